This design comes from an exercise in tuning for small area and a short achievable clock period on the open sky130 flow, not from production work.
At most, simulation tests tie the RTL to the original design; equivalence was not proved.
The runs stand in the order in which they began. Some may have run side by side, so a run need not build on the results above it, and the first need not be the original design.
Not every run is shown, and edits may drop behaviour that the tests do not exercise.
The RTL of runs 2 and 3 was laid out without a check of its function.
Power is estimated from default activity; no workload was simulated.

===== design/flow/config.mk =====
export PLATFORM = sky130hd
export DESIGN_NAME = tile_map_ctrl
export DESIGN_NICKNAME = tile_map_ctrl
export VERILOG_FILES = /design/flow/design.v
export SDC_FILE = /design/flow/constraint.sdc
export NUM_CORES = 4
export LEC_CHECK = 0
export CAP_MARGIN = 20
export CORE_MARGIN = 2
export CORE_UTILIZATION = 40
export SLEW_MARGIN = 20

===== design/flow/constraint.sdc =====
create_clock -name core_clock -period 4.6 [get_ports {clk}]
set_input_delay 0.9200 -clock core_clock [delete_from_list [all_inputs] [get_ports {clk}]]
set_output_delay 0.9200 -clock core_clock [all_outputs]
set_load 0.01 [all_outputs]

===== design/flow/design.v =====
module tile_map_ctrl #(
  parameter int COLS       = 20,
  parameter int ROWS       = 15,
  parameter int TW         = 4,
  parameter int TILE_SHIFT = 5,
  parameter int RESET_FILL = 1
) (
  input  logic          clk,
  input  logic          rst,
  input  logic          fill_start,
  input  logic [TW-1:0] fill_val,
  output logic          busy,
  output logic          fill_done,
  input  logic          req0_valid,
  input  logic [4:0]    req0_x,
  input  logic [3:0]    req0_y,
  input  logic [TW-1:0] req0_data,
  output logic          req0_ready,
  input  logic          req1_valid,
  input  logic [4:0]    req1_x,
  input  logic [3:0]    req1_y,
  input  logic [TW-1:0] req1_data,
  output logic          req1_ready,
  input  logic [9:0]    h_cnt,
  input  logic [9:0]    v_cnt,
  input  logic          valid,
  output logic [TW-1:0] pix_tile
);
  localparam int            DEPTH     = COLS * ROWS;
  localparam int            AW        = $clog2(DEPTH);
  localparam logic [AW-1:0] LAST_ADDR = AW'(DEPTH - 1);
  localparam logic [TW-1:0] RESET_VAL = TW'(RESET_FILL);
  typedef enum logic {
    ST_FILL = 1'b0,
    ST_IDLE = 1'b1
  } state_t;
  state_t        state_reg, state_next;
  logic [AW-1:0] fill_cnt_reg, fill_cnt_next;
  logic [TW-1:0] fill_val_reg, fill_val_next;
  logic          last_grant_reg, last_grant_next;
  logic          fill_done_reg, fill_done_next;
  logic          fill_last;
  logic          req_valid    [2];
  logic [4:0]    req_x        [2];
  logic [3:0]    req_y        [2];
  logic [TW-1:0] req_data     [2];
  logic          req_in_range [2];
  logic [AW-1:0] req_addr     [2];
  logic [1:0]    grant;
  logic          wr_en;
  logic [AW-1:0] wr_addr;
  logic [TW-1:0] wr_data;
  logic [9:0]    tx;
  logic [9:0]    ty;
  logic          rd_hit;
  logic [AW-1:0] rd_addr;
  logic [TW-1:0] pix_tile_reg;
  logic [TW-1:0] mem [DEPTH];
  assign req_valid[0] = req0_valid;
  assign req_valid[1] = req1_valid;
  assign req_x[0]     = req0_x;
  assign req_x[1]     = req1_x;
  assign req_y[0]     = req0_y;
  assign req_y[1]     = req1_y;
  assign req_data[0]  = req0_data;
  assign req_data[1]  = req1_data;
  generate
    for (genvar gi = 0; gi < 2; gi++) begin : g_req
      assign req_in_range[gi] = (req_x[gi] < 5'(COLS)) && (req_y[gi] < 4'(ROWS));
      assign req_addr[gi]     = AW'(req_y[gi]) * AW'(COLS) + AW'(req_x[gi]);
    end
  endgenerate
  assign fill_last  = (fill_cnt_reg == LAST_ADDR);
  assign req0_ready = grant[0];
  assign req1_ready = grant[1];
  assign fill_done  = fill_done_reg;
  assign pix_tile   = pix_tile_reg;
  always_ff @(posedge clk) begin
    if (rst) begin
      state_reg <= ST_FILL;
    end else begin
      state_reg <= state_next;
    end
  end
  always_comb begin
    state_next = state_reg;
    case (state_reg)
      ST_FILL: begin
        if (fill_last) begin
          state_next = ST_IDLE;
        end
      end
      ST_IDLE: begin
        if (fill_start) begin
          state_next = ST_FILL;
        end
      end
      default: state_next = ST_FILL;
    endcase
  end
  always_comb begin
    busy    = 1'b0;
    grant   = 2'b00;
    wr_en   = 1'b0;
    wr_addr = '0;
    wr_data = '0;
    if (rst) begin
      busy = 1'b1;
    end else begin
      case (state_reg)
        ST_FILL: begin
          busy    = 1'b1;
          wr_en   = 1'b1;
          wr_addr = fill_cnt_reg;
          wr_data = fill_val_reg;
        end
        ST_IDLE: begin
          if (!fill_start) begin
            if (req_valid[0] && req_valid[1]) begin
              grant = last_grant_reg ? 2'b01 : 2'b10;
            end else if (req_valid[0]) begin
              grant = 2'b01;
            end else if (req_valid[1]) begin
              grant = 2'b10;
            end
            if (grant[0] && req_in_range[0]) begin
              wr_en   = 1'b1;
              wr_addr = req_addr[0];
              wr_data = req_data[0];
            end else if (grant[1] && req_in_range[1]) begin
              wr_en   = 1'b1;
              wr_addr = req_addr[1];
              wr_data = req_data[1];
            end
          end
        end
        default: busy = 1'b1;
      endcase
    end
  end
  always_comb begin
    fill_cnt_next   = fill_cnt_reg;
    fill_val_next   = fill_val_reg;
    last_grant_next = last_grant_reg;
    fill_done_next  = 1'b0;
    case (state_reg)
      ST_FILL: begin
        fill_cnt_next  = fill_last ? '0 : fill_cnt_reg + 1'b1;
        fill_done_next = fill_last;
      end
      ST_IDLE: begin
        if (fill_start) begin
          fill_cnt_next = '0;
          fill_val_next = fill_val;
        end else if (grant[0]) begin
          last_grant_next = 1'b0;
        end else if (grant[1]) begin
          last_grant_next = 1'b1;
        end
      end
      default: fill_cnt_next = '0;
    endcase
  end
  always_ff @(posedge clk) begin
    if (rst) begin
      fill_cnt_reg   <= '0;
      fill_val_reg   <= RESET_VAL;
      last_grant_reg <= 1'b1;
      fill_done_reg  <= 1'b0;
    end else begin
      fill_cnt_reg   <= fill_cnt_next;
      fill_val_reg   <= fill_val_next;
      last_grant_reg <= last_grant_next;
      fill_done_reg  <= fill_done_next;
    end
  end
  assign tx      = h_cnt >> TILE_SHIFT;
  assign ty      = v_cnt >> TILE_SHIFT;
  assign rd_hit  = valid && (tx < 10'(COLS)) && (ty < 10'(ROWS));
  assign rd_addr = rd_hit ? (AW'(ty) * AW'(COLS) + AW'(tx)) : '0;
  always_ff @(posedge clk) begin
    if (wr_en) begin
      mem[wr_addr] <= wr_data;
    end
  end
  always_ff @(posedge clk) begin
    if (rst) begin
      pix_tile_reg <= '0;
    end else begin
      pix_tile_reg <= rd_hit ? mem[rd_addr] : '0;
    end
  end
endmodule

===== design/flow/run.sh =====
#!/bin/bash
# synth_recipe.tcl (not shown) runs the flow's synth.tcl, then flattens the netlist and writes it again
# the make line also repeats each setting of config.mk as NAME=value (left out here)
make -C /OpenROAD-flow-scripts/flow DESIGN_CONFIG=/design/flow/config.mk WORK_HOME=/design/flow/orfs CLKGATE_MAP_FILE= SYNTH_SCRIPT=/design/flow/synth_recipe.tcl finish

==> results.yml, run 1 <==
outcome:
  status: "timing/DRC/antenna clean"
place:
  gp_congestion: 0.886
  dpl.hpwl_um: 101000
  port_buffers: 53
  placed_cell_area_mm2: 0.0591
worst_setup_path:
  crit_type: "input port to register"
  cp-end-kind: "register"
  cpMaxStageDelayCell: "nor2b_4"
  crit_chain: "clkdlybuf4s50_1 -> buf_4 -> nor2b_4 -> nand4_1 -> buf_12 -> buf_12 -> o221ai_1 -> o31a_1 -> a211oi_1 -> buf_4 -> a311oi_1 -> and4_1 -> nor3_1"
  cp.required_ns: 5.22
  slowest_delay_ns: 0.65
  crit_arrival_ns: 4.89
  critPathTopFamily: "simple AND/OR/NAND/NOR gates"
  startpoint_type: "input port"
  crit_path_max_fanout: 18
  cp.buffers_inverters: 5
  rrSetupSlack_ns: 1.44
layout:
  layout-drive-gt1-share: 0.241
  nFillCells: 11081
  largest_reg_flops: 1200
  final_core_utilization: 0.489
  finalInstanceArea_mm2: 0.0631
  syn2layout_area_growth_pct: 21.8
  final_nets: 4155
route:
  wirelength_um: 159000
  drt_iter0_drc: 4479
  via_count: 34853
  route.detailed.drc: 0
  postRouteAntennaNets: 0
  wire_per_inst_um: 27.0
  drt_first_pass_iters: 5
  vias_per_cell: 5.91
power_and_ir_drop:
  p_leak_nw: 22.8
  switchingPower_mw: 5.40
  power_density_mw_per_mm2: 381
  intPower_mw: 18.7
  p_clk_frac: 0.424
  pwr-share-comb: 0.074
  p_total_mw: 24.1
  seqPwrFrac: 0.502
  sw_frac_of_total: 0.224
  max-vdd-ir-drop_mv: 0.265
floorplanning:
  rows: 132
  die_area_mm2: 0.133
  io_pins: 64
  die_x_um: 364
  chipHeight_um: 364
  core-area_mm2: 0.129
  start_util: 0.401
synth:
  syn-num-nets: 3591
  synth_top_area_share: 0.695
  async_flop_share: 0
  yosysUniqueCellTypes: 95
  yosysMostFrequentCell: "edfxtp_1"
  synthFlopType: "edfxtp_1"
  synth_seq_area_share: 0.703
  syn_area_per_cell_um2: 14.8
  netlist_top_cells_count: "edfxtp_1, nor2_1, mux2i_1"
  synth-seq-cells: 1220
  syn_inst: 3505
  synth_area_mm2: 0.0519
  yosysWarnings: 7
  synth_edf_count: 1200
  yosysTopAreaCell: "edfxtp_1"
  synth_area_leaders: "edfxtp_1, mux2i_1, nor2_1, o221ai_1, mux4_2"
clock_network:
  max-clock-path-buffers: 3
  cts_buffers: 131
  post_cts_buffers: 0
  path_clk_slew_ns: 0.05
  cts_num_sinks: 1220
  cts_root_buf: "clkbuf_16"
  cts_resized: 0
  ctsHoldBuffers: 0
  htreeDepth: 4
  clk_latency_ns: 0.76
  cts_tree: "built"
run:
  maxCapViolCount: 0
grt:
  antenna_found_initial: 3
  grt_pass1_wl_um: 230000
  grt-ovfl-total: 0
  grt_use_total: 0.239
  grt_start_max_net_pins: 135
  grt_pass1_vias: 34006
hold_path:
  min_path_type: "register to register"
timing:
  slew_violations: 0
  tightest_slew_ns: 0.879
  hold_viol_final: 0
  setup_viol: 0
  fmax_mhz: 234
  fin_crit_sh: 0.928
  finalClockSkew_ns: 0.0372
  min_period_ns: 4.27
  grt_setup_unrepaired: "no"
  max_slew_margin: 0.412
area by class of cell:
cell class / count / area (µm²) / area share
multi-input cells: 1995 / 14100 / 0.223
clock inverters: 48 / 546 / 0.00864
clock buffers: 175 / 3540 / 0.0560
diodes: 1 / 2.50 / 0.0000396
well taps: 1742 / 2180 / 0.0345
flip-flops and latches: 1220 / 36400 / 0.577
repair buffers: 702 / 6270 / 0.0993
inverters: 19 / 71.3 / 0.00113
power by group through the flow:
stage               Sequential, mW  Clock (mW)  Combinational (mW)
floorplan                     12.3           0               0.973
global placement              12.3           0                1.74
detailed placement            12.3           0                1.75
CTS                           12.1        10.3                1.76
global route                  12.1        10.8                1.88
finish                        12.1        10.2                1.79
stage by stage:
stage / worst slack (ns) / hold slack (ns) / cells / TNS (ns)
detailed placement: -0.271 / 0.450 / 5678 / -165.35
finish: 0.331 / 0.462 / 5902 / 0
CTS: 0.505 / 0.465 / 5901 / 0
global route: 0.229 / 0.492 / 5901 / 0
floorplan: -0.344 / 0.435 / 3505 / -412.37
global placement: -0.217 / 0.444 / 5678 / -95.91
cells in the final DEF (no fill, tap or decap), types with 14 or more instances in the layout:
| cell | instances |
|---|---|
| a211oi_1 | 41 |
| a21o_1 | 17 |
| a21oi_1 | 136 |
| a221oi_1 | 23 |
| a22oi_1 | 14 |
| a31oi_1 | 23 |
| a41oi_1 | 15 |
| and3_1 | 14 |
| buf_12 | 69 |
| buf_4 | 581 |
| clkbuf_1 | 39 |
| clkbuf_16 | 135 |
| clkdlybuf4s50_1 | 51 |
| clkinv_1 | 16 |
| dfxtp_1 | 20 |
| edfxtp_1 | 1200 |
| ha_1 | 23 |
| inv_1 | 17 |
| mux2_2 | 47 |
| mux2i_1 | 198 |
| mux4_2 | 39 |
| nand2_1 | 75 |
| nand2_2 | 14 |
| nand2b_1 | 19 |
| nand3_1 | 30 |
| nand4_1 | 26 |
| nor2_1 | 443 |
| nor2b_1 | 22 |
| nor3_1 | 80 |
| o2111ai_1 | 18 |
| o211ai_1 | 53 |
| o21ai_0 | 109 |
| o221ai_1 | 106 |
| o22ai_1 | 109 |
| o31ai_1 | 15 |
| o32ai_1 | 26 |
routing by layer:
layer	track usage	up-vias	wire (µm)
met5	0	-	0
met4	0.0760	0	4540
met3	0.0451	269	15200
met2	0.373	1775	72900
met1	0.338	17681	66800
li1	-	15128	-
logic make-up (layout without fill, tap and decap cells):
group / after synthesis / after routing / share of synthesized area
other: 0 / 1 / 0
AOI/OAI and AO/OA: 841 / 841 / 0.115
adders and majority gates: 30 / 30 / 0.00811
DFF: 1220 / 1220 / 0.703
and+or+nand+nor: 823 / 823 / 0.0773
buffers and inverters: 290 / 944 / 0.0283
xor gates and xnor gates: 17 / 17 / 0.00316
muxes: 284 / 284 / 0.0654
final timing paths:
| check | startpoint | cells past startpoint | endpoint |
|---|---|---|---|
| setup reg to reg | state_reg | 7 | mem[41][0] |
| hold / removal | fill_val_reg[0] | 1 | fill_val_reg[0] |
| setup / recovery | v_cnt[9] | 13 | pix_tile_reg[3] |
| hold reg to reg | fill_val_reg[0] | 1 | fill_val_reg[0] |
==> inputs of run 2 (changes only) <==
==> design/flow/design.v (replaced) <==
module tile_map_ctrl #(
  parameter int COLS       = 20,
  parameter int ROWS       = 15,
  parameter int TW         = 4,
  parameter int TILE_SHIFT = 5,
  parameter int RESET_FILL = 1
) (
  input  logic          clk,
  input  logic          rst,
  input  logic          fill_start,
  input  logic [TW-1:0] fill_val,
  output logic          busy,
  output logic          fill_done,
  input  logic          req0_valid,
  input  logic [4:0]    req0_x,
  input  logic [3:0]    req0_y,
  input  logic [TW-1:0] req0_data,
  output logic          req0_ready,
  input  logic          req1_valid,
  input  logic [4:0]    req1_x,
  input  logic [3:0]    req1_y,
  input  logic [TW-1:0] req1_data,
  output logic          req1_ready,
  input  logic [9:0]    h_cnt,
  input  logic [9:0]    v_cnt,
  input  logic          valid,
  output logic [TW-1:0] pix_tile
);
  localparam logic [TW-1:0] RESET_VAL = TW'(RESET_FILL);
  logic          filling;       
  logic [4:0]    fill_x;        
  logic [3:0]    fill_y;        
  logic [TW-1:0] fill_val_reg;
  logic          last_grant;    
  logic          fill_done_reg;
  logic [TW-1:0] pix_tile_reg;
  logic          fill_last;
  logic          fill_wr;
  logic          arb_ok;
  logic          grant0, grant1;
  logic [ROWS-1:0] wr_row;
  logic [COLS-1:0] wr_col;
  logic [TW-1:0]   wr_data;
  logic [4:0]      tx, ty;
  logic [ROWS-1:0] rd_row;
  logic [COLS-1:0] rd_col;
  logic [TW-1:0]   row_val [ROWS];
  logic [TW-1:0]   rd_val;
  logic [TW-1:0]   mem [ROWS][COLS];
  assign fill_last = (fill_x == 5'(COLS - 1)) && (fill_y == 4'(ROWS - 1));
  assign fill_wr   = filling && !rst;
  assign arb_ok    = !filling && !rst && !fill_start;
  assign grant0    = arb_ok && req0_valid && (!req1_valid || last_grant);
  assign grant1    = arb_ok && req1_valid && (!req0_valid || !last_grant);
  assign busy       = rst || filling;
  assign fill_done  = fill_done_reg;
  assign req0_ready = grant0;
  assign req1_ready = grant1;
  assign pix_tile   = pix_tile_reg;
  always_ff @(posedge clk) begin
    if (rst) begin
      filling       <= 1'b1;
      fill_x        <= '0;
      fill_y        <= '0;
      fill_val_reg  <= RESET_VAL;
      last_grant    <= 1'b1;
      fill_done_reg <= 1'b0;
    end else begin
      fill_done_reg <= filling && fill_last;
      if (filling) begin
        if (fill_x == 5'(COLS - 1)) begin
          fill_x <= '0;
          fill_y <= (fill_y == 4'(ROWS - 1)) ? '0 : fill_y + 1'b1;
        end else begin
          fill_x <= fill_x + 1'b1;
        end
        if (fill_last) filling <= 1'b0;
      end else if (fill_start) begin
        filling      <= 1'b1;
        fill_val_reg <= fill_val;
      end else if (grant0) begin
        last_grant <= 1'b0;
      end else if (grant1) begin
        last_grant <= 1'b1;
      end
    end
  end
  always_comb begin
    for (int r = 0; r < ROWS; r++) begin
      wr_row[r] = (fill_wr && fill_y == 4'(r)) ||
                  (grant0 && req0_y == 4'(r)) ||
                  (grant1 && req1_y == 4'(r));
    end
    for (int c = 0; c < COLS; c++) begin
      wr_col[c] = (fill_wr && fill_x == 5'(c)) ||
                  (grant0 && req0_x == 5'(c)) ||
                  (grant1 && req1_x == 5'(c));
    end
    wr_data = fill_wr ? fill_val_reg : (grant0 ? req0_data : req1_data);
  end
  always_ff @(posedge clk) begin
    for (int r = 0; r < ROWS; r++) begin
      for (int c = 0; c < COLS; c++) begin
        if (wr_row[r] && wr_col[c]) begin
          mem[r][c] <= wr_data;
        end
      end
    end
  end
  assign tx = h_cnt[9:TILE_SHIFT];
  assign ty = v_cnt[9:TILE_SHIFT];
  always_comb begin
    for (int r = 0; r < ROWS; r++) begin
      rd_row[r] = valid && !rst && (ty == 5'(r));
    end
    for (int c = 0; c < COLS; c++) begin
      rd_col[c] = (tx == 5'(c));
    end
    for (int r = 0; r < ROWS; r++) begin
      row_val[r] = '0;
      for (int c = 0; c < COLS; c++) begin
        row_val[r] = row_val[r] | (mem[r][c] & {TW{rd_col[c]}});
      end
    end
    rd_val = '0;
    for (int r = 0; r < ROWS; r++) begin
      rd_val = rd_val | (row_val[r] & {TW{rd_row[r]}});
    end
  end
  always_ff @(posedge clk) begin
    pix_tile_reg <= rd_val;
  end
endmodule
==> run 2 against run 1 <==
Net effect:
- still clean on timing, DRC and antenna
- die area shrank 8.2%
- clock skew shrank 0.0085 ns
- sequential cell count is the same
- utilization shrank 1.9 points
- cell area shrank 12%
- worst hold slack gained 0.033 ns
- first-iteration DRC count grew 8.1%
- count of clock-buffer cells in the layout shrank 27
- critical path depth shrank 1
- combinational power shrank about 40%
- setup slack gained 0.34 ns
- register-to-register slack lost 0.12 ns
- critical path type unchanged
- critical endpoint is now pix_tile_reg[0]
- largest cell class unchanged
==> results.yml, run 2 <==
worst_setup_path:
  crit_type: "input port to register"
  crit_arrival_ns: 4.48
  cp-end-kind: "register"
  crit_path_max_fanout: 27
  cp.required_ns: 5.16
  startpoint_type: "input port"
place:
  gp_congestion: 0.917
  port_buffers: 53
  dp_slack_ns: 0.172
  dpl.hpwl_um: 106000
layout:
  regMostFlops: "mem"
  final_nets: 3272
  final_cell_mix: "edfxtp_1, nor2_1, a22oi_1"
  seq_area_mm2: 0.0364
  syn2layout_area_growth_pct: 16.6
  multi_input_area_mm2: 0.0106
  layout-drive-gt1-share: 0.154
  largest_reg_flops: 1200
  final_core_utilization: 0.470
  layout_commonest_cell: "edfxtp_1"
  nFillCells: 10076
hold_path:
  min_path_type: "register to register"
synth:
  synthFlopType: "edfxtp_1"
  async_flop_share: 0
  synth-compound-area-share: 0.106
  synth_edf_count: 1200
  synth_mux_area_frac: 0.0329
  synth_area_mm2: 0.0475
  syn_area_per_cell_um2: 15.8
  netlist_top_cells_count: "edfxtp_1, nor2_1, a22oi_1"
  yosysMostFrequentCell: "edfxtp_1"
  synth_fa_ha_area_frac: 0.00132
  synth_area_leaders: "edfxtp_1, a22oi_1, nor2_1, mux2i_1, a22o_1"
  yosysUniqueCellTypes: 82
  syn_inst: 3011
  synth_seq_area_share: 0.766
  synth_xor_area_frac: 0.000184
  synthSimpleGateAreaFrac: 0.0720
  yosysTopAreaCell: "edfxtp_1"
  synth_comb_area_leader: "compound AO/OA/AOI/OAI gates"
  synth_top_area_share: 0.758
  syn-num-nets: 3072
  yosysWarnings: 3
  synth-seq-cells: 1220
power_and_ir_drop:
  seqPwrFrac: 0.539
  p_total_mw: 22.7
  switchingPower_mw: 4.95
  max-vdd-ir-drop_mv: 0.334
  power_density_mw_per_mm2: 410
  intPower_mw: 17.8
  pwr-share-comb: 0.048
  p_leak_nw: 17.3
  sw_frac_of_total: 0.218
  p_clk_frac: 0.413
grt:
  grt_pass1_vias: 29643
  grt_pass1_wl_um: 229000
  grt_start_max_net_pins: 100
  antenna_found_initial: 7
  grt_use_total: 0.267
  grt-ovfl-total: 0
route:
  route.detailed.drc: 0
  drt_iter0_drc: 4843
  via_count: 30810
  wire_per_inst_um: 33.9
  postRouteAntennaNets: 0
  wirelength_um: 164000
  vias_per_cell: 6.36
  drt_first_pass_iters: 7
clock_network:
  cts_tree: "built"
  clk_latency_ns: 0.72
  path_clk_slew_ns: 0.06
  htreeDepth: 3
  cts_root_buf: "clkbuf_16"
  cts_num_sinks: 1220
  cts_buffers: 121
  ctsHoldBuffers: 0
  post_cts_buffers: 0
  cts_resized: 0
  max-clock-path-buffers: 3
timing:
  grt_setup_unrepaired: "no"
  fmax_mhz: 255
  setup_viol: 0
  setup_ws_ns: 0.672
  slew_violations: 0
  min_period_ns: 3.93
  hold_viol_final: 0
  fin_crit_sh: 0.854
  tns_ns: 0
  tightest_slew_ns: 1.21
  finalClockSkew_ns: 0.0287
  max_slew_margin: 0.194
  whs_ns: 0.495
run:
  maxCapViolCount: 0
outcome:
  status: "timing/DRC/antenna clean"
floorplanning:
  start_util: 0.403
  die_area_mm2: 0.122
  core-area_mm2: 0.118
  chipHeight_um: 349
  die_x_um: 349
  io_pins: 64
  rows: 126
run 2: cell families after synthesis:
group	Yosys count
buf+inv	210
simple gates	754
fa+ha+maj	5
xor+xnor	1
flops	1220
mux	148
compound gates	673
run 2: cell type report:
| cell class | instances | area share |
|---|---|---|
| well taps | 1536 | 0.0347 |
| inverters | 12 | 0.00104 |
| multi-input cells | 1581 | 0.191 |
| flip-flops and latches | 1220 | 0.657 |
| clock inverters | 71 | 0.00950 |
| diodes | 2 | 0.0000903 |
| clock buffers | 148 | 0.0568 |
| repair buffers | 275 | 0.0500 |
run 2: through the flow:
| step | std cells | cell area, µm² |
|---|---|---|
| floorplan | 3011 | 47700 |
| global placement | 4623 | 51700 |
| detailed placement | 4623 | 51700 |
| CTS | 4842 | 55400 |
| global route | 4843 | 55400 |
| finish | 4845 | 55500 |
run 2: final timing paths:
check	from	endpoint	slack, ns	cells past startpoint
min reg2reg	fill_val_reg[1]	fill_val_reg[1]	0.49	2
max	h_cnt[6]	pix_tile_reg[0]	0.67	12
min	fill_val_reg[1]	fill_val_reg[1]	0.49	2
max reg2reg	filling	mem[73][1]	1.32	10
run 2: layer usage:
| metal | GRT usage | vias up | wire (µm) |
|---|---|---|---|
| met4 | 0.111 | 6 | 7930 |
| met2 | 0.414 | 2236 | 73800 |
| met3 | 0.0626 | 418 | 20300 |
| li1 | - | 12479 | - |
| met1 | 0.364 | 15671 | 62300 |
| met5 | 0 | - | 35 |
run 2: worst max-delay path, cell delays in order:
cell,delay (ns)
buf_6,0.35
nand2b_1,0.19
buf_4,0.39
nor2_4,0.21
buf_4,0.28
nand2_1,0.13
o21ai_0,0.10
a2111oi_0,0.62
buf_4,0.22
a21oi_1,0.14
a2111o_1,0.42
or3_1,0.44
run 2: power by group through the flow:
stage               combinational [mW]  sequential, mW  clock [mW]
finish                            1.08            12.3        9.40
global route                      1.11            12.2        9.86
CTS                               1.05            12.3        9.44
detailed placement                1.05            12.5           0
global placement                  1.04            12.5           0
floorplan                        0.453            12.5           0
==> inputs of run 3 (changes only) <==
--- a/design/flow/config.mk
+++ b/design/flow/config.mk
@@ -7,5 +7,7 @@
 export LEC_CHECK = 0
+export ABC_CLOCK_PERIOD_IN_PS = 2600
 export CAP_MARGIN = 20
 export CORE_MARGIN = 2
-export CORE_UTILIZATION = 40
+export CORE_UTILIZATION = 55
+export SETUP_SLACK_MARGIN = 2.0
 export SLEW_MARGIN = 20
==> run 3 against run 2 <==
Net effect:
- largest power group unchanged
- area after synthesis is the same
- still clean
- fmax grew 23%
- count of clock-buffer cells in the layout shrank 1
- non-clock buffer count grew 178
- wire length grew 6.0%
- global-route usage grew 12 points
- sequential cell count is the same
==> results.yml, run 3 <==
outcome:
  status: "timing/DRC/antenna clean"
worst_setup_path:
  crit_path_max_fanout: 6
  cp.required_ns: 5.18
  critPathTopFamily: "simple AND/OR/NAND/NOR gates"
  slowest_delay_ns: 0.54
  cp.buffers_inverters: 5
  crit_arrival_ns: 3.78
  rrSetupSlack_ns: 1.67
  cp-end-kind: "register"
  crit_chain: "buf_12 -> bufbuf_16 -> buf_4 -> and3b_2 -> buf_12 -> a222oi_1 -> a31oi_1 -> buf_4 -> or4b_4 -> or4_1"
  reg2reg_depth: 7
  cpMaxStageDelayCell: "or4b_4"
  reg2reg_from: "mem[275][2]"
  r2r-end: "pix_tile_reg[2]"
  crit_type: "input port to register"
  startpoint_type: "input port"
grt:
  grt_pass1_wl_um: 239000
  grt_start_max_net_pins: 105
  grt_pass1_vias: 30984
  grt_use_total: 0.386
  grt-ovfl-total: 0
  antenna_found_initial: 4
floorplanning:
  io_pins: 64
  start_util: 0.557
  chipHeight_um: 298
  die_area_mm2: 0.0888
  core-area_mm2: 0.0854
  die_x_um: 298
  rows: 107
synth:
  yosysTopAreaCell: "edfxtp_1"
  syn_inst: 3011
  yosysWarnings: 3
  synth_top_area_share: 0.758
  netlist_top_cells_count: "edfxtp_1, nor2_1, a22oi_1"
  yosysMostFrequentCell: "edfxtp_1"
  async_flop_share: 0
  syn_area_per_cell_um2: 15.8
  synth_area_leaders: "edfxtp_1, a22oi_1, nor2_1, mux2i_1, a22o_1"
  synth_seq_area_share: 0.766
  syn-num-nets: 3072
  synth-seq-cells: 1220
  synth_edf_count: 1200
  yosysUniqueCellTypes: 82
  synthFlopType: "edfxtp_1"
  synth_area_mm2: 0.0475
place:
  dpl.hpwl_um: 110000
  gp_congestion: 0.937
  placed_cells: 4263
  port_buffers: 53
layout:
  syn2layout_area_growth_pct: 26.5
  layout_commonest_cell: "edfxtp_1"
  final_core_utilization: 0.704
  final_cell_mix: "edfxtp_1, nor2_4, a22oi_1"
  layout-drive-gt1-share: 0.317
  stdcell_count: 4634
  nFillCells: 5695
  regMostFlops: "mem"
  final_nets: 3453
  largest_reg_flops: 1200
power_and_ir_drop:
  max-vdd-ir-drop_mv: 0.360
  p_leak_nw: 18.9
  power_density_mw_per_mm2: 381
clock_network:
  path_clk_slew_ns: 0.06
  cts_tree: "built"
  cts_buffers: 120
  htreeDepth: 3
  clk_latency_ns: 0.71
  cts_root_buf: "clkbuf_16"
  max-clock-path-buffers: 3
  cts_num_sinks: 1220
  ctsHoldBuffers: 0
timing:
  grt_setup_unrepaired: "yes"
  max_slew_margin: 0.396
  slew_violations: 0
  hold_viol_final: 0
  fin_crit_sh: 0.695
  whs_ns: 0.518
  tightest_slew_ns: 0.906
  min_period_ns: 3.20
  setup_viol: 0
  fmax_mhz: 313
  tns_ns: 0
  finalClockSkew_ns: 0.0333
hold_path:
  whs_endpoint: "fill_val_reg[1]"
  min_path_type: "register to register"
  hp-start: "fill_val_reg[1]"
  worstHoldPathCells: 2
route:
  postRouteAntennaNets: 0
  drt_iter0_drc: 5213
  drt_first_pass_iters: 9
  wirelength_um: 174000
  vias_per_cell: 7.01
  via_count: 32500
  wire_per_inst_um: 37.6
  route.detailed.drc: 0
run:
  maxCapViolCount: 0
[run 3: cells by family (layout without fill, tap and decap cells)]
family,count (synthesis),after routing,synth area share
AOI/OAI and AO/OA,673,676,0.106
xor gates and xnor gates,1,1,0.000184
adders and majority gates,5,5,0.00132
buffers and inverters,210,682,0.0210
DFF,1220,1220,0.766
muxes,148,148,0.0329
other,0,3,0
and+or+nand+nor,754,755,0.0720
[run 3: repair_timing]
action | CTS | global route
setup buffers | 95 | 45
gates cloned | 6 | 5
gates resized for setup | 473 | 358
setup endpoints to repair | 2033 | 1177
pin swaps | 50 | 81
[run 3: stage by stage]
step / total power [mW] / worst slack [ns] / instance area [µm²]
after floorplan: 13.0 / -0.780 / 47700
after global placement: 13.5 / -0.145 / 51400
after detailed placement: 13.5 / -0.140 / 51600
after CTS: 22.8 / 1.52 / 58000
after global routing: 23.3 / 1.45 / 60100
final: 22.9 / 1.40 / 60100
[run 3: metal layers]
| metal | track usage | part of all wire | wire length, µm | vias up |
|---|---|---|---|---|
| met5 | 0 | 0.000075 | 13 | - |
| met4 | 0.160 | 0.052 | 9090 | 2 |
| met3 | 0.115 | 0.14 | 24700 | 433 |
| met2 | 0.578 | 0.44 | 77100 | 2687 |
| met1 | 0.533 | 0.36 | 63200 | 16483 |
| li1 | - | - | - | 12895 |
[run 3: area by class of cell]
class / instances / area (µm²) / share of cell area
clock buffer: 147 / 3100 / 0.0516
clock inverter: 70 / 578 / 0.00961
timing repair buffer: 453 / 5150 / 0.0857
antenna: 3 / 7.51 / 0.000125
sequential: 1220 / 36400 / 0.606
multi-input combinational: 1585 / 13400 / 0.222
tap: 1144 / 1430 / 0.0238
inverter: 12 / 60.1 / 0.000999
[run 3: report_power, final]
part | switching (mW) | leakage, nW | total, mW | internal, mW
Sequential | 0.00665 | 11.0 | 12.3 | 12.2
Combinational | 0.855 | 6.11 | 1.26 | 0.405
Clock | 4.20 | 1.79 | 9.38 | 5.17
[run 3: how the worst max path moves through the flow]
stage,from,end,slack (ns),cells past startpoint
after global placement,h_cnt[7],pix_tile_reg[2],-0.15,12
after CTS,h_cnt[7],pix_tile_reg[2],1.52,11
final,h_cnt[7],pix_tile_reg[2],1.40,10
after global routing,h_cnt[7],pix_tile_reg[2],1.45,10
after floorplan,rst,mem[0][0],-0.78,7
after detailed placement,h_cnt[7],pix_tile_reg[2],-0.14,12
[run 3: worst register-to-register path, delay by kind of cell (launching register included)]
family | cells | cell delay (ns)
simple gates | 2 | 1.09
compound gates | 3 | 0.86
flops | 1 | 0.37
mux | 1 | 0.28
buf+inv | 1 | 0.20
==> inputs of run 4 (changes only) <==
--- a/design/flow/design.v
+++ b/design/flow/design.v
@@ -38,3 +38,2 @@
   logic          fill_wr;
-  logic          arb_ok;
   logic          grant0, grant1;
@@ -43,6 +42,7 @@
   logic [TW-1:0]   wr_data;
-  logic [4:0]      tx, ty;
+  logic [ROWS-1:0] wr_row_n;
+  logic [TW-1:0]   wr_cd_n [COLS];    
   logic [ROWS-1:0] rd_row;
   logic [COLS-1:0] rd_col;
-  logic [TW-1:0]   row_val [ROWS];
+  logic [TW-1:0]   rd_col_n [COLS];   
   logic [TW-1:0]   rd_val;
@@ -51,9 +51,24 @@
   assign fill_wr   = filling && !rst;
-  assign arb_ok    = !filling && !rst && !fill_start;
-  assign grant0    = arb_ok && req0_valid && (!req1_valid || last_grant);
-  assign grant1    = arb_ok && req1_valid && (!req0_valid || !last_grant);
+  tmc_grant u_grant (
+    .rst        (rst),
+    .fill_start (fill_start),
+    .filling    (filling),
+    .last_grant (last_grant),
+    .v0         (req0_valid),
+    .v1         (req1_valid),
+    .g0         (grant0),
+    .g1         (grant1)
+  );
   assign busy       = rst || filling;
   assign fill_done  = fill_done_reg;
-  assign req0_ready = grant0;
-  assign req1_ready = grant1;
+  tmc_grant u_ready (
+    .rst        (rst),
+    .fill_start (fill_start),
+    .filling    (filling),
+    .last_grant (last_grant),
+    .v0         (req0_valid),
+    .v1         (req1_valid),
+    .g0         (req0_ready),
+    .g1         (req1_ready)
+  );
   assign pix_tile   = pix_tile_reg;
@@ -92,2 +107,3 @@
                   (grant1 && req1_y == 4'(r));
+      wr_row_n[r] = !wr_row[r];
     end
@@ -99,8 +115,21 @@
     wr_data = fill_wr ? fill_val_reg : (grant0 ? req0_data : req1_data);
-  end
-  always_ff @(posedge clk) begin
-    for (int r = 0; r < ROWS; r++) begin
-      for (int c = 0; c < COLS; c++) begin
-        if (wr_row[r] && wr_col[c]) begin
-          mem[r][c] <= wr_data;
+    for (int c = 0; c < COLS; c++) begin
+      wr_cd_n[c] = ~(wr_data & {TW{wr_col[c]}});
+    end
+  end
+  generate
+    for (genvar r = 0; r < ROWS; r++) begin : g_row
+      for (genvar c = 0; c < COLS; c++) begin : g_col
+        logic hold;
+        tmc_nand2 u_hold (.a(wr_row[r]), .b(wr_col[c]), .y(hold));
+        for (genvar b = 0; b < TW; b++) begin : g_bit
+          logic u;
+          tmc_nand2 u_keep (.a(mem[r][c][b]), .b(hold), .y(u));
+          tmc_bit u_bit (
+            .clk   (clk),
+            .row_n (wr_row_n[r]),
+            .cd_n  (wr_cd_n[c][b]),
+            .u     (u),
+            .q     (mem[r][c][b])
+          );
         end
@@ -108,21 +137,36 @@
     end
-  end
-  assign tx = h_cnt[9:TILE_SHIFT];
-  assign ty = v_cnt[9:TILE_SHIFT];
+  endgenerate
   always_comb begin
     for (int r = 0; r < ROWS; r++) begin
-      rd_row[r] = valid && !rst && (ty == 5'(r));
+      rd_row[r] = valid && !rst && (v_cnt[9:TILE_SHIFT] == 5'(r));
     end
     for (int c = 0; c < COLS; c++) begin
-      rd_col[c] = (tx == 5'(c));
-    end
-    for (int r = 0; r < ROWS; r++) begin
-      row_val[r] = '0;
+      rd_col[c] = (h_cnt[9:TILE_SHIFT] == 5'(c));
+    end
+  end
+  generate
+    for (genvar c = 0; c < COLS; c++) begin : g_rcol
+      for (genvar b = 0; b < TW; b++) begin : g_rbit
+        logic [4:0] tri_n;
+        logic [1:0] part;
+        for (genvar t = 0; t < 5; t++) begin : g_tri
+          tmc_ao222n u_tri (
+            .a0 (mem[3*t][c][b]),   .s0 (rd_row[3*t]),
+            .a1 (mem[3*t+1][c][b]), .s1 (rd_row[3*t+1]),
+            .a2 (mem[3*t+2][c][b]), .s2 (rd_row[3*t+2]),
+            .y  (tri_n[t])
+          );
+        end
+        tmc_nand3 u_p0 (.a(tri_n[0]), .b(tri_n[1]), .c(tri_n[2]), .y(part[0]));
+        tmc_nand2 u_p1 (.a(tri_n[3]), .b(tri_n[4]), .y(part[1]));
+        tmc_oa21n u_col (.a(part[0]), .b(part[1]), .s(rd_col[c]), .y(rd_col_n[c][b]));
+      end
+    end
+  endgenerate
+  always_comb begin
+    for (int b = 0; b < TW; b++) begin
+      rd_val[b] = 1'b0;
       for (int c = 0; c < COLS; c++) begin
-        row_val[r] = row_val[r] | (mem[r][c] & {TW{rd_col[c]}});
-      end
-    end
-    rd_val = '0;
-    for (int r = 0; r < ROWS; r++) begin
-      rd_val = rd_val | (row_val[r] & {TW{rd_row[r]}});
+        rd_val[b] = rd_val[b] | !rd_col_n[c][b];
+      end
     end
@@ -133 +177,61 @@
 endmodule
+module tmc_grant (
+  input  logic rst,
+  input  logic fill_start,
+  input  logic filling,
+  input  logic last_grant,
+  input  logic v0,
+  input  logic v1,
+  output logic g0,
+  output logic g1
+);
+  logic ok;
+  assign ok = !filling && !rst && !fill_start;
+  assign g0 = ok && v0 && (!v1 || last_grant);
+  assign g1 = ok && v1 && (!v0 || !last_grant);
+endmodule
+module tmc_bit (
+  input  logic clk,
+  input  logic row_n,
+  input  logic cd_n,
+  input  logic u,
+  output logic q
+);
+  always_ff @(posedge clk) begin
+    q <= !((row_n | cd_n) & u);
+  end
+endmodule
+module tmc_nand2 (
+  input  logic a,
+  input  logic b,
+  output logic y
+);
+  assign y = !(a & b);
+endmodule
+module tmc_nand3 (
+  input  logic a,
+  input  logic b,
+  input  logic c,
+  output logic y
+);
+  assign y = !(a & b & c);
+endmodule
+module tmc_ao222n (
+  input  logic a0,
+  input  logic s0,
+  input  logic a1,
+  input  logic s1,
+  input  logic a2,
+  input  logic s2,
+  output logic y
+);
+  assign y = !((a0 & s0) | (a1 & s1) | (a2 & s2));
+endmodule
+module tmc_oa21n (
+  input  logic a,
+  input  logic b,
+  input  logic s,
+  output logic y
+);
+  assign y = !((a | b) & s);
+endmodule
--- a/design/flow/config.mk
+++ b/design/flow/config.mk
@@ -7,7 +7,7 @@
 export LEC_CHECK = 0
-export ABC_CLOCK_PERIOD_IN_PS = 2600
 export CAP_MARGIN = 20
 export CORE_MARGIN = 2
-export CORE_UTILIZATION = 55
-export SETUP_SLACK_MARGIN = 2.0
+export CORE_UTILIZATION = 50
+export SETUP_SLACK_MARGIN = 1.9
 export SLEW_MARGIN = 20
+export SYNTH_HIERARCHICAL = 1
==> run 4 against run 3 <==
Net effect:
- non-clock buffer count fell by 67
- still clean
- synthesized cell count rose by 67%
- combinational power fell by 62%
- critical path depth rose by 2
- clock power rose by 15%
- area after synthesis fell by 7.8%
- largest cell class unchanged
==> results.yml, run 4 <==
place:
  dpl.hpwl_um: 106000
  dp_slack_ns: 0.117
  gp_congestion: 0.925
  placed_cell_area_mm2: 0.0482
  port_buffers: 53
  placed_cells: 6408
timing:
  hold_viol_final: 0
  fin_crit_sh: 0.634
  tns_ns: 0
  setup_viol: 0
  finalClockSkew_ns: 0.0213
  max_slew_margin: 0.357
  grt_setup_unrepaired: "yes"
  min_period_ns: 2.91
  setup_ws_ns: 1.69
  fmax_mhz: 343
  tightest_slew_ns: 0.957
  slew_violations: 0
worst_setup_path:
  crit_chain: "buf_6 -> nor4bb_4 -> nand2b_1 -> nor3_4 -> buf_4 -> buf_12 -> a222oi_1 -> nand3_1 -> o21ai_1 -> nand4_1 -> nor3_4 -> nand2_1"
  reg2reg_depth: 11
  slowest_delay_ns: 0.45
  cpMaxStageDelayCell: "nand4_1"
  cp.required_ns: 5.21
  path_common_cell: "nor3_4"
  crit_path_max_fanout: 16
  crit_type: "input port to register"
  critPathTopFamily: "simple AND/OR/NAND/NOR gates"
  endpoint: "pix_tile_reg[1]"
  r2r-end: "g_row[9].g_col[9].g_bit[1].u_bit.q"
  startpoint_type: "input port"
  cp.buffers_inverters: 3
  crit_start: "valid"
  crit_arrival_ns: 3.52
  cp_num_cells: 12
  cp-end-kind: "register"
  rrSetupSlack_ns: 1.93
  reg2reg_from: "filling"
synth:
  synth-seq-cells: 1220
  yosysUniqueCellTypes: 60
  syn_area_per_cell_um2: 8.74
  synthFlopType: "dfxtp_1"
  synth_area_leaders: "dfxtp_1, o21ai_1, nand2_1, a222oi_1, nand3_1"
  syn_inst: 5015
  synth_area_mm2: 0.0439
  yosysTopAreaCell: "dfxtp_1"
  syn-num-nets: 5076
  synth_seq_area_share: 0.557
  yosysMostFrequentCell: "nand2_1"
  yosysWarnings: 12
  synth_top_area_share: 0.557
  async_flop_share: 0
  netlist_top_cells_count: "nand2_1, o21ai_1, dfxtp_1"
  synth_edf_count: 0
power_and_ir_drop:
  pwr-share-comb: 0.022
  power_density_mw_per_mm2: 398
  sw_frac_of_total: 0.212
  switchingPower_mw: 4.65
  seqPwrFrac: 0.486
  intPower_mw: 17.3
  p_leak_nw: 18.4
  p_clk_frac: 0.492
  max-vdd-ir-drop_mv: 0.384
clock_network:
  clk_latency_ns: 0.74
  path_clk_slew_ns: 0.06
  cts_buffers: 131
  cts_root_buf: "clkbuf_16"
  max-clock-path-buffers: 3
  cts_num_sinks: 1220
  ctsHoldBuffers: 0
  cts_tree: "built"
  htreeDepth: 4
grt:
  grt_use_total: 0.380
  grt_pass1_wl_um: 257000
  grt_start_max_net_pins: 81
  antenna_found_initial: 10
  grt-ovfl-total: 0
  grt_pass1_vias: 40022
route:
  drt_iter0_drc: 7087
  drt_first_pass_iters: 12
  wire_per_inst_um: 27.1
  postRouteAntennaNets: 0
  vias_per_cell: 6.41
  via_count: 43423
  route.detailed.drc: 0
  wirelength_um: 184000
floorplanning:
  die_area_mm2: 0.0901
  start_util: 0.505
  core-area_mm2: 0.0869
  chipHeight_um: 300
  rows: 108
  io_pins: 64
  die_x_um: 300
layout:
  regMostFlops: "g_row.g_col.g_bit.u_bit.q"
  layout_commonest_cell: "nand2_1"
  stdcell_count: 6774
  syn2layout_area_growth_pct: 25.7
  final_cell_mix: "nand2_1, o21ai_1, dfxtp_1"
  final_nets: 5578
  layout-drive-gt1-share: 0.136
  finalInstanceArea_mm2: 0.0551
  largest_reg_flops: 1200
run:
  maxCapViolCount: 0
hold_path:
  min_path_type: "register to register"
outcome:
  status: "timing/DRC/antenna clean"
==> run 4: how the worst min path moves through the flow <==
| stage | from | to | slack [ns] | cells past startpoint |
|---|---|---|---|---|
| 3_5_place_dp | g_row[10].g_col[4].g_bit[2].u_bit.q | g_row[10].g_col[4].g_bit[2].u_bit.q | 0.45 | 2 |
| 6_report | g_row[4].g_col[5].g_bit[1].u_bit.q | g_row[4].g_col[5].g_bit[1].u_bit.q | 0.46 | 2 |
| 5_1_grt | rst | last_grant | 0.47 | 2 |
| 4_1_cts | rst | last_grant | 0.44 | 2 |
| 3_3_place_gp | g_row[5].g_col[14].g_bit[3].u_bit.q | g_row[5].g_col[14].g_bit[3].u_bit.q | 0.44 | 2 |
| 2_1_floorplan | g_row[0].g_col[9].g_bit[0].u_bit.q | g_row[0].g_col[9].g_bit[0].u_bit.q | 0.43 | 2 |
==> run 4: layout make-up <==
cell class / count / area (µm²)
inverter: 5 / 18.8
antenna: 3 / 7.51
sequential: 1220 / 24400
clock buffer: 203 / 3980
fill: 7651 / 31700
timing repair buffer: 386 / 4220
clock inverter: 29 / 422
multi-input combinational: 3773 / 20600
tap: 1155 / 1450
==> run 4: layer usage <==
layer	GRT usage	part of all wire	vias to the layer above
li1	-	-	19738
met2	0.554	0.41	2695
met5	0	0.0013	-
met4	0.164	0.044	12
met3	0.0938	0.13	476
met1	0.534	0.41	20502
==> run 4: timing repair <==
item,CTS,global route
hold endpoints to repair,0,0
gates cloned,9,41
setup buffers,34,47
endpoints found under the setup margin,1207,1149
pin swaps,49,27
gates resized for setup,146,234
==> run 4: metrics by stage <==
step            util  hold slack, ns  total power, mW
3_3_place_gp   0.554           0.443             11.3
3_5_place_dp   0.555           0.449             11.3
4_1_cts        0.616           0.440             21.9
2_1_floorplan      -           0.433             11.1
5_1_grt        0.635           0.468             22.5
6_report       0.635           0.456             21.9
==> run 4: worst reg2reg max path, delay by kind of cell (launching register included) <==
family / cells / cell delay [ns]
AND/OR/NAND/NOR: 6 / 1.18
AO/OA/AOI/OAI: 2 / 0.47
buffers and inverters: 3 / 0.53
flip-flops: 1 / 0.36
==> run 4: power by group through the flow <==
stage                     logic, mW  clock network [mW]  registers (mW)
final                         0.475                10.8            10.7
after global routing          0.490                11.3            10.7
after CTS                     0.401                10.9            10.7
after detailed placement      0.361                   0            10.9
after global placement        0.354                   0            10.9
after floorplan               0.175                   0            10.9
==> run 4: Yosys stat by module, one instance, submodules excluded <==
module | copies in the design | flops+latches
tmc_bit | 1200 | 1
tmc_ao222n | 400 | 0
tmc_nand2 | 1580 | 0
tmc_nand3 | 80 | 0
tmc_oa21n | 80 | 0
tmc_grant | 2 | 0
tile_map_ctrl | 1 | 20
==> run 4: cell families (layout without fill, tap and decap cells) <==
group                      after synthesis  in the layout  share of synthesized area
and+or+nand+nor                       1920           1930                      0.178
other                                    0              3                          0
buffers and inverters                   34            623                    0.00322
xor gates and xnor gates                 1              1                   0.000200
muxes                                   12             13                    0.00297
AOI/OAI and AO/OA                     1823           1824                      0.257
DFF                                   1220           1220                      0.557
adders and majority gates                5              5                    0.00143
==> inputs of run 5 (changes only) <==
==> design/flow/flow/run.sh (new file) <==
#!/bin/bash
# Layout flow: the standard ORFS flow, with the port buffers inserted as
# plain buffers (buf_4) so the resizer can size them, instead of the delay
# cells buffer_ports picks by default.
set -o pipefail
cp standard.sh flow/standard_sh.txt 2>/dev/null
export BUFFER_PORTS_ARGS="-buffer_cell sky130_fd_sc_hd__buf_4"
bash standard.sh finish > standard.log 2>&1
==> design/flow/flow/standard_sh.txt (new file) <==
#!/bin/bash
# The standard flow's own layout of this design, on the ORFS make targets given (by default finish). After
# finish it leaves the final layout's DEF at /design/flow/out/final.def.
set -euo pipefail
make -C /OpenROAD-flow-scripts/flow DESIGN_CONFIG=/design/flow/config.mk WORK_HOME=/design/flow/orfs CLKGATE_MAP_FILE= SYNTH_SCRIPT=/design/flow/synth_recipe.tcl CAP_MARGIN=20 CORE_MARGIN=2 CORE_UTILIZATION=50 CTS_BUF_LIST=sky130_fd_sc_hd__clkbuf_16 CTS_CLUSTER_SIZE=24 SETUP_SLACK_MARGIN=1.9 SLEW_MARGIN=20 SYNTH_HIERARCHICAL=1 "${@:-finish}"
if [[ -f /design/flow/orfs/results/sky130hd/tile_map_ctrl/base/6_final.odb ]]; then
  : # left out here: write the final layout as DEF
fi
==> design/flow/standard.sh (new file) <==
#!/bin/bash
# synth_recipe.tcl (not shown) runs the flow's synth.tcl, then flattens the netlist and writes it again
# the make line also repeats each setting of config.mk as NAME=value (left out here)
make -C /OpenROAD-flow-scripts/flow DESIGN_CONFIG=/design/flow/config.mk WORK_HOME=/design/flow/orfs CLKGATE_MAP_FILE= SYNTH_SCRIPT=/design/flow/synth_recipe.tcl "${@:-finish}"
--- a/design/flow/config.mk
+++ b/design/flow/config.mk
@@ -10,2 +10,4 @@
 export CORE_UTILIZATION = 50
+export CTS_BUF_LIST = sky130_fd_sc_hd__clkbuf_16
+export CTS_CLUSTER_SIZE = 24
 export SETUP_SLACK_MARGIN = 1.9
removed: design/flow/run.sh
==> run 5 against run 4 <==
Net effect:
- largest power group is now registers
- sequential share of layout area is 2.0 points higher
- die area unchanged
- register-to-register slack about the same
- utilization shrank 2.7 points
- count of clock-buffer cells in the layout fell by 64
- via count is 3.1% lower
- worst hold slack got worse by 0.018 ns
==> results.yml, run 5 <==
worst_setup_path:
  crit_type: "input port to register"
  cpMaxStageDelayCell: "nor3_4"
  crit_arrival_ns: 3.54
  slowest_delay_ns: 0.42
  cp-end-kind: "register"
  r2r-end: "g_row[11].g_col[18].g_bit[2].u_bit.q"
  reg2reg_depth: 11
  crit_start: "valid"
  rrSetupSlack_ns: 1.93
  crit_chain: "buf_6 -> nor4bb_4 -> nand2b_1 -> nor3_4 -> buf_12 -> buf_12 -> buf_4 -> a222oi_1 -> nand3_1 -> o21ai_1 -> nand4_1 -> nor3_4 -> nand2_1"
  endpoint: "pix_tile_reg[3]"
  cp_num_cells: 13
  crit_path_max_fanout: 6
  startpoint_type: "input port"
  critPathTopFamily: "simple AND/OR/NAND/NOR gates"
  cp.buffers_inverters: 4
  cp.required_ns: 5.21
  reg2reg_from: "filling"
timing:
  setup_viol: 0
  finalClockSkew_ns: 0.0275
  tns_ns: 0
  fmax_mhz: 341
  hold_viol_final: 0
  tightest_slew_ns: 1.02
  grt_setup_unrepaired: "yes"
  slew_violations: 0
  max_slew_margin: 0.316
  fin_crit_sh: 0.637
  min_period_ns: 2.93
layout:
  stdcell_count: 6661
  final_cell_mix: "nand2_1, o21ai_1, dfxtp_1"
  regMostFlops: "g_row.g_col.g_bit.u_bit.q"
  layout-drive-gt1-share: 0.112
  syn2layout_area_growth_pct: 20.4
  largest_reg_flops: 1200
  layout_commonest_cell: "nand2_1"
  nFillCells: 7888
  final_nets: 5470
route:
  via_count: 42086
  wirelength_um: 171000
  drt_first_pass_iters: 13
  postRouteAntennaNets: 0
  wire_per_inst_um: 25.7
  wl_met2_um: 74300
  top_layer: "met5"
  route.detailed.drc: 0
  vias_per_cell: 6.32
  drt_iter0_drc: 6226
  wl_met1_um: 70700
  wl_met3_um: 18700
clock_network:
  htreeDepth: 4
  cts_root_buf: "clkbuf_16"
  cts_num_sinks: 1220
  cts_buffers: 132
  clk_latency_ns: 0.73
  cts_tree: "built"
  path_clk_slew_ns: 0.06
  max-clock-path-buffers: 3
power_and_ir_drop:
  p_leak_nw: 17.5
  p_clk_frac: 0.473
  sw_frac_of_total: 0.217
  seqPwrFrac: 0.508
  switchingPower_mw: 4.55
  p_total_mw: 21.0
  max-vdd-ir-drop_mv: 0.363
  intPower_mw: 16.4
  pwr-share-comb: 0.018
  power_density_mw_per_mm2: 398
synth:
  syn_area_per_cell_um2: 8.74
  synth_area_mm2: 0.0439
  netlist_top_cells_count: "nand2_1, o21ai_1, dfxtp_1"
  yosysWarnings: 12
  synth_edf_count: 0
  syn_inst: 5015
  synth_top_area_share: 0.557
  synth_seq_area_share: 0.557
  yosysUniqueCellTypes: 60
  synth_area_leaders: "dfxtp_1, o21ai_1, nand2_1, a222oi_1, nand3_1"
  synthFlopType: "dfxtp_1"
  synth-seq-cells: 1220
  syn-num-nets: 5076
  yosysTopAreaCell: "dfxtp_1"
  yosysMostFrequentCell: "nand2_1"
  async_flop_share: 0
grt:
  grt-ovfl-total: 0
  grt_start_max_net_pins: 81
  grt_use_total: 0.369
  antenna_found_initial: 14
  grt_pass1_wl_um: 251000
  grt_pass1_vias: 39448
floorplanning:
  core-area_mm2: 0.0869
  io_pins: 64
  die_area_mm2: 0.0901
  rows: 108
  chipHeight_um: 300
  die_x_um: 300
  start_util: 0.505
hold_path:
  min_path_type: "input port to register"
place:
  gp_congestion: 0.957
  placed_cells: 6386
  port_buffers: 53
  dpl.hpwl_um: 106000
run:
  maxCapViolCount: 0
outcome:
  status: "timing/DRC/antenna clean"
## run 5: cell counts after synthesis
No cell type changed its count.
## run 5: power groups by stage
stage | Sequential [mW] | Clock (mW) | Combinational [mW]
floorplan | 10.9 | 0 | 0.175
global placement | 10.9 | 0 | 0.341
detailed placement | 10.9 | 0 | 0.347
CTS | 10.7 | 10.1 | 0.361
global route | 10.7 | 10.5 | 0.402
finish | 10.7 | 9.94 | 0.385
## run 5: kinds of logic (layout without fill, tap and decap cells)
kind of cell,after synthesis,in the layout,synth area share
AO/OA/AOI/OAI,1823,1824,0.257
XOR/XNOR,1,1,0.000200
adder cells (fa/ha/maj),5,5,0.00143
buffers and inverters,34,516,0.00322
flip-flops,1220,1220,0.557
multiplexers,12,12,0.00297
other,0,6,0
AND/OR/NAND/NOR,1920,1922,0.178
## run 5: worst min-delay path by stage
stage | to | depth (start not counted) | slack (ns) | startpoint
floorplan | g_row[0].g_col[9].g_bit[0].u_bit.q | 2 | 0.43 | g_row[0].g_col[9].g_bit[0].u_bit.q
global placement | g_row[4].g_col[6].g_bit[0].u_bit.q | 2 | 0.44 | g_row[4].g_col[6].g_bit[0].u_bit.q
detailed placement | g_row[7].g_col[15].g_bit[3].u_bit.q | 2 | 0.45 | g_row[7].g_col[15].g_bit[3].u_bit.q
CTS | fill_val_reg[0] | 2 | 0.40 | fill_val[0]
global route | fill_val_reg[0] | 2 | 0.43 | fill_val[0]
finish | fill_val_reg[0] | 2 | 0.44 | fill_val[0]
## run 5: routing by layer
| metal | GRT usage | vias up |
|---|---|---|
| met1 | 0.498 | 19915 |
| met3 | 0.0874 | 445 |
| li1 | - | 19498 |
| met2 | 0.563 | 2214 |
| met4 | 0.164 | 14 |
| met5 | 0 | - |
## run 5: area by class of cell
cell class,instances,area (µm²),area share
clock inverters,86,512,0.00969
well taps,1155,1450,0.0274
flip-flops and latches,1220,24400,0.462
multi-input cells,3764,20200,0.382
repair buffers,286,2760,0.0523
inverters,5,18.8,0.000355
diodes,6,15.0,0.000284
clock buffers,139,3480,0.0659
## run 5: per-stage QoR
stage                      util  worst slack [ns]  area (µm²)  hold slack [ns]
final                     0.608              1.67       52800            0.438
after detailed placement  0.550             0.466       47800            0.449
after global routing      0.608              1.63       52800            0.428
after global placement    0.550             0.509       47800            0.444
after CTS                 0.602              1.83       52300            0.399
after floorplan               -             0.860       44100            0.433
## run 5: modules after synthesis, one instance, submodules excluded
module         cells inside  flops+latches  cell area, µm²
tmc_nand3                 1              0            5.00
tmc_bit                   2              1            25.0
tile_map_ctrl           465             20            3020
tmc_ao222n                1              0            10.0
tmc_grant                 5              0            32.5
tmc_nand2                 1              0            3.75
tmc_oa21n                 1              0            5.00
## run 5: timing repair
action / 4_1_cts / 5_1_grt
gates resized for setup: 86 / 62
gates cloned: 3 / 1
setup buffers: 19 / 21
endpoints found under the setup margin: 987 / 1113
hold buffers: 0 / 0
pin swaps: 35 / 30
==> inputs of run 6 (changes only) <==
--- a/design/flow/design.v
+++ b/design/flow/design.v
@@ -43,4 +43,9 @@
   logic [ROWS-1:0] wr_row_n;
+  logic [COLS-1:0] wr_col_n;
+  logic [TW-1:0]   wr_data_n;
+  logic [ROWS-1:0] d0_row, d1_row, f_row;
+  logic [COLS-1:0] d0_col, d1_col, f_col;
   logic [TW-1:0]   wr_cd_n [COLS];    
-  logic [ROWS-1:0] rd_row;
+  logic            rd_off;
+  logic [ROWS-1:0] rd_row [4];
   logic [COLS-1:0] rd_col;
@@ -102,19 +107,42 @@
   end
-  always_comb begin
-    for (int r = 0; r < ROWS; r++) begin
-      wr_row[r] = (fill_wr && fill_y == 4'(r)) ||
-                  (grant0 && req0_y == 4'(r)) ||
-                  (grant1 && req1_y == 4'(r));
-      wr_row_n[r] = !wr_row[r];
-    end
-    for (int c = 0; c < COLS; c++) begin
-      wr_col[c] = (fill_wr && fill_x == 5'(c)) ||
-                  (grant0 && req0_x == 5'(c)) ||
-                  (grant1 && req1_x == 5'(c));
-    end
-    wr_data = fill_wr ? fill_val_reg : (grant0 ? req0_data : req1_data);
-    for (int c = 0; c < COLS; c++) begin
-      wr_cd_n[c] = ~(wr_data & {TW{wr_col[c]}});
-    end
-  end
+  tmc_dec #(.N(ROWS), .W(4)) u_d0_row (.a(req0_y), .y(d0_row));
+  tmc_dec #(.N(ROWS), .W(4)) u_d1_row (.a(req1_y), .y(d1_row));
+  tmc_dec #(.N(ROWS), .W(4)) u_f_row  (.a(fill_y), .y(f_row));
+  tmc_dec #(.N(COLS), .W(5)) u_d0_col (.a(req0_x), .y(d0_col));
+  tmc_dec #(.N(COLS), .W(5)) u_d1_col (.a(req1_x), .y(d1_col));
+  tmc_dec #(.N(COLS), .W(5)) u_f_col  (.a(fill_x), .y(f_col));
+  generate
+    for (genvar r = 0; r < ROWS; r++) begin : g_wrow
+      tmc_ao222n u_sel (
+        .a0 (d0_row[r]), .s0 (grant0),
+        .a1 (d1_row[r]), .s1 (grant1),
+        .a2 (f_row[r]),  .s2 (fill_wr),
+        .y  (wr_row_n[r])
+      );
+      tmc_inv u_inv (.a(wr_row_n[r]), .y(wr_row[r]));
+    end
+    for (genvar c = 0; c < COLS; c++) begin : g_wcol
+      tmc_ao222n u_sel (
+        .a0 (d0_col[c]), .s0 (grant0),
+        .a1 (d1_col[c]), .s1 (grant1),
+        .a2 (f_col[c]),  .s2 (fill_wr),
+        .y  (wr_col_n[c])
+      );
+      tmc_inv u_inv (.a(wr_col_n[c]), .y(wr_col[c]));
+    end
+    for (genvar b = 0; b < TW; b++) begin : g_wdata
+      tmc_ao222n u_sel (
+        .a0 (req0_data[b]),    .s0 (grant0),
+        .a1 (req1_data[b]),    .s1 (grant1),
+        .a2 (fill_val_reg[b]), .s2 (fill_wr),
+        .y  (wr_data_n[b])
+      );
+      tmc_inv u_inv (.a(wr_data_n[b]), .y(wr_data[b]));
+    end
+    for (genvar c = 0; c < COLS; c++) begin : g_wcd
+      for (genvar b = 0; b < TW; b++) begin : g_bit
+        tmc_nand2 u_cd (.a(wr_col[c]), .b(wr_data[b]), .y(wr_cd_n[c][b]));
+      end
+    end
+  endgenerate
   generate
@@ -138,10 +166,9 @@
   endgenerate
-  always_comb begin
-    for (int r = 0; r < ROWS; r++) begin
-      rd_row[r] = valid && !rst && (v_cnt[9:TILE_SHIFT] == 5'(r));
-    end
-    for (int c = 0; c < COLS; c++) begin
-      rd_col[c] = (h_cnt[9:TILE_SHIFT] == 5'(c));
-    end
-  end
+  assign rd_off = !valid || rst;
+  generate
+    for (genvar g = 0; g < 4; g++) begin : g_rdg
+      tmc_dec #(.N(ROWS), .W(5)) u_rd_row (.a(v_cnt[9:TILE_SHIFT]), .y(rd_row[g]));
+    end
+  endgenerate
+  tmc_dec    #(.N(COLS), .W(5)) u_rd_col (.a(h_cnt[9:TILE_SHIFT]), .y(rd_col));
   generate
@@ -153,5 +180,5 @@
           tmc_ao222n u_tri (
-            .a0 (mem[3*t][c][b]),   .s0 (rd_row[3*t]),
-            .a1 (mem[3*t+1][c][b]), .s1 (rd_row[3*t+1]),
-            .a2 (mem[3*t+2][c][b]), .s2 (rd_row[3*t+2]),
+            .a0 (mem[3*t][c][b]),   .s0 (rd_row[c/5][3*t]),
+            .a1 (mem[3*t+1][c][b]), .s1 (rd_row[c/5][3*t+1]),
+            .a2 (mem[3*t+2][c][b]), .s2 (rd_row[c/5][3*t+2]),
             .y  (tri_n[t])
@@ -165,10 +192,11 @@
   endgenerate
-  always_comb begin
-    for (int b = 0; b < TW; b++) begin
-      rd_val[b] = 1'b0;
-      for (int c = 0; c < COLS; c++) begin
-        rd_val[b] = rd_val[b] | !rd_col_n[c][b];
-      end
-    end
-  end
+  generate
+    for (genvar b = 0; b < TW; b++) begin : g_rout
+      logic [COLS-1:0] col_n;
+      for (genvar c = 0; c < COLS; c++) begin : g_c
+        assign col_n[c] = rd_col_n[c][b];
+      end
+      tmc_rdout u_or (.a(col_n), .off(rd_off), .y(rd_val[b]));
+    end
+  endgenerate
   always_ff @(posedge clk) begin
@@ -237 +265,25 @@
 endmodule
+module tmc_inv (
+  input  logic a,
+  output logic y
+);
+  assign y = !a;
+endmodule
+module tmc_dec #(
+  parameter int N = 15,
+  parameter int W = 4
+) (
+  input  logic [W-1:0] a,
+  output logic [N-1:0] y
+);
+  always_comb begin
+    for (int i = 0; i < N; i++) y[i] = (a == W'(i));
+  end
+endmodule
+module tmc_rdout (
+  input  logic [19:0] a,
+  input  logic        off,
+  output logic        y
+);
+  assign y = !off && !(&a);
+endmodule
==> design/flow/flow/run.sh (replaced) <==
#!/bin/bash
# Layout flow: the standard ORFS flow (standard.sh, unchanged synthesis),
# with two resizer settings changed:
#  - port buffers are plain buf_4 cells, which the resizer can size, instead
#    of the delay cells buffer_ports picks by default;
#  - the resizer may swap a cell for one of another footprint.
# All of ORFS's output goes to standard.log in this folder.
set -o pipefail
export BUFFER_PORTS_ARGS="-buffer_cell sky130_fd_sc_hd__buf_4"
bash standard.sh MATCH_CELL_FOOTPRINT=0 finish > standard.log 2>&1
--- a/design/flow/config.mk
+++ b/design/flow/config.mk
@@ -9,6 +9,7 @@
 export CORE_MARGIN = 2
-export CORE_UTILIZATION = 50
+export CORE_UTILIZATION = 55
 export CTS_BUF_LIST = sky130_fd_sc_hd__clkbuf_16
-export CTS_CLUSTER_SIZE = 24
-export SETUP_SLACK_MARGIN = 1.9
+export CTS_CLUSTER_DIAMETER = 60
+export CTS_CLUSTER_SIZE = 22
+export SETUP_SLACK_MARGIN = 2.1
 export SLEW_MARGIN = 20
removed: design/flow/flow/standard_sh.txt
==> run 6 against run 5 <==
Net effect:
- still clean
- utilization is 4.4 points higher
- fmax increased by 12%
- sequential share of layout area increased by 0.36 points
- count of clock-buffer cells in the layout decreased by 56
- register-to-register slack better by 0.06 ns
- critical path depth shrank 3
- sequential power about the same
- critical endpoint is now g_row[11].g_col[8].g_bit[2].u_bit.q
- largest power group unchanged
==> results.yml, run 6 <==
outcome:
  status: "timing/DRC/antenna clean"
grt:
  grt-ovfl-total: 0
  grt_use_total: 0.384
  grt_start_max_net_pins: 81
  antenna_found_initial: 4
  grt_pass1_vias: 39273
  grt_pass1_wl_um: 243000
layout:
  regMostFlops: "g_row.g_col.g_bit.u_bit.q"
  layout_commonest_cell: "nand2_1"
  nFillCells: 7025
  final_cell_mix: "nand2_1, o21ai_1, dfxtp_1"
  layout-drive-gt1-share: 0.124
  finalInstanceArea_mm2: 0.0524
  syn2layout_area_growth_pct: 17.6
  stdcell_count: 6584
  final_core_utilization: 0.652
  largest_reg_flops: 1200
  final_nets: 5525
synth:
  synth_top_area_share: 0.548
  synth_edf_count: 0
  synth_area_mm2: 0.0446
  yosysTopAreaCell: "dfxtp_1"
  syn_area_per_cell_um2: 8.74
  async_flop_share: 0
  syn-num-nets: 5160
  yosysMostFrequentCell: "nand2_1"
  netlist_top_cells_count: "nand2_1, o21ai_1, dfxtp_1"
  synth-seq-cells: 1220
  yosysUniqueCellTypes: 40
  synth_area_leaders: "dfxtp_1, o21ai_1, nand2_1, a222oi_1, nand3_1"
  yosysWarnings: 15
  synth_seq_area_share: 0.548
  syn_inst: 5103
  synthFlopType: "dfxtp_1"
worst_setup_path:
  r2r-end: "g_row[11].g_col[8].g_bit[2].u_bit.q"
  crit_path_max_fanout: 11
  crit_arrival_ns: 3.20
  rrSetupSlack_ns: 1.99
  crit_start: "filling"
  startpoint_type: "register"
  cp-end-kind: "register"
  cp.required_ns: 5.18
  reg2reg_from: "filling"
  endpoint: "g_row[11].g_col[8].g_bit[2].u_bit.q"
  reg2reg_depth: 10
  crit_type: "register to register"
power_and_ir_drop:
  seqPwrFrac: 0.564
  p_total_mw: 18.8
  sw_frac_of_total: 0.232
  p_clk_frac: 0.410
  max-vdd-ir-drop_mv: 0.331
  intPower_mw: 14.4
  switchingPower_mw: 4.36
  pwr-share-comb: 0.026
  p_leak_nw: 17.6
  power_density_mw_per_mm2: 358
floorplanning:
  io_pins: 64
  die_x_um: 289
  rows: 104
  start_util: 0.554
  die_area_mm2: 0.0833
  chipHeight_um: 289
  core-area_mm2: 0.0804
hold_path:
  min_path_type: "register to register"
route:
  wirelength_um: 167000
  drt_first_pass_iters: 10
  route.detailed.drc: 0
  wire_per_inst_um: 25.4
  vias_per_cell: 6.48
  via_count: 42650
  drt_iter0_drc: 6236
  postRouteAntennaNets: 0
clock_network:
  path_clk_slew_ns: 0.09
  clk_latency_ns: 0.65
  cts_tree: "built"
  cts_root_buf: "clkbuf_16"
  cts_num_sinks: 1220
  htreeDepth: 3
  cts_buffers: 81
  ctsHoldBuffers: 0
  max-clock-path-buffers: 3
timing:
  fin_crit_sh: 0.568
  slew_violations: 0
  fmax_mhz: 382
  setup_viol: 0
  min_period_ns: 2.61
  whs_ns: 0.455
  tns_ns: 0
  hold_viol_final: 0
  grt_setup_unrepaired: "yes"
  max_slew_margin: 0.247
  finalClockSkew_ns: 0.0224
  setup_ws_ns: 1.99
  tightest_slew_ns: 1.12
place:
  port_buffers: 53
  placed_cell_area_mm2: 0.0477
  dpl.hpwl_um: 102000
  placed_cells: 6354
  dp_slack_ns: 0.654
  gp_congestion: 0.900
run:
  maxCapViolCount: 0
-- run 6: changes by cell type after synthesis, sizes merged, moves of 34 or more --
cell	change
o21ai	-77
nand2	+63
nor2	+43
inv	+40
a222oi	+39
nor3	+34
-- run 6: repair_timing --
action                                  in CTS  in global routing
pin swaps                                   58                 65
cloned                                      11                  9
setup buffers                               41                 30
endpoints found under the setup margin    1207                826
gates resized for setup                    255                 91
endpoints found under the hold margin        0                  0
-- run 6: area by class of cell --
cell class / instances / area [µm²] / area share
inverters: 45 / 206 / 0.00394
clock inverters: 55 / 613 / 0.0117
clock buffers: 83 / 2080 / 0.0396
well taps: 1060 / 1330 / 0.0253
multi-input cells: 3817 / 20800 / 0.396
repair buffers: 303 / 3020 / 0.0577
flip-flops and latches: 1220 / 24400 / 0.466
diodes: 1 / 2.50 / 0.0000477
-- run 6: worst min-delay path by stage --
stage	from	to	slack (ns)	cells past startpoint
floorplan	g_row[10].g_col[0].g_bit[0].u_bit.q	g_row[10].g_col[0].g_bit[0].u_bit.q	0.43	2
global placement	g_row[0].g_col[0].g_bit[1].u_bit.q	g_row[0].g_col[0].g_bit[1].u_bit.q	0.44	2
detailed placement	g_row[11].g_col[0].g_bit[0].u_bit.q	g_row[11].g_col[0].g_bit[0].u_bit.q	0.45	2
CTS	fill_val[0]	fill_val_reg[0]	0.46	2
global route	g_row[11].g_col[14].g_bit[1].u_bit.q	g_row[11].g_col[14].g_bit[1].u_bit.q	0.47	2
finish	g_row[0].g_col[0].g_bit[1].u_bit.q	g_row[0].g_col[0].g_bit[1].u_bit.q	0.46	2
-- run 6: per-module statistics from Yosys (local to each module, per instance), a selection --
module / area, µm² / copies in the design
tile_map_ctrl: 795 / 1
tmc_ao222n: 10.0 / 439
tmc_bit: 25.0 / 1200
tmc_grant: 32.5 / 2
tmc_inv: 3.75 / 39
tmc_nand2: 3.75 / 1660
tmc_nand3: 5.00 / 80
tmc_oa21n: 5.00 / 80
tmc_rdout: 45.0 / 4
-- run 6: logic make-up after synthesis --
| group | share of synthesized area |
|---|---|
| buf+inv | 0.00965 |
| flops | 0.548 |
| xor+xnor | 0.000196 |
| mux | 0.000674 |
| simple gates | 0.196 |
| fa+ha+maj | 0.000281 |
| compound gates | 0.245 |
-- run 6: per-layer routing --
metal / vias up / share of wire / routed length (µm) / track usage
met4: 6 / 0.041 / 6860 / 0.147
met1: 20269 / 0.41 / 68200 / 0.535
met3: 376 / 0.12 / 20200 / 0.0848
met2: 2292 / 0.43 / 72100 / 0.583
li1: 19707 / - / - / -
met5: - / 0.00019 / 32 / 0
-- run 6: critical path, stage by stage (launching register included) --
cell and delay [ns]:
dfxtp_4 0.42, nor3_4 0.07, buf_12 0.14, and3_4 0.24, a222oi_1 0.92, inv_2 0.06, buf_6 0.19, buf_4 0.20
nand2_1 0.15, nand2_1 0.07, o21ai_1 0.08
-- run 6: power groups by stage --
stage                     clock network (mW)  logic [mW]  registers [mW]
after floorplan                            0       0.188            10.8
after global placement                     0       0.350            10.8
after detailed placement                   0       0.353            10.8
after CTS                               7.76       0.420            10.6
after global routing                    8.17       0.493            10.6
final                                   7.70       0.480            10.6
==> inputs of run 7 (changes only) <==
--- a/design/flow/design.v
+++ b/design/flow/design.v
@@ -43,4 +43,2 @@
   logic [ROWS-1:0] wr_row_n;
-  logic [COLS-1:0] wr_col_n;
-  logic [TW-1:0]   wr_data_n;
   logic [ROWS-1:0] d0_row, d1_row, f_row;
@@ -115,3 +113,3 @@
     for (genvar r = 0; r < ROWS; r++) begin : g_wrow
-      tmc_ao222n u_sel (
+      tmc_sel3 u_sel (
         .a0 (d0_row[r]), .s0 (grant0),
@@ -119,8 +117,8 @@
         .a2 (f_row[r]),  .s2 (fill_wr),
-        .y  (wr_row_n[r])
+        .y  (wr_row[r])
       );
-      tmc_inv u_inv (.a(wr_row_n[r]), .y(wr_row[r]));
+      tmc_inv u_inv (.a(wr_row[r]), .y(wr_row_n[r]));
     end
     for (genvar c = 0; c < COLS; c++) begin : g_wcol
-      tmc_ao222n u_sel (
+      tmc_sel3 u_sel (
         .a0 (d0_col[c]), .s0 (grant0),
@@ -128,8 +126,7 @@
         .a2 (f_col[c]),  .s2 (fill_wr),
-        .y  (wr_col_n[c])
+        .y  (wr_col[c])
       );
-      tmc_inv u_inv (.a(wr_col_n[c]), .y(wr_col[c]));
     end
     for (genvar b = 0; b < TW; b++) begin : g_wdata
-      tmc_ao222n u_sel (
+      tmc_sel3 u_sel (
         .a0 (req0_data[b]),    .s0 (grant0),
@@ -137,5 +134,4 @@
         .a2 (fill_val_reg[b]), .s2 (fill_wr),
-        .y  (wr_data_n[b])
+        .y  (wr_data[b])
       );
-      tmc_inv u_inv (.a(wr_data_n[b]), .y(wr_data[b]));
     end
@@ -289 +285,16 @@
 endmodule
+module tmc_sel3 (
+  input  logic a0,
+  input  logic s0,
+  input  logic a1,
+  input  logic s1,
+  input  logic a2,
+  input  logic s2,
+  output logic y
+);
+  logic [2:0] t;
+  tmc_nand2 u_t0 (.a(a0), .b(s0), .y(t[0]));
+  tmc_nand2 u_t1 (.a(a1), .b(s1), .y(t[1]));
+  tmc_nand2 u_t2 (.a(a2), .b(s2), .y(t[2]));
+  tmc_nand3 u_y  (.a(t[0]), .b(t[1]), .c(t[2]), .y(y));
+endmodule
--- a/design/flow/config.mk
+++ b/design/flow/config.mk
@@ -7,3 +7,3 @@
 export LEC_CHECK = 0
-export CAP_MARGIN = 20
+export CAP_MARGIN = 10
 export CORE_MARGIN = 2
@@ -13,4 +13,4 @@
 export CTS_CLUSTER_SIZE = 22
-export SETUP_SLACK_MARGIN = 2.1
-export SLEW_MARGIN = 20
+export SETUP_SLACK_MARGIN = 2.3
+export SLEW_MARGIN = 10
 export SYNTH_HIERARCHICAL = 1
==> run 7 against run 6 <==
Net effect:
- non-clock buffer count grew 71
- wire length grew 4.6%
- worst hold slack gained 0.0043 ns
- critical path depth grew 1
- combinational power grew 6.0%
- sequential cell count is the same
==> results.yml, run 7 <==
power_and_ir_drop:
  power_density_mw_per_mm2: 360
  switchingPower_mw: 4.66
  p_clk_frac: 0.431
  p_leak_nw: 18.2
  max-vdd-ir-drop_mv: 0.357
  pwr-share-comb: 0.026
  p_total_mw: 19.5
  sw_frac_of_total: 0.239
  seqPwrFrac: 0.543
  intPower_mw: 14.8
clock_network:
  cts_num_sinks: 1220
  max-clock-path-buffers: 3
  path_clk_slew_ns: 0.09
  cts_root_buf: "clkbuf_16"
  clk_latency_ns: 0.69
  ctsHoldBuffers: 0
  cts_tree: "built"
  htreeDepth: 3
  cts_buffers: 87
timing:
  finalClockSkew_ns: 0.0440
  min_period_ns: 2.81
  setup_viol: 0
  fin_crit_sh: 0.611
  whs_ns: 0.459
  grt_setup_unrepaired: "yes"
  fmax_mhz: 356
  tightest_slew_ns: 0.991
  tns_ns: 0
  slew_violations: 0
  max_slew_margin: 0.335
  setup_ws_ns: 1.79
  hold_viol_final: 0
layout:
  final_nets: 5703
  final_core_utilization: 0.672
  layout_commonest_cell: "nand2_1"
  largest_reg_flops: 1200
  stdcell_count: 6779
  syn2layout_area_growth_pct: 20.9
  layout-drive-gt1-share: 0.139
  final_cell_mix: "nand2_1, o21ai_1, dfxtp_1"
  finalInstanceArea_mm2: 0.0541
  regMostFlops: "g_row.g_col.g_bit.u_bit.q"
synth:
  yosysWarnings: 15
  synth_xor_area_frac: 0.000196
  synth_mux_area_frac: 0.000671
  syn_inst: 5196
  synth_area_leaders: "dfxtp_1, nand2_1, o21ai_1, a222oi_1, nand3_1"
  yosysUniqueCellTypes: 40
  netlist_top_cells_count: "nand2_1, o21ai_1, dfxtp_1"
  synthSimpleGateAreaFrac: 0.209
  syn_area_per_cell_um2: 8.61
  synth_comb_area_leader: "compound AO/OA/AOI/OAI gates"
  synth_seq_area_share: 0.546
  synth_area_mm2: 0.0447
  synth_top_area_share: 0.546
  yosysTopAreaCell: "dfxtp_1"
  synth_edf_count: 0
  synth-seq-cells: 1220
  yosysMostFrequentCell: "nand2_1"
  synthFlopType: "dfxtp_1"
  synth_fa_ha_area_frac: 0.000280
  async_flop_share: 0
  synth-compound-area-share: 0.236
  syn-num-nets: 5253
worst_setup_path:
  reg2reg_depth: 12
  critPathTopFamily: "simple AND/OR/NAND/NOR gates"
  cp-end-kind: "register"
  r2r-end: "g_row[2].g_col[2].g_bit[0].u_bit.q"
  startpoint_type: "input port"
  endpoint: "pix_tile_reg[1]"
  cp.buffers_inverters: 3
  cp.required_ns: 5.15
  reg2reg_from: "filling"
  cpMaxStageDelayCell: "a222oi_1"
  crit_start: "v_cnt[5]"
  crit_type: "input port to register"
  slowest_delay_ns: 0.46
  crit_path_max_fanout: 8
  rrSetupSlack_ns: 2.32
  cp_num_cells: 11
  crit_chain: "buf_16 -> or3_4 -> nor3_4 -> buf_12 -> buf_4 -> a222oi_1 -> nand3_1 -> o21ai_4 -> nand4_1 -> nor3_2 -> a21oi_2"
  crit_arrival_ns: 3.36
place:
  placed_cells: 6477
  port_buffers: 53
  placed_cell_area_mm2: 0.0485
  gp_congestion: 0.904
  dp_slack_ns: 0.676
  dpl.hpwl_um: 106000
route:
  wirelength_um: 175000
  via_count: 43738
  drt_first_pass_iters: 10
  drt_iter0_drc: 6441
  vias_per_cell: 6.45
  route.detailed.drc: 0
  wire_per_inst_um: 25.8
  postRouteAntennaNets: 0
grt:
  grt_pass1_vias: 40639
  antenna_found_initial: 11
  grt_use_total: 0.407
  grt-ovfl-total: 0
  grt_start_max_net_pins: 61
  grt_pass1_wl_um: 256000
floorplanning:
  die_x_um: 289
  rows: 104
  core-area_mm2: 0.0805
  start_util: 0.555
  die_area_mm2: 0.0836
  io_pins: 64
  chipHeight_um: 289
run:
  maxCapViolCount: 0
outcome:
  status: "timing/DRC/antenna clean"
hold_path:
  min_path_type: "register to register"
==> run 7: cell count changes in the layout (fill, tap and decap cells not counted), sizes merged, moves of 2 or more <==
cell | before | now
nand3 | 83 | 122
nand2 | 1677 | 1794
nor2 | 105 | 114
a222oi | 439 | 400
diode | 1 | 7
clkinv | 22 | 26
inv | 64 | 37
clkinvlp | 10 | 19
bufinv | 4 | 6
buf | 294 | 371
==> run 7: cell families (layout without fill, tap and decap cells) <==
logic type | count (synthesis) | after routing
and+or+nand+nor | 2217 | 2233
AOI/OAI and AO/OA | 1704 | 1704
DFF | 1220 | 1220
buffers and inverters | 50 | 550
muxes | 3 | 3
adders and majority gates | 1 | 1
xor gates and xnor gates | 1 | 1
other | 0 | 7
==> run 7: worst reg2reg max path, delay by kind of cell, from the launching register on <==
kind	cells	cell delay, ns
DFF	1	0.40
AOI/OAI and AO/OA	1	0.08
buffers and inverters	6	1.02
and+or+nand+nor	5	0.66
==> run 7: layer usage <==
layer	up-vias	wire length (µm)	track usage
li1	20148	-	-
met1	20743	68200	0.529
met2	2313	77400	0.631
met3	524	18500	0.0852
met4	10	10700	0.228
met5	-	61	0
==> run 7: worst min path at each step <==
| stage | from | endpoint | cells after the start |
|---|---|---|---|
| after detailed placement | g_row[13].g_col[15].g_bit[0].u_bit.q | g_row[13].g_col[15].g_bit[0].u_bit.q | 2 |
| after CTS | fill_val[0] | fill_val_reg[0] | 2 |
| after floorplan | g_row[0].g_col[10].g_bit[0].u_bit.q | g_row[0].g_col[10].g_bit[0].u_bit.q | 2 |
| final | g_row[1].g_col[17].g_bit[3].u_bit.q | g_row[1].g_col[17].g_bit[3].u_bit.q | 2 |
| after global placement | g_row[11].g_col[4].g_bit[2].u_bit.q | g_row[11].g_col[4].g_bit[2].u_bit.q | 2 |
| after global routing | fill_val[0] | fill_val_reg[0] | 2 |
==> run 7: what timing repair did <==
item                       in CTS  in global routing
resized for setup             182                 72
setup endpoints to repair    1207                928
gates cloned                   14                  5
setup buffers                 106                 15
pin swaps                      63                 18
==> run 7: final cells by class <==
class / instances / area [µm²]
antenna: 7 / 17.5
clock buffer: 88 / 2200
clock inverter: 67 / 872
fill: 6837 / 26500
inverter: 21 / 139
multi-input combinational: 3942 / 21400
sequential: 1220 / 24400
tap: 1060 / 1330
timing repair buffer: 374 / 3660
==> run 7: power groups by stage <==
stage | Clock, mW | Sequential, mW | Combinational [mW]
finish | 8.39 | 10.6 | 0.509
global placement | 0 | 10.8 | 0.388
floorplan | 0 | 10.8 | 0.214
CTS | 8.46 | 10.6 | 0.470
detailed placement | 0 | 10.8 | 0.392
global route | 8.85 | 10.6 | 0.520
==> run 7: Yosys stat by module, one instance, submodules excluded, excerpt <==
module / copies in the design / cell area [µm²]
tile_map_ctrl: 1 / 795
tmc_rdout: 4 / 45.0
tmc_grant: 2 / 32.5
tmc_bit: 1200 / 25.0
tmc_ao222n: 400 / 10.0
tmc_nand3: 119 / 5.00
tmc_oa21n: 80 / 5.00
tmc_inv: 15 / 3.75
tmc_nand2: 1777 / 3.75
==> inputs of run 8 (changes only) <==
--- a/design/flow/design.v
+++ b/design/flow/design.v
@@ -37,2 +37,4 @@
   logic          fill_last;
+  logic          filling_next;
+  logic          filling_o;     
   logic          fill_wr;
@@ -64,3 +66,3 @@
   );
-  assign busy       = rst || filling;
+  assign busy       = rst || filling_o;
   assign fill_done  = fill_done_reg;
@@ -69,3 +71,3 @@
     .fill_start (fill_start),
-    .filling    (filling),
+    .filling    (filling_o),
     .last_grant (last_grant),
@@ -77,2 +79,11 @@
   assign pix_tile   = pix_tile_reg;
+  always_comb begin
+    filling_next = filling;
+    if (filling) begin
+      if (fill_last) filling_next = 1'b0;
+    end else if (fill_start) begin
+      filling_next = 1'b1;
+    end
+  end
+  tmc_flag u_filling_o (.clk(clk), .rst(rst), .d(filling_next), .q(filling_o));
   always_ff @(posedge clk) begin
@@ -300 +311,12 @@
 endmodule
+module tmc_flag (
+  input  logic clk,
+  input  logic rst,
+  input  logic d,
+  output logic q
+);
+  always_ff @(posedge clk) begin
+    if (rst) q <= 1'b1;
+    else     q <= d;
+  end
+endmodule
--- a/design/flow/config.mk
+++ b/design/flow/config.mk
@@ -7,3 +7,3 @@
 export LEC_CHECK = 0
-export CAP_MARGIN = 10
+export CAP_MARGIN = 20
 export CORE_MARGIN = 2
@@ -13,4 +13,4 @@
 export CTS_CLUSTER_SIZE = 22
-export SETUP_SLACK_MARGIN = 2.3
-export SLEW_MARGIN = 10
+export SETUP_SLACK_MARGIN = 2.1
+export SLEW_MARGIN = 20
 export SYNTH_HIERARCHICAL = 1
==> run 8 against run 7 <==
Net effect:
- register-to-register slack worse by 0.15 ns
- non-clock buffer count is 83 lower
- critical endpoint unchanged
- highest routed layer unchanged
- die area rose by 0.11%
==> results.yml, run 8 <==
synth:
  yosysTopAreaCell: "dfxtp_1"
  yosysWarnings: 16
  synth_edf_count: 0
  syn-num-nets: 5253
  yosysMostFrequentCell: "nand2_1"
  synthFlopType: "dfxtp_1"
  synth_seq_area_share: 0.546
  syn_inst: 5196
  synth-seq-cells: 1221
  netlist_top_cells_count: "nand2_1, o21ai_1, dfxtp_1"
  synth_top_area_share: 0.546
  yosysUniqueCellTypes: 39
  syn_area_per_cell_um2: 8.62
  synth_area_leaders: "dfxtp_1, nand2_1, o21ai_1, a222oi_1, nand3_1"
  async_flop_share: 0
  synth_area_mm2: 0.0448
worst_setup_path:
  crit_arrival_ns: 3.38
  cp.required_ns: 5.13
  cp-end-kind: "register"
  rrSetupSlack_ns: 2.17
  startpoint_type: "input port"
  crit_path_max_fanout: 6
  crit_type: "input port to register"
grt:
  met2_usage: 0.596
  top_usage_layer: "met2"
  grt_pass1_vias: 40171
  use_met3: 0.110
  grt-ovfl-total: 0
  grt_start_max_net_pins: 57
  grt_use_total: 0.404
  antenna_found_initial: 4
  grt_pass1_wl_um: 254000
  grt_use_met1: 0.545
power_and_ir_drop:
  p_total_mw: 18.7
  p_leak_nw: 17.5
  pwr-share-comb: 0.027
  sw_frac_of_total: 0.235
  max-vdd-ir-drop_mv: 0.493
  intPower_mw: 14.3
  power_density_mw_per_mm2: 353
  p_clk_frac: 0.405
  seqPwrFrac: 0.568
  switchingPower_mw: 4.39
run:
  maxCapViolCount: 0
timing:
  finalClockSkew_ns: 0.0391
  hold_viol_final: 0
  setup_viol: 0
  fin_crit_sh: 0.620
  slew_violations: 0
  grt_setup_unrepaired: "yes"
  tightest_slew_ns: 1.24
  min_period_ns: 2.85
  fmax_mhz: 351
  tns_ns: 0
  max_slew_margin: 0.169
clock_network:
  path_clk_slew_ns: 0.09
  cts_buffers: 82
  cts_num_sinks: 1221
  cts_tree: "built"
  htreeDepth: 3
  clk_latency_ns: 0.67
  ctsHoldBuffers: 0
  cts_root_buf: "clkbuf_16"
  max-clock-path-buffers: 3
place:
  port_buffers: 53
  gp_congestion: 0.889
  dpl.hpwl_um: 103000
layout:
  regMostFlops: "g_row.g_col.g_bit.u_bit.q"
  final_nets: 5619
  layout_commonest_cell: "nand2_1"
  final_cell_mix: "nand2_1, o21ai_1, dfxtp_1"
  layout-drive-gt1-share: 0.126
  syn2layout_area_growth_pct: 17.8
  largest_reg_flops: 1200
  final_core_utilization: 0.655
floorplanning:
  die_area_mm2: 0.0837
  io_pins: 64
  die_x_um: 289
  rows: 104
  start_util: 0.556
  chipHeight_um: 289
  core-area_mm2: 0.0805
hold_path:
  min_path_type: "register to register"
route:
  route.detailed.drc: 0
  wirelength_um: 174000
  vias_per_cell: 6.54
  drt_iter0_drc: 6674
  via_count: 43665
  drt_first_pass_iters: 11
  wire_per_inst_um: 26.0
  postRouteAntennaNets: 0
outcome:
  status: "timing/DRC/antenna clean"
==> run 8: path summary, 6_finish.rpt <==
kind,from,endpoint,depth (start not counted)
hold reg to reg,g_row[10].g_col[4].g_bit[0].u_bit.q,g_row[10].g_col[4].g_bit[0].u_bit.q,2
setup reg to reg,last_grant,g_row[12].g_col[1].g_bit[3].u_bit.q,7
setup / recovery,v_cnt[5],pix_tile_reg[1],12
hold / removal,g_row[10].g_col[4].g_bit[0].u_bit.q,g_row[10].g_col[4].g_bit[0].u_bit.q,2
==> run 8: cells by family (layout without fill, tap and decap cells) <==
group           after synthesis  count (layout)  synth area share
mux                           4               4          0.000894
compound gates             1701            1701             0.235
simple gates               2219            2239             0.210
flops                      1221            1221             0.546
other cells                   0               6                 0
fa+ha+maj                     1               1          0.000279
xor+xnor                      2               2          0.000391
buf+inv                      48             447           0.00754
==> run 8: cell type report <==
cell class,count,area [µm²]
fillers,7130,27800
flip-flops and latches,1221,24500
multi-input cells,3947,21500
repair buffers,291,2760
clock buffers,84,2100
well taps,1060,1330
clock inverters,53,500
inverters,19,128
diodes,6,15.0
==> run 8: repair_timing <==
| item | in CTS | in global routing |
|---|---|---|
| setup endpoints to repair | 1207 | 971 |
| pin swaps | 74 | 46 |
| gates resized for setup | 176 | 38 |
| cloned | 18 | 6 |
| setup buffers | 93 | 16 |
==> run 8: layer usage <==
layer	routed length [µm]	vias to the layer above	part of all wire
met3	22900	476	0.13
met2	72800	2543	0.42
li1	-	19963	-
met5	13	-	0.000075
met4	9690	2	0.056
met1	68700	20681	0.39
==> run 8: power by group through the flow <==
stage / clock (mW) / sequential, mW / combinational (mW)
floorplan: 0 / 10.8 / 0.213
global placement: 0 / 10.8 / 0.378
detailed placement: 0 / 10.8 / 0.382
CTS: 7.60 / 10.6 / 0.461
global route: 7.98 / 10.6 / 0.510
finish: 7.56 / 10.6 / 0.499
==> run 8: critical path: stages <==
cell and delay, ns:
buf_12 0.13, buf_8 0.13, or3b_4 0.28, nor3_4 0.07
buf_12 0.14, clkbuf_16 0.14, a222oi_1 0.31, nand3_1 0.20
o21ai_2 0.26, nand4_1 0.28, nor3_4 0.41, a21oi_2 0.08
==> run 8: per-stage QoR <==
| step | instances | setup slack, ns | cell area [µm²] | hold WS (ns) |
|---|---|---|---|---|
| 3_5_place_dp | 6405 | 0.445 | 48000 | 0.449 |
| 3_3_place_gp | 6405 | 0.503 | 48000 | 0.444 |
| 5_1_grt | 6675 | 1.78 | 52800 | 0.471 |
| 6_report | 6681 | 1.75 | 52800 | 0.459 |
| 2_1_floorplan | 5196 | 1.52 | 45500 | 0.434 |
| 4_1_cts | 6653 | 1.93 | 52400 | 0.459 |
==> run 8: per-module statistics from Yosys (local to each module, per instance), a selection <==
module / area [µm²] / cells inside
tile_map_ctrl: 818 / 84
tmc_flag: 26.3 / 2
tmc_bit: 25.0 / 2
tmc_ao222n: 10.0 / 1
tmc_nand2: 3.75 / 1
tmc_grant: 32.5 / 5
tmc_rdout: 45.0 / 8
tmc_nand3: 5.00 / 1
tmc_oa21n: 5.00 / 1
tmc_inv: 3.75 / 1
==> inputs of run 9 (changes only) <==
--- a/design/flow/config.mk
+++ b/design/flow/config.mk
@@ -12,4 +12,4 @@
 export CTS_CLUSTER_DIAMETER = 60
-export CTS_CLUSTER_SIZE = 22
-export SETUP_SLACK_MARGIN = 2.1
+export CTS_CLUSTER_SIZE = 26
+export SETUP_SLACK_MARGIN = 2.0
 export SLEW_MARGIN = 20
==> run 9 against run 8 <==
Net effect:
- count of clock-buffer cells in the layout is 2 lower
- clock skew is 0.0069 ns lower
- power increased by 2.6%
- sequential power about the same
- still clean on timing, DRC and antenna
- area after synthesis is the same
==> results.yml, run 9 <==
synth:
  synthSimpleGateAreaFrac: 0.210
  yosysWarnings: 16
  synth_fa_ha_area_frac: 0.000279
  async_flop_share: 0
  netlist_top_cells_count: "nand2_1, o21ai_1, dfxtp_1"
  synth_area_leaders: "dfxtp_1, nand2_1, o21ai_1, a222oi_1, nand3_1"
  yosysTopAreaCell: "dfxtp_1"
  synth_edf_count: 0
  yosysUniqueCellTypes: 39
  synth-seq-cells: 1221
  synth_comb_area_leader: "compound AO/OA/AOI/OAI gates"
  synth_xor_area_frac: 0.000391
  synth_area_mm2: 0.0448
  syn_area_per_cell_um2: 8.62
  synth-compound-area-share: 0.235
  syn-num-nets: 5253
  syn_inst: 5196
  synthFlopType: "dfxtp_1"
  synth_top_area_share: 0.546
  synth_mux_area_frac: 0.000894
  yosysMostFrequentCell: "nand2_1"
  synth_seq_area_share: 0.546
timing:
  min_period_ns: 2.77
  slew_violations: 0
  tns_ns: 0
  grt_setup_unrepaired: "yes"
  fin_crit_sh: 0.602
  hold_viol_final: 0
  max_slew_margin: 0.196
  tightest_slew_ns: 1.20
  setup_viol: 0
  fmax_mhz: 361
  finalClockSkew_ns: 0.0322
clock_network:
  path_clk_slew_ns: 0.09
  cts_tree: "built"
  max-clock-path-buffers: 3
  htreeDepth: 3
  clk_latency_ns: 0.69
  cts_buffers: 82
  cts_root_buf: "clkbuf_16"
  cts_num_sinks: 1221
route:
  drt_first_pass_iters: 10
  wire_per_inst_um: 25.4
  postRouteAntennaNets: 0
  drt_iter0_drc: 6557
  vias_per_cell: 6.46
  wirelength_um: 171000
  via_count: 43505
  route.detailed.drc: 0
worst_setup_path:
  cp.required_ns: 5.16
  cp-end-kind: "register"
  crit_type: "input port to register"
  crit_arrival_ns: 3.33
  reg2reg_from: "filling"
  startpoint_type: "input port"
  endpoint: "pix_tile_reg[0]"
  rrSetupSlack_ns: 2.01
  crit_path_max_fanout: 16
  r2r-end: "g_row[5].g_col[8].g_bit[1].u_bit.q"
  reg2reg_depth: 8
  crit_start: "v_cnt[7]"
grt:
  antenna_found_initial: 6
  grt_pass1_vias: 40853
  grt-ovfl-total: 0
  grt_pass1_wl_um: 253000
  grt_use_total: 0.399
  grt_start_max_net_pins: 81
layout:
  final_cell_mix: "nand2_1, o21ai_1, dfxtp_1"
  regMostFlops: "g_row.g_col.g_bit.u_bit.q"
  finalInstanceArea_mm2: 0.0530
  layout-drive-gt1-share: 0.120
  final_nets: 5658
  syn2layout_area_growth_pct: 18.4
  stdcell_count: 6731
  nFillCells: 7045
  multi_input_area_mm2: 0.0211
  largest_reg_flops: 1200
  seq_area_mm2: 0.0245
  layout_commonest_cell: "nand2_1"
power_and_ir_drop:
  power_density_mw_per_mm2: 361
  p_total_mw: 19.1
  p_leak_nw: 17.6
  max-vdd-ir-drop_mv: 0.371
floorplanning:
  start_util: 0.556
  core-area_mm2: 0.0805
  io_pins: 64
  die_x_um: 289
  rows: 104
  die_area_mm2: 0.0837
  chipHeight_um: 289
place:
  placed_cells: 6492
  dpl.hpwl_um: 106000
  port_buffers: 53
  gp_congestion: 0.934
  placed_cell_area_mm2: 0.0485
hold_path:
  min_path_type: "input port to register"
  hp-start: "fill_val[0]"
run:
  maxCapViolCount: 0
outcome:
  status: "timing/DRC/antenna clean"
-- run 9: changes by cell type in the layout (fill, tap and decap cells not counted), moves of 6 or more --
cell,change
nand2_1,+59
o21ai_2,-12
inv_6,+6
buf_4,+40
o21ai_1,+13
buf_12,+6
nor2_2,+6
nand2_2,-59
nor2_4,-12
-- run 9: power by group --
part / switching, mW / total [mW] / internal, mW
Combinational: 0.324 / 0.475 / 0.151
Sequential: 0.0196 / 10.6 / 10.6
Clock: 4.33 / 8.06 / 3.73
-- run 9: cell type report --
class,count,share of cell area
Sequential cell,1221,0.461
Multi-Input combinational cell,3942,0.398
Timing Repair Buffer,334,0.0586
Clock buffer,82,0.0387
Tap cell,1060,0.0250
Clock inverter,69,0.0158
Inverter,19,0.00241
Timing Repair inverter,1,0.000142
Antenna cell,3,0.000142
-- run 9: how the worst min path moves through the flow --
| stage | to | slack (ns) | depth (start not counted) |
|---|---|---|---|
| 4_1_cts | fill_val_reg[0] | 0.42 | 2 |
| 3_5_place_dp | g_row[10].g_col[5].g_bit[1].u_bit.q | 0.45 | 2 |
| 3_3_place_gp | g_row[13].g_col[15].g_bit[0].u_bit.q | 0.44 | 2 |
| 5_1_grt | fill_val_reg[0] | 0.43 | 2 |
| 2_1_floorplan | g_row[0].g_col[0].g_bit[0].u_bit.q | 0.43 | 2 |
| 6_report | fill_val_reg[0] | 0.43 | 2 |
-- run 9: critical path, cell delays in order --
cell	delay (ns)
buf_12	0.13
or3b_4	0.34
nor3_4	0.06
buf_6	0.14
a222oi_1	0.37
nand3_1	0.24
o21ai_2	0.27
nand4_1	0.31
nor3_4	0.40
a21oi_1	0.12
-- run 9: metal layers --
layer / routed length [µm] / track usage
met2: 74400 / 0.614
met3: 19300 / 0.0825
met1: 67600 / 0.534
met4: 9380 / 0.195
met5: 39 / 0
-- run 9: Yosys stat by module (local to each module, per instance), excerpt --
module	flops+latches	copies in the design
tmc_flag	1	1
tmc_nand3	0	119
tmc_grant	0	2
tmc_bit	1	1200
tmc_ao222n	0	400
tmc_inv	0	15
tile_map_ctrl	20	1
tmc_nand2	0	1777
tmc_oa21n	0	80
tmc_rdout	0	4
-- run 9: metrics by stage --
step	hold slack, ns	util	worst slack, ns
floorplan	0.434	-	1.52
global placement	0.442	0.602	0.604
detailed placement	0.447	0.603	0.570
CTS	0.422	0.654	1.95
global route	0.426	0.658	1.88
finish	0.435	0.658	1.83
-- run 9: what timing repair did --
item | 4_1_cts | 5_1_grt
setup endpoints to repair | 1205 | 457
cloned | 18 | 1
setup buffers | 51 | 15
hold buffers | 0 | 0
gates resized for setup | 120 | 40
pin swaps | 41 | 32
-- run 9: cell families after synthesis --
family                     count (synthesis)
buffers and inverters                     48
and+or+nand+nor                         2219
adders and majority gates                  1
AOI/OAI and AO/OA                       1701
muxes                                      4
DFF                                     1221
xor gates and xnor gates                   2
==> inputs of run 10 (changes only) <==
==> design/flow/design.v: back to that of run 6 <==
--- a/design/flow/config.mk
+++ b/design/flow/config.mk
@@ -9,7 +9,7 @@
 export CORE_MARGIN = 2
-export CORE_UTILIZATION = 55
+export CORE_UTILIZATION = 62
 export CTS_BUF_LIST = sky130_fd_sc_hd__clkbuf_16
 export CTS_CLUSTER_DIAMETER = 60
-export CTS_CLUSTER_SIZE = 26
-export SETUP_SLACK_MARGIN = 2.0
+export CTS_CLUSTER_SIZE = 22
+export SETUP_SLACK_MARGIN = 2.1
 export SLEW_MARGIN = 20
==> run 10 against run 9 <==
Net effect:
- synthesized cell count decreased by 1.8%
- utilization increased by 8.1 points
- setup slack got worse by 0.022 ns
- combinational power increased by 6.3%
- worst hold slack improved by 0.025 ns
- global-route usage increased by 3.2 points
- sequential cell count decreased by 1
- fmax decreased by 0.79%
- clock skew decreased by 0.0094 ns
- via count increased by 1.5%
- wire length decreased by 1.0%
- power decreased by 4.0%
- largest cell class unchanged
==> results.yml, run 10 <==
outcome:
  status: "timing/DRC/antenna clean"
worst_setup_path:
  crit_type: "input port to register"
  crit_arrival_ns: 3.33
  crit_start: "v_cnt[9]"
  cp.required_ns: 5.14
  startpoint_type: "input port"
  reg2reg_from: "filling"
  reg2reg_depth: 9
  crit_path_max_fanout: 16
  cp-end-kind: "register"
synth:
  synth-seq-cells: 1220
  netlist_top_cells_count: "nand2_1, o21ai_1, dfxtp_1"
  synth_area_mm2: 0.0446
  synth_top_area_share: 0.548
  syn-num-nets: 5160
  syn_area_per_cell_um2: 8.74
  synthFlopType: "dfxtp_1"
  yosysMostFrequentCell: "nand2_1"
  synth_edf_count: 0
  synth_seq_area_share: 0.548
  synth_area_leaders: "dfxtp_1, o21ai_1, nand2_1, a222oi_1, nand3_1"
  yosysTopAreaCell: "dfxtp_1"
  async_flop_share: 0
  yosysUniqueCellTypes: 40
  syn_inst: 5103
  yosysWarnings: 15
floorplanning:
  rows: 98
  start_util: 0.625
  die_area_mm2: 0.0741
  die_x_um: 272
  core-area_mm2: 0.0714
  chipHeight_um: 272
  io_pins: 64
route:
  drt_iter0_drc: 7325
  drt_first_pass_iters: 15
  wire_per_inst_um: 25.9
  route.detailed.drc: 0
  via_count: 44144
  postRouteAntennaNets: 0
  vias_per_cell: 6.77
  wirelength_um: 169000
timing:
  tightest_slew_ns: 0.967
  finalClockSkew_ns: 0.0229
  slew_violations: 0
  hold_viol_final: 0
  max_slew_margin: 0.355
  grt_setup_unrepaired: "yes"
  fin_crit_sh: 0.607
  min_period_ns: 2.79
  fmax_mhz: 358
  setup_viol: 0
  whs_ns: 0.460
layout:
  largest_reg_flops: 1200
  final_nets: 5584
  stdcell_count: 6520
  final_cell_mix: "nand2_1, o21ai_1, dfxtp_1"
  syn2layout_area_growth_pct: 18.3
  final_core_utilization: 0.739
  regMostFlops: "g_row.g_col.g_bit.u_bit.q"
  layout-drive-gt1-share: 0.128
  finalInstanceArea_mm2: 0.0527
  layout_commonest_cell: "nand2_1"
power_and_ir_drop:
  seqPwrFrac: 0.576
  power_density_mw_per_mm2: 349
  switchingPower_mw: 4.14
  intPower_mw: 14.2
  sw_frac_of_total: 0.225
  p_clk_frac: 0.396
  pwr-share-comb: 0.027
  max-vdd-ir-drop_mv: 0.354
  p_leak_nw: 17.9
place:
  dpl.hpwl_um: 98800
  placed_cells: 6279
  placed_cell_area_mm2: 0.0477
  port_buffers: 53
  gp_congestion: 0.933
grt:
  grt_pass1_vias: 41003
  grt_start_max_net_pins: 81
  grt_pass1_wl_um: 246000
  antenna_found_initial: 4
  grt_use_total: 0.431
  grt-ovfl-total: 0
run:
  maxCapViolCount: 0
clock_network:
  cts_buffers: 75
  max-clock-path-buffers: 3
  cts_tree: "built"
  htreeDepth: 3
  ctsHoldBuffers: 0
  cts_num_sinks: 1220
  cts_root_buf: "clkbuf_16"
  clk_latency_ns: 0.66
  path_clk_slew_ns: 0.09
hold_path:
  worstHoldPathCells: 2
  min_path_type: "register to register"
  hp-start: "g_row[1].g_col[4].g_bit[2].u_bit.q"
==> run 10: worst max-delay path, stage by stage <==
cell	delay, ns
buf_16	0.14
or3_4	0.43
nor2_1	0.44
clkbuf_4	0.39
a222oi_1	0.14
nand3_1	0.16
o21ai_2	0.09
nand4_1	0.25
nor3_4	0.10
a21oi_2	0.26
==> run 10: modules after synthesis, one instance, submodules excluded, a selection <==
module	flops+latches	copies in the design
tile_map_ctrl	20	1
tmc_rdout	0	4
tmc_grant	0	2
tmc_bit	1	1200
tmc_ao222n	0	439
tmc_nand3	0	80
tmc_oa21n	0	80
tmc_inv	0	39
==> run 10: final cells by class <==
class	instances	area, µm²
well taps	950	1190
repair buffers	368	3750
diodes	3	7.51
flip-flops and latches	1220	24400
clock inverters	36	412
inverters	45	214
fillers	5429	18600
clock buffers	81	2030
multi-input cells	3817	20700
==> run 10: per-stage QoR <==
step	setup TNS (ns)	total power, mW	worst slack [ns]
global route	0	18.8	1.83
finish	0	18.4	1.81
global placement	0	11.2	0.764
floorplan	-4580.65	11.0	-3.86
CTS	0	18.3	2.05
detailed placement	0	11.2	0.702
==> run 10: final timing paths <==
| path | endpoint | slack, ns |
|---|---|---|
| hold / removal | g_row[1].g_col[4].g_bit[2].u_bit.q | 0.46 |
| setup reg to reg | g_row[1].g_col[10].g_bit[1].u_bit.q | 2.03 |
| hold reg to reg | g_row[1].g_col[4].g_bit[2].u_bit.q | 0.46 |
| setup / recovery | pix_tile_reg[3] | 1.81 |
==> run 10: cells by family (layout without fill, tap and decap cells) <==
group / after synthesis / count (layout) / synth area share
compound gates: 1743 / 1743 / 0.245
xor+xnor: 1 / 1 / 0.000196
fa+ha+maj: 1 / 1 / 0.000281
buf+inv: 74 / 530 / 0.00965
flops: 1220 / 1220 / 0.548
mux: 3 / 3 / 0.000674
other cells: 0 / 3 / 0
simple gates: 2061 / 2069 / 0.196
==> run 10: metal layers <==
layer | global-route usage | vias to the layer above | part of all wire
met5 | 0 | - | 0.00017
met2 | 0.653 | 3114 | 0.42
met1 | 0.570 | 20547 | 0.37
met3 | 0.0914 | 666 | 0.14
met4 | 0.258 | 4 | 0.071
li1 | - | 19813 | -
==> run 10: power by group through the flow <==
stage	clock network, mW	registers (mW)	logic [mW]
3_5_place_dp	0	10.8	0.366
2_1_floorplan	0	10.8	0.188
4_1_cts	7.28	10.6	0.438
5_1_grt	7.68	10.6	0.510
6_report	7.28	10.6	0.505
3_3_place_gp	0	10.8	0.361
==> run 10: what timing repair did <==
| item | CTS | global route |
|---|---|---|
| gates cloned | 17 | 13 |
| endpoints found under the hold margin | 0 | 0 |
| resized for setup | 234 | 145 |
| setup buffers | 42 | 49 |
| setup endpoints to repair | 1207 | 831 |
| pin swaps | 74 | 63 |

## re-timing with driven ports
The flow's constraints put no driver on any port. The routed layouts listed below were extracted and timed again, unchanged, in two steps.
Step 1 assumes that a clkbuf_16 drives the clock port and a buf_2 every other input.
Step 2 adds t to the input delays and takes it off the output delays; t is the mean of the earliest and latest rising clock arrival at the registers after step 1. Input paths then give back, and output paths get back, about the clock's delay inside the block.
a / b / c = no drivers / after step 1 / after step 2; a / b = the first two.
| run | t (ns) | setup WS [ns] | hold slack, ns | clock arrival spread, ns | worst register clock-pin slew, ns |
|---|---|---|---|---|---|
| run 1 | 0.812 | 0.331 / 0.381 / -0.432 | 0.462 / 0.462 / 0.462 | 0.038 / 0.037 | 0.06 / 0.06 |
| run 2 | 0.782 | 0.672 / 0.700 / -0.073 | 0.495 / 0.495 / 0.495 | 0.032 / 0.032 | 0.07 / 0.07 |
| run 3 | 0.770 | 1.404 / 1.387 / 0.618 | 0.518 / 0.518 / 0.518 | 0.045 / 0.045 | 0.07 / 0.07 |
| run 4 | 0.801 | 1.685 / 1.712 / 0.911 | 0.456 / 0.429 / 0.456 | 0.022 / 0.022 | 0.07 / 0.07 |
| run 5 | 0.794 | 1.668 / 1.698 / 0.905 | 0.438 / 0.395 / 0.456 | 0.030 / 0.029 | 0.06 / 0.06 |
| run 6 | 0.716 | 1.985 / 1.868 / 1.152 | 0.455 / 0.453 / 0.455 | 0.029 / 0.029 | 0.09 / 0.09 |
| run 7 | 0.736 | 1.787 / 1.603 / 0.866 | 0.459 / 0.421 / 0.459 | 0.045 / 0.045 | 0.09 / 0.09 |
| run 8 | 0.721 | 1.750 / 1.666 / 0.945 | 0.459 / 0.428 / 0.459 | 0.041 / 0.040 | 0.09 / 0.09 |
| run 9 | 0.746 | 1.831 / 1.652 / 0.906 | 0.435 / 0.397 / 0.459 | 0.037 / 0.037 | 0.10 / 0.10 |
| run 10 | 0.710 | 1.809 / 1.681 / 0.971 | 0.460 / 0.460 / 0.460 | 0.033 / 0.033 | 0.10 / 0.10 |
With both steps, setup timing fails in run 1 and run 2, where it was met with ideal ports. The setup slack of run 9, which loses most, moves by -0.179 ns with the drivers and by -0.925 ns with both steps.
